Context: an optimization exercise on an open-source flow, tuned for small area. The choices shown serve that exercise and are no tape-out recipe.
Only simulation tests tie the RTL to the original design; equivalence was not proved.
Runs are listed by start time; runs that overlapped did not see each other's results, and the first one shown may already differ from the original design.
Not every run is shown, and edits may drop behaviour that the tests do not exercise.
Power is estimated from default activity; no workload was simulated. The flow treats the clock pin as an ideal source, which a real chip does not have.

==> design/flow/design.v <==
package arm_debug_pkg;
   function automatic int snap_total(input int num_regs, input int data_capacity);
      snap_total = 1 + num_regs + data_capacity;
   endfunction
   function automatic int snap_idx_w(input int total);
      snap_idx_w = (total > 1) ? $clog2(total) : 1;
   endfunction
endpackage
module arm_snapshot_trigger
#(
   parameter int DATA_WIDTH = 32
) (
   input  logic                  clk,
   input  logic                  reset,
   input  logic                  i_Trigger,
   input  logic                  i_Match_Enable,
   input  logic [DATA_WIDTH-1:0] i_PC,
   input  logic [DATA_WIDTH-1:0] i_Match_PC,
   output logic                  o_Event
);
   logic match_now_s;
   logic match_prev_r;
   always_comb begin
      match_now_s = 1'b0;
      o_Event     = 1'b0;
      if (i_Match_Enable && (i_PC == i_Match_PC)) begin
         match_now_s = 1'b1;
      end else begin
         match_now_s = 1'b0;
      end
      o_Event = i_Trigger | (match_now_s & ~match_prev_r);
   end
   always_ff @(posedge clk) begin
      if (reset) begin
         match_prev_r <= 1'b0;
      end else begin
         match_prev_r <= match_now_s;
      end
   end
endmodule
module arm_state_snapshot
#(
   parameter  int DATA_WIDTH    = 32,
   parameter  int NUM_REGS      = 16,
   parameter  int DATA_CAPACITY = 16,
   localparam int TOTAL         = arm_debug_pkg::snap_total(NUM_REGS, DATA_CAPACITY),
   localparam int IDX_W         = arm_debug_pkg::snap_idx_w(TOTAL)
) (
   input  logic                              clk,
   input  logic                              reset,
   input  logic [DATA_WIDTH*NUM_REGS-1:0]      i_Register_Bus,
   input  logic [DATA_WIDTH*DATA_CAPACITY-1:0] i_Data_Bus,
   input  logic [DATA_WIDTH-1:0]              i_PC,
   input  logic                              i_Trigger,
   input  logic                              i_Match_Enable,
   input  logic [DATA_WIDTH-1:0]              i_Match_PC,
   input  logic                              i_Ready,
   output logic                              o_Valid,
   output logic [DATA_WIDTH-1:0]              o_Word,
   output logic [IDX_W-1:0]                   o_Index,
   output logic [1:0]                         o_Section,
   output logic                              o_Last,
   output logic                              o_Busy,
   output logic                              o_Overrun,
   output logic [15:0]                        o_Snapshot_Count
);
   logic [DATA_WIDTH-1:0] shadow_r [0:TOTAL-1];
   logic                  valid_r;
   logic [IDX_W-1:0]      idx_r;
   logic                  trig_s;
   logic                  xfer_s;
   logic                  last_s;
   logic                  last_xfer_s;
   logic                  capture_s;
   arm_snapshot_trigger #(
      .DATA_WIDTH (DATA_WIDTH)
   ) u_trigger (
      .clk            (clk),
      .reset          (reset),
      .i_Trigger      (i_Trigger),
      .i_Match_Enable (i_Match_Enable),
      .i_PC           (i_PC),
      .i_Match_PC     (i_Match_PC),
      .o_Event        (trig_s)
   );
   always_comb begin
      last_s      = (idx_r == IDX_W'(TOTAL - 1));
      xfer_s      = valid_r & i_Ready;
      last_xfer_s = xfer_s & last_s;
      capture_s   = trig_s & (~valid_r | last_xfer_s);
   end
   always_ff @(posedge clk) begin
      if (capture_s) begin
         shadow_r[0] <= i_PC;
         for (int r = 0; r < NUM_REGS; r++) begin
            shadow_r[1 + r] <= i_Register_Bus[r*DATA_WIDTH +: DATA_WIDTH];
         end
         for (int d = 0; d < DATA_CAPACITY; d++) begin
            shadow_r[1 + NUM_REGS + d] <= i_Data_Bus[d*DATA_WIDTH +: DATA_WIDTH];
         end
      end
   end
   always_ff @(posedge clk) begin
      if (capture_s) begin
         idx_r <= '0;
      end else if (xfer_s) begin
         idx_r <= idx_r + IDX_W'(1'b1);
      end
   end
   always_ff @(posedge clk) begin
      if (reset) begin
         valid_r          <= 1'b0;
         o_Overrun        <= 1'b0;
         o_Snapshot_Count <= 16'd0;
      end else begin
         if (capture_s) begin
            valid_r <= 1'b1;
         end else if (last_xfer_s) begin
            valid_r <= 1'b0;
         end
         if (last_xfer_s) begin
            o_Snapshot_Count <= o_Snapshot_Count + 16'd1;
         end else if (valid_r & trig_s) begin
            o_Overrun <= 1'b1;
         end
      end
   end
   always_comb begin
      o_Valid      = valid_r;
      o_Busy       = valid_r;
      o_Index      = idx_r;
      o_Word       = shadow_r[idx_r];
      o_Last       = last_s;
      o_Section[1] = (idx_r > IDX_W'(NUM_REGS));
      o_Section[0] = (idx_r != '0) & ~o_Section[1];
   end
endmodule
==> design/flow/run.sh <==
#!/bin/bash
# synth_recipe.tcl (not shown) runs the flow's synth.tcl, then flattens the netlist and writes it again
# the make line also repeats each setting of config.mk as NAME=value (left out here)
make -C /OpenROAD-flow-scripts/flow DESIGN_CONFIG=/design/flow/config.mk WORK_HOME=/design/flow/orfs CLKGATE_MAP_FILE= SYNTH_SCRIPT=/design/flow/synth_recipe.tcl finish
==> design/flow/config.mk <==
export PLATFORM = sky130hd
export DESIGN_NAME = arm_state_snapshot
export DESIGN_NICKNAME = arm_state_snapshot
export VERILOG_FILES = /design/flow/design.v
export SDC_FILE = /design/flow/constraint.sdc
export NUM_CORES = 4
export LEC_CHECK = 0
export CAP_MARGIN = 20
export CORE_MARGIN = 2
export CORE_UTILIZATION = 30
export SLEW_MARGIN = 20
==> design/flow/constraint.sdc <==
create_clock -name core_clock -period 6.0 [get_ports {clk}]
set_input_delay 1.2000 -clock core_clock [delete_from_list [all_inputs] [get_ports {clk}]]
set_output_delay 1.2000 -clock core_clock [all_outputs]
set_load 0.01 [all_outputs]
==> results of run 1 <==
-- worst max-delay path, stage by stage, from the launching register on --
cell and delay (ns):
dfxtp_1 0.38, inv_1 0.11, ha_1 0.41, nand3b_1 0.37
nor2_4 0.50, buf_4 0.39, buf_4 0.25, a22o_1 0.25
a221oi_1 0.09, and4_1 0.22, a31oi_1 0.37, clkdlybuf4s50_1 0.63
-- what timing repair did --
action,CTS,global route
pin swaps,0,0
setup endpoints to repair,1,8
resized for setup,1,2
-- metal layers --
metal / wire length, um / vias to the layer above / share of wire (%) / GRT usage, %
met5: 104 / - / 0.051 / 0
met4: 9230 / 16 / 4.5 / 13.1
met3: 21400 / 464 / 11 / 7.76
met2: 98700 / 2529 / 48 / 47.9
met1: 74100 / 15000 / 36 / 35.8
li1: - / 11700 / - / -
-- sequential cells by signal, summed over array words and instances (netlist names) --
| signal | flops |
|---|---|
| idx_r | 6 |
| o_Overrun | 1 |
| u_trigger.match_prev_r | 1 |
| valid_r | 1 |
| shadow_r | 1056 |
| o_Snapshot_Count | 16 |
-- worst max-delay path by stage --
stage / cells past startpoint / slack [ns] / end / from
2_1_floorplan: 5 / -14.16 / shadow_r[0][0]$_DFFE_PP_ / i_Match_PC[7]
3_3_place_gp: 10 / -0.20 / shadow_r[25][0]$_DFFE_PP_ / i_PC[19]
3_5_place_dp: 10 / 0.67 / shadow_r[28][18]$_DFFE_PP_ / i_PC[31]
4_1_cts: 8 / 0.01 / o_Word[16] / idx_r[2]$_SDFFE_PP0P_
5_1_grt: 11 / 0.02 / o_Word[25] / idx_r[1]$_SDFFE_PP0P_
6_report: 11 / 0.08 / o_Word[1] / idx_r[0]$_SDFFE_PP0P_
-- cells in the mapped netlist, types with 20 or more instances --
cell type,number
dfxtp_1,25
and3_1,20
a221oi_1,134
buf_2,73
edfxtp_1,1056
xor2_1,29
nor2_1,82
nand2_1,58
clkbuf_1,38
a31oi_1,33
nand4_1,43
and4_1,33
a22oi_1,244
nor3_1,25
a22o_1,134
-- final cells by class --
cell class | count | area share (%)
well taps | 1755 | 3.76
multi-input cells | 932 | 11.8
repair buffers | 1307 | 22.8
flip-flops and latches | 1081 | 55.1
clock buffers | 132 | 5.00
inverters | 13 | 0.0857
clock inverters | 75 | 1.27
diodes | 41 | 0.176
-- power groups by stage --
stage          Clock, uW  Combinational, uW  Sequential (uW)
3_5_place_dp           0               1740             9110
4_1_cts             7170               1750             8960
2_1_floorplan          0                364             9300
5_1_grt             7430               1810             8980
6_report            7090               1750             8970
3_3_place_gp           0               1740             9120
-- stage by stage --
stage | util, % | instances | power, uW | area (um2)
after floorplan | - | 2155 | 9670 | 39600
after global placement | 41.7 | 5086 | 10900 | 54600
after detailed placement | 41.7 | 5088 | 10800 | 54700
after CTS | 44.5 | 5295 | 17900 | 58300
after global routing | 44.6 | 5331 | 18200 | 58400
final | 44.6 | 5336 | 17800 | 58400
-- cells by family after synthesis --
kind of cell,after synthesis,synth area share [%]
DFF,1081,81.4
AOI/OAI and AO/OA,576,11.6
and+or+nand+nor,309,4.17
buffers and inverters,142,1.71
xor gates and xnor gates,41,0.908
adders and majority gates,5,0.158
muxes,1,0.0253
==> flow_metrics.py, run 1 <==
metrics = {
    "clock_network": {
        "clock_sinks": 1081,
        "post_cts_buffers": 0,
        "clock_latency_ns": 0.73,
        "clockBufferDepth": 3,
        "tritoncts": "done",
        "cts-root-buf": "clkbuf_16",
        "postCtsHoldBufs": 0,
        "clkTransAtPathRegs_ns": 0.07,
        "htree_levels": 3,
        "cts_buffers": 113,
    },
    "global_routing": {
        "first_global_vias": 28900,
        "grt_use_total_pct": 29.1,
        "grt_overflow": 0,
        "grt_start_max_net_pins": 61,
        "grt_pass1_wl_um": 262000,
        "antenna_found_initial": 68,
    },
    "logic_synthesis": {
        "syn-cell-area_mm2": 0.0396,
        "synth_cells": 2155,
        "ys_ff_latch": 1081,
        "synth_top_area_share_pct": 80.1,
        "synthDistinctLibCells": 49,
        "synthTopCellsByArea": "edfxtp_1 (80%), a22oi_1 (4.6%), a221oi_1 (3.0%)",
        "ys_warn_count": 3,
        "syn-num-nets": 3253,
        "yosysTopAreaCell": "edfxtp_1",
        "synth-edff-count": 1056,
        "async_flop_share_pct": 0,
        "synthesis.area_per_instance_um2": 18.4,
        "ys.flop_type": "edfxtp_1",
        "yosysSeqAreaShare_pct": 81.4,
    },
    "sta": {
        "finalHoldViolations": 0,
        "finalMaxSlewViolations": 0,
        "fin_setup_tns_ns": 0,
        "whs_ns": 0.484,
        "worst_slew_pin_slew_ns": 1.14,
        "finalWorstSetupSlack_ns": 0.0820,
        "slew_headroom_pct": 23.7,
        "period_needed_ns": 5.92,
        "clock_skew_ns": 0.0279,
        "rsz0062_at_grt": "no",
        "setup_viol": 0,
        "fmax_mhz": 169,
        "post-route-period-util_pct": 98.6,
    },
    "placed_design": {
        "post-place-ws_ns": 0.671,
        "gp_congestion": 0.980,
        "dp_hpwl_um": 156000,
        "numPortBuffers": 1152,
    },
    "power_and_ir_drop": {
        "power_frac_comb_pct": 9.8,
        "internal_power_uw": 13700,
        "net-switching-power_uw": 4090,
        "switching_share_pct": 23.0,
        "peakVddDrop_mv": 0.210,
        "pwr-share-clk_pct": 39.8,
        "p_seq_share_pct": 50.4,
        "p_per_area_mw_per_mm2": 305,
        "power_leakage_uw": 0.0195,
    },
    "drt": {
        "wl_per_cell_um": 38.1,
        "first_pass_iters": 7,
        "drt_iter0_drc": 4968,
        "drc_errors": 0,
        "antenna_left": 0,
        "wl_um": 204000,
        "via_per_inst": 5.56,
        "num_vias": 29700,
    },
    "critical_path": {
        "r2r_slack_ns": 2.90,
        "worst-setup-path-type": "reg2out",
        "ff2ff_path_depth": 9,
        "reg2reg_to": "o_Snapshot_Count[4]$_SDFFE_PP0P_",
        "critPathMaxFanout": 11,
        "r2r_start": "idx_r[0]$_SDFFE_PP0P_",
        "crit_required_ns": 4.80,
        "critPathCaptureType": "output port",
        "cp-start-kind": "flip-flop",
        "cp.arrival_ns": 4.72,
    },
    "die": {
        "die-height_um": 367,
        "pin_count": 1153,
        "die_area_mm2": 0.135,
        "dieWidth_um": 367,
        "rows": 133,
        "initial_core_util_pct": 30.2,
        "core_mm2": 0.131,
    },
    "layout": {
        "multi_input_area_mm2": 0.00690,
        "final_cell_mix": "clkdlybuf4s50_1 (1152), edfxtp_1 (1056), a22oi_1 (244)",
        "fillers": 11600,
        "final_nets": 4546,
        "drive_gt1_share_pct": 10.3,
        "final_common_cell": "clkdlybuf4s50_1",
        "syn_to_final_growth_pct": 47.7,
        "seq_area_mm2": 0.0322,
    },
    "hold_path": {
        "whs_path_depth": 2,
        "hp-start": "o_Overrun$_SDFFE_PP0P_",
        "min_to": "o_Overrun$_SDFFE_PP0P_",
        "hold_class": "reg2reg",
    },
    "outcome": {
        "outcome": "no timing/DRC/antenna violations",
    },
    "job": {
        "drv_cap": 0,
    },
}
==> run 2, diff against run 1 <==
==> design/flow/flow/run.sh (new file) <==
#!/bin/bash
# Standard layout flow, with small port buffers and a leaner clock tree.
export BUFFER_PORTS_ARGS="-buffer_cell sky130_fd_sc_hd__buf_1"
export CTS_ARGS="-sink_clustering_enable -repair_clock_nets -dont_use_dummy_load"
bash standard.sh > standard.log 2>&1
==> design/flow/standard.sh (new file) <==
#!/bin/bash
# synth_recipe.tcl (not shown) runs the flow's synth.tcl, then flattens the netlist and writes it again
# the make line also repeats each setting of config.mk as NAME=value (left out here)
make -C /OpenROAD-flow-scripts/flow DESIGN_CONFIG=/design/flow/config.mk WORK_HOME=/design/flow/orfs CLKGATE_MAP_FILE= SYNTH_SCRIPT=/design/flow/synth_recipe.tcl "${@:-finish}"
--- a/design/flow/config.mk
+++ b/design/flow/config.mk
@@ -7,5 +7,5 @@
 export LEC_CHECK = 0
 export CAP_MARGIN = 20
 export CORE_MARGIN = 2
-export CORE_UTILIZATION = 30
+export CORE_UTILIZATION = 60
 export SLEW_MARGIN = 20
removed: design/flow/run.sh
==> run 2 against run 1 <==
  * The run now fails in 3_2_place_iop
  * Synthesized cell count unchanged
  * Synthesized area unchanged
==> flow_metrics.py, run 2 <==
metrics = {
    "outcome": {
        "outcome": "stopped before the end",
        "stop_stage": "3_2_place_iop",
        "stop_error": "[ERROR PPL-0024] Number of IO pins (1153) exceeds maximum number of available positions (940). Increase the die perimeter from 1043.16um to 1568.08um.",
    },
    "die": {
        "dieWidth_um": 261,
        "die-height_um": 261,
        "rows": 94,
        "initial_core_util_pct": 60.4,
    },
    "logic_synthesis": {
        "synth_cells": 2155,
        "yosysTopAreaCell": "edfxtp_1",
        "ys_ff_latch": 1081,
        "yosysSeqAreaShare_pct": 81.4,
        "synth_top_area_share_pct": 80.1,
        "syn-cell-area_mm2": 0.0396,
        "synthesis.area_per_instance_um2": 18.4,
        "synth-edff-count": 1056,
        "ys.flop_type": "edfxtp_1",
        "ys_top_cells_by_count": "edfxtp_1 (1056), a22oi_1 (244), a221oi_1 (134), a22o_1 (134), nor2_1 (82)",
        "synthDistinctLibCells": 49,
        "syn-num-nets": 3253,
        "yosysMostFrequentCell": "edfxtp_1",
        "synthTopCellsByArea": "edfxtp_1 (80%), a22oi_1 (4.6%), a221oi_1 (3.0%)",
        "ys_warn_count": 3,
        "async_flop_share_pct": 0,
    },
}
-- run 2: cell counts after synthesis --
Identical to the previous run, type by type.
-- run 2: kinds of logic after synthesis --
group                      Yosys count  synth area share, %
DFF                               1081                 81.4
AOI/OAI and AO/OA                  576                 11.6
and+or+nand+nor                    309                 4.17
buffers and inverters              142                 1.71
xor gates and xnor gates            41                0.908
adders and majority gates            5                0.158
muxes                                1               0.0253
==> run 3, diff against run 2 <==
--- a/design/flow/config.mk
+++ b/design/flow/config.mk
@@ -7,5 +7,5 @@
 export LEC_CHECK = 0
 export CAP_MARGIN = 20
 export CORE_MARGIN = 2
-export CORE_UTILIZATION = 60
+export CORE_UTILIZATION = 30
 export SLEW_MARGIN = 20
==> run 3 against run 2 <==
  * The run now finishes clean
  * Synthesized area did not move
  * Synthesized cell count did not move
==> flow_metrics.py, run 3 <==
metrics = {
    "outcome": {
        "outcome": "no timing/DRC/antenna violations",
    },
    "critical_path": {
        "critPathCaptureType": "output port",
        "critical-path-max-stage-delay_ns": 0.59,
        "crit_required_ns": 4.80,
        "cp.arrival_ns": 4.50,
        "cp_top_family": "simple AND/OR/NAND/NOR gates",
        "cp_slowest_cell": "buf_4",
        "worst-path-buf-inv": 3,
        "critPathMaxFanout": 17,
        "cp-start-kind": "flip-flop",
        "worst-setup-path-type": "reg2out",
        "crit_chain": "inv_1 > ha_1 > nand3b_1 > nor2_4 > buf_4 > a22o_1 > a221oi_1 > and4_1 > a31oi_1 > buf_1",
    },
    "drt": {
        "highest_layer": "met5",
        "wl_per_cell_um": 37.2,
        "dr_wl_met3_um": 20700,
        "num_vias": 29200,
        "drc_errors": 0,
        "drt_iter0_drc": 4692,
        "met1_length_um": 71500,
        "via_per_inst": 5.65,
        "wl_met2_um": 90900,
        "wl_um": 193000,
        "first_pass_iters": 6,
        "antenna_left": 0,
    },
    "logic_synthesis": {
        "syn-cell-area_mm2": 0.0396,
        "synth_top_area_share_pct": 80.1,
        "synth_comb_area_leader": "compound AO/OA/AOI/OAI gates",
        "yosys.area_share.simple_pct": 4.17,
        "ys_warn_count": 3,
        "async_flop_share_pct": 0,
        "ys.flop_type": "edfxtp_1",
        "muxShareOfSynthArea_pct": 0.0253,
        "yosysMostFrequentCell": "edfxtp_1",
        "yosysTopAreaCell": "edfxtp_1",
        "ys_ff_latch": 1081,
        "synth-compound-area-share_pct": 11.6,
        "yosysSeqAreaShare_pct": 81.4,
        "synth_cells": 2155,
        "synthTopCellsByArea": "edfxtp_1 (80%), a22oi_1 (4.6%), a221oi_1 (3.0%)",
        "ys_top_cells_by_count": "edfxtp_1 (1056), a22oi_1 (244), a221oi_1 (134), a22o_1 (134), nor2_1 (82)",
        "synthAdderAreaFrac_pct": 0.158,
        "synthDistinctLibCells": 49,
        "synth-edff-count": 1056,
        "synthXorXnorAreaFrac_pct": 0.908,
        "synthesis.area_per_instance_um2": 18.4,
        "syn-num-nets": 3253,
    },
    "layout": {
        "largest_register": "shadow_r",
        "largest_reg_flops": 1056,
        "finish.utilization_pct": 37.9,
        "final_cell_mix": "buf_1 (1152), edfxtp_1 (1056), a22oi_1 (244)",
        "final_common_cell": "buf_1",
        "final_cells": 5174,
        "syn_to_final_growth_pct": 25.5,
        "drive_gt1_share_pct": 7.35,
        "top_regs": "shadow_r x1056, o_Snapshot_Count x16, idx_r x6",
        "final_nets": 4488,
    },
    "sta": {
        "setup_viol": 0,
        "finalHoldViolations": 0,
        "worst_slew_pin_slew_ns": 1.26,
        "whs_ns": 0.508,
        "fin_setup_tns_ns": 0,
        "period_needed_ns": 5.70,
        "post-route-period-util_pct": 95.0,
        "rsz0062_at_grt": "no",
        "slew_headroom_pct": 16.1,
        "fmax_mhz": 176,
        "clock_skew_ns": 0.0654,
        "finalWorstSetupSlack_ns": 0.303,
        "finalMaxSlewViolations": 0,
    },
    "clock_network": {
        "htree_levels": 3,
        "cts-resized-gates": 0,
        "tritoncts": "done",
        "clockBufferDepth": 3,
        "clkTransAtPathRegs_ns": 0.06,
        "cts-root-buf": "clkbuf_16",
        "clock_latency_ns": 0.73,
        "postCtsHoldBufs": 0,
        "cts_buffers": 113,
        "clock_sinks": 1081,
        "post_cts_buffers": 0,
    },
    "power_and_ir_drop": {
        "p_seq_share_pct": 55.6,
        "pwr-share-clk_pct": 37.1,
        "power_frac_comb_pct": 7.2,
        "peakVddDrop_mv": 0.236,
        "power_leakage_uw": 0.0155,
        "switching_share_pct": 23.0,
        "internal_power_uw": 12400,
        "p_per_area_mw_per_mm2": 324,
        "net-switching-power_uw": 3700,
    },
    "die": {
        "pin_count": 1153,
        "die_area_mm2": 0.135,
        "core_mm2": 0.131,
        "dieWidth_um": 367,
        "initial_core_util_pct": 30.2,
        "die-height_um": 367,
        "rows": 133,
    },
    "global_routing": {
        "antenna_found_initial": 61,
        "grt_pass1_wl_um": 246000,
        "grt_use_total_pct": 27.4,
        "grt_overflow": 0,
        "first_global_vias": 27700,
        "grt_start_max_net_pins": 73,
    },
    "placed_design": {
        "post-place-ws_ns": 0.566,
        "place_inst": 5030,
        "gp_congestion": 0.944,
        "dp_hpwl_um": 144000,
        "numPortBuffers": 1152,
    },
    "hold_path": {
        "hold_class": "reg2reg",
    },
    "job": {
        "drv_cap": 0,
    },
}
-- run 3: cell counts after synthesis --
Identical to the previous run, type by type.
-- run 3: kinds of logic (layout without fill, tap and decap cells) --
logic type	count (synthesis)	count (layout)
AOI/OAI and AO/OA	576	576
xor gates and xnor gates	41	41
adders and majority gates	5	5
buffers and inverters	142	1375
DFF	1081	1081
muxes	1	1
other	0	31
and+or+nand+nor	309	309
-- run 3: worst paths after layout --
check | cells after the start | slack, ns | endpoint | start
max | 10 | 0.30 | o_Word[17] | idx_r[0]$_SDFFE_PP0P_
min | 2 | 0.51 | o_Snapshot_Count[4]$_SDFFE_PP0P_ | o_Snapshot_Count[4]$_SDFFE_PP0P_
max reg2reg | 7 | 2.76 | shadow_r[14][9]$_DFFE_PP_ | idx_r[0]$_SDFFE_PP0P_
min reg2reg | 2 | 0.51 | o_Snapshot_Count[4]$_SDFFE_PP0P_ | o_Snapshot_Count[4]$_SDFFE_PP0P_
-- run 3: power by group through the flow --
stage | clock (uW) | combinational [uW] | sequential (uW)
after CTS | 6060 | 1160 | 8960
after global placement | 0 | 1150 | 9110
after global routing | 6320 | 1200 | 8980
final | 5980 | 1160 | 8960
after detailed placement | 0 | 1150 | 9110
after floorplan | 0 | 364 | 9300
-- run 3: final cells by class --
class | count | area (um2)
diodes | 31 | 77.6
flip-flops and latches | 1081 | 32200
fillers | 12500 | 81500
inverters | 13 | 48.8
well taps | 1755 | 2200
repair buffers | 1249 | 5390
clock buffers | 113 | 2830
multi-input cells | 932 | 6890
-- run 3: metal layers --
layer	vias up	track usage, %
met5	-	0
met4	20	11.8
met3	457	6.88
met2	2583	44.7
met1	14700	34.7
li1	11400	-
-- run 3: worst min-delay path, delay by kind of cell, from the launching register on --
| kind | cells | cell delay [ns] |
|---|---|---|
| AOI/OAI and AO/OA | 2 | 0.13 |
| DFF | 1 | 0.33 |
-- run 3: per-stage QoR --
step                      power [uW]  cell area, um2
after floorplan                 9670           39600
final                          16100           49600
after global routing           16500           49600
after CTS                      16200           49600
after detailed placement       10300           46700
after global placement         10300           46700
==> run 4, diff against run 3 <==
==> design/flow/flow/run.sh (replaced) <==
#!/bin/bash
# Standard layout flow (standard.sh) with three changes:
#  - port buffers use the smallest buffer cell;
#  - clock tree sinks are clustered in larger groups and no dummy loads are added;
#  - IO pins may sit one routing track apart, so the die can be smaller.
export BUFFER_PORTS_ARGS="-buffer_cell sky130_fd_sc_hd__buf_1"
export CTS_ARGS="-sink_clustering_enable -repair_clock_nets -dont_use_dummy_load -sink_clustering_size 24 -sink_clustering_max_diameter 80"
export PLACE_PINS_ARGS="-min_distance 1 -min_distance_in_tracks"
bash standard.sh > standard.log 2>&1
--- a/design/flow/config.mk
+++ b/design/flow/config.mk
@@ -7,5 +7,5 @@
 export LEC_CHECK = 0
 export CAP_MARGIN = 20
 export CORE_MARGIN = 2
-export CORE_UTILIZATION = 30
+export CORE_UTILIZATION = 60
 export SLEW_MARGIN = 20
==> run 4 against run 3 <==
  * Still clean
  * Synthesized cell count stayed put
  * Power is 15% lower
  * Clock power is 36% lower
==> flow_metrics.py, run 4 <==
metrics = {
    "logic_synthesis": {
        "ys_top_cells_by_count": "edfxtp_1 (1056), a22oi_1 (244), a221oi_1 (134), a22o_1 (134), nor2_1 (82)",
        "ys_warn_count": 3,
        "synth_top_area_share_pct": 80.1,
        "async_flop_share_pct": 0,
        "ys_ff_latch": 1081,
        "synth_cells": 2155,
        "synthesis.area_per_instance_um2": 18.4,
        "ys.flop_type": "edfxtp_1",
        "syn-num-nets": 3253,
        "yosysSeqAreaShare_pct": 81.4,
        "yosysMostFrequentCell": "edfxtp_1",
        "synthTopCellsByArea": "edfxtp_1 (80%), a22oi_1 (4.6%), a221oi_1 (3.0%)",
        "synth-edff-count": 1056,
        "syn-cell-area_mm2": 0.0396,
        "yosysTopAreaCell": "edfxtp_1",
        "synthDistinctLibCells": 49,
    },
    "sta": {
        "period_needed_ns": 5.58,
        "slew_headroom_pct": 16.8,
        "finalMaxSlewViolations": 0,
        "finalHoldViolations": 0,
        "rsz0062_at_grt": "no",
        "worst_slew_pin_slew_ns": 1.25,
        "setup_viol": 0,
        "clock_skew_ns": 0.0611,
        "fmax_mhz": 179,
        "post-route-period-util_pct": 93.0,
        "fin_setup_tns_ns": 0,
    },
    "critical_path": {
        "r2r_start": "idx_r[0]$_SDFFE_PP0P_",
        "critPathCaptureType": "output port",
        "critPathMaxFanout": 20,
        "r2r_slack_ns": 2.80,
        "cp.arrival_ns": 4.38,
        "worstSetupStartpoint": "idx_r[2]$_SDFFE_PP0P_",
        "worst-setup-path-type": "reg2out",
        "crit_required_ns": 4.80,
        "cp-start-kind": "flip-flop",
    },
    "drt": {
        "wl_um": 158000,
        "drt_iter0_drc": 5571,
        "via_per_inst": 6.87,
        "first_pass_iters": 7,
        "num_vias": 29400,
        "antenna_left": 0,
        "drc_errors": 0,
        "wl_per_cell_um": 37.0,
    },
    "die": {
        "dieWidth_um": 261,
        "pin_count": 1153,
        "rows": 94,
        "core_mm2": 0.0655,
        "initial_core_util_pct": 60.4,
        "die-height_um": 261,
        "die_area_mm2": 0.0680,
    },
    "hold_path": {
        "hold_class": "reg2reg",
        "hp-start": "o_Snapshot_Count[4]$_SDFFE_PP0P_",
    },
    "power_and_ir_drop": {
        "peakVddDrop_mv": 0.262,
        "p_per_area_mw_per_mm2": 293,
        "power_leakage_uw": 0.0146,
    },
    "layout": {
        "syn_to_final_growth_pct": 18.4,
        "fillers": 4408,
        "seq_area_mm2": 0.0322,
        "final_nets": 4399,
        "drive_gt1_share_pct": 4.88,
        "multi_input_area_mm2": 0.00684,
        "top_regs": "shadow_r x1056, o_Snapshot_Count x16, idx_r x6",
        "final_common_cell": "buf_1",
        "final_cell_mix": "buf_1 (1152), edfxtp_1 (1056), a22oi_1 (244)",
        "final_cells": 4280,
        "stdcell_area_mm2": 0.0468,
        "largest_reg_flops": 1056,
        "largest_register": "shadow_r",
    },
    "clock_network": {
        "postCtsHoldBufs": 0,
        "htree_levels": 2,
        "clock_latency_ns": 0.67,
        "clock_sinks": 1081,
        "cts-resized-gates": 0,
        "cts-root-buf": "clkbuf_16",
        "cts_buffers": 52,
        "clkTransAtPathRegs_ns": 0.09,
        "clockBufferDepth": 3,
        "post_cts_buffers": 0,
        "tritoncts": "done",
    },
    "global_routing": {
        "first_global_vias": 27200,
        "grt_overflow": 0,
        "grt_use_total_pct": 45.5,
        "grt_start_max_net_pins": 138,
        "antenna_found_initial": 146,
        "grt_pass1_wl_um": 208000,
    },
    "job": {
        "drv_cap": 0,
    },
    "placed_design": {
        "numPortBuffers": 1152,
        "post_dp_cell_area_mm2": 0.0452,
        "place_inst": 4111,
        "dp_hpwl_um": 112000,
        "gp_congestion": 1.08,
    },
    "outcome": {
        "outcome": "no timing/DRC/antenna violations",
    },
}
## run 4: changes by cell type in the layout (fill, tap and decap cells not counted), sizes merged
cell    delta
buf       -28
clkbuf    -61
diode     +86
## run 4: worst max-delay path, cell delays in order, from the launching register on
cell and delay (ns):
dfxtp_1 0.74, nand3b_1 0.48, nor2_4 0.98, buf_4 0.44, a22o_1 0.19, a221oi_1 0.06
and4_1 0.37, a31oi_1 0.22, buf_1 0.23
## run 4: stage by stage
stage	hold WS (ns)	total power [uW]	utilization, %	setup slack [ns]
floorplan	0.505	9670	-	-14.16
global placement	0.483	10000	69.0	1.38
CTS	0.512	13600	71.0	0.629
finish	0.512	13700	71.5	0.420
detailed placement	0.491	10000	69.0	1.31
global route	0.540	14000	71.3	0.451
## run 4: final cells by class
type | instances | area share, %
multi-input cells | 932 | 14.6
clock buffers | 52 | 2.78
diodes | 117 | 0.625
flip-flops and latches | 1081 | 68.8
repair buffers | 1221 | 10.8
well taps | 864 | 2.31
inverters | 13 | 0.104
## run 4: logic make-up after synthesis
family	count (synthesis)	synth area share, %
AO/OA/AOI/OAI	576	11.6
XOR/XNOR	41	0.908
adder cells (fa/ha/maj)	5	0.158
buffers and inverters	142	1.71
flip-flops	1081	81.4
multiplexers	1	0.0253
AND/OR/NAND/NOR	309	4.17
## run 4: path summary, 6_finish.rpt
path                                      endpoint  cells after the start
setup / recovery                        o_Word[18]                      8
hold / removal    o_Snapshot_Count[4]$_SDFFE_PP0P_                      2
setup reg to reg        shadow_r[31][23]$_DFFE_PP_                      8
hold reg to reg   o_Snapshot_Count[4]$_SDFFE_PP0P_                      2
## run 4: report_power, final
part	switching (uW)	internal (uW)
Sequential	133	8770
Clock	2250	1550
Combinational	702	316
## run 4: metal layers
metal	part of all wire (%)	global-route usage (%)	vias to the layer above	routed length, um
met5	0.41	1.14	-	653
met4	7.7	29.7	92	12300
met3	17	22.4	753	27400
met2	43	63.7	3106	67400
met1	32	56.2	14100	50600
li1	-	-	11400	-
==> run 5, diff against run 4 <==
--- a/design/flow/config.mk
+++ b/design/flow/config.mk
@@ -7,5 +7,5 @@
 export LEC_CHECK = 0
 export CAP_MARGIN = 20
 export CORE_MARGIN = 2
-export CORE_UTILIZATION = 60
+export CORE_UTILIZATION = 70
 export SLEW_MARGIN = 20
==> run 5 against run 4 <==
  * The flow now stops in 5_1_grt
  * Synthesized area stayed put
  * Synthesized cell count stayed put
==> flow_metrics.py, run 5 <==
metrics = {
    "outcome": {
        "outcome": "stopped before the end",
        "stop_stage": "5_1_grt",
        "stop_error": "[ERROR GRT-0116] Global routing finished with congestion. Check the congestion regions in the DRC Viewer.",
    },
    "logic_synthesis": {
        "ys_ff_latch": 1081,
        "yosysTopAreaCell": "edfxtp_1",
        "ys.flop_type": "edfxtp_1",
        "syn-cell-area_mm2": 0.0396,
        "synthDistinctLibCells": 49,
        "synth_top_area_share_pct": 80.1,
        "synth_cells": 2155,
        "synthTopCellsByArea": "edfxtp_1 (80%), a22oi_1 (4.6%), a221oi_1 (3.0%)",
        "synthesis.area_per_instance_um2": 18.4,
        "yosysSeqAreaShare_pct": 81.4,
        "ys_top_cells_by_count": "edfxtp_1 (1056), a22oi_1 (244), a221oi_1 (134), a22o_1 (134), nor2_1 (82)",
        "yosysMostFrequentCell": "edfxtp_1",
        "async_flop_share_pct": 0,
        "syn-num-nets": 3253,
        "synth-edff-count": 1056,
        "ys_warn_count": 3,
    },
    "die": {
        "rows": 87,
        "dieWidth_um": 242,
        "pin_count": 1153,
        "initial_core_util_pct": 70.4,
        "die-height_um": 242,
    },
    "global_routing": {
        "grt_use_total_pct": 55.2,
        "grt_pass1_wl_um": 216000,
        "grt_start_max_net_pins": 125,
        "grt_overflow": 14,
        "first_global_vias": 29800,
    },
    "placed_design": {
        "dp_hpwl_um": 111000,
        "numPortBuffers": 1152,
        "gp_congestion": 1.06,
    },
    "clock_network": {
        "clockBufferDepth": 3,
        "htree_levels": 2,
        "cts_buffers": 51,
        "post_cts_buffers": 0,
        "cts-resized-gates": 0,
        "postCtsHoldBufs": 0,
        "clock_sinks": 1081,
        "cts-root-buf": "clkbuf_16",
    },
}
run 5: power by group through the flow:
| stage | Sequential (uW) | Clock [uW] | Combinational (uW) |
|---|---|---|---|
| 3_3_place_gp | 9040 | 0 | 937 |
| 3_5_place_dp | 9070 | 0 | 966 |
| 4_1_cts | 8900 | 3640 | 973 |
| 2_1_floorplan | 9300 | 0 | 364 |
run 5: worst min path at each step:
| stage | endpoint | cells after the start | from |
|---|---|---|---|
| after detailed placement | o_Snapshot_Count[1]$_SDFFE_PP0P_ | 2 | o_Snapshot_Count[1]$_SDFFE_PP0P_ |
| after floorplan | o_Overrun$_SDFFE_PP0P_ | 2 | o_Overrun$_SDFFE_PP0P_ |
| after global placement | o_Overrun$_SDFFE_PP0P_ | 2 | o_Overrun$_SDFFE_PP0P_ |
| after CTS | o_Snapshot_Count[1]$_SDFFE_PP0P_ | 2 | o_Snapshot_Count[1]$_SDFFE_PP0P_ |
run 5: logic make-up after synthesis:
logic type / count (synthesis) / synth area share [%]
AND/OR/NAND/NOR: 309 / 4.17
flip-flops: 1081 / 81.4
buffers and inverters: 142 / 1.71
AO/OA/AOI/OAI: 576 / 11.6
XOR/XNOR: 41 / 0.908
multiplexers: 1 / 0.0253
adder cells (fa/ha/maj): 5 / 0.158
run 5: routing by layer:
layer / GRT overflow / global-route usage [%]
met3: 2 / 32.2
met5: 0 / 4.17
met4: 2 / 42.7
met1: 0 / 63.4
met2: 10 / 75.4
run 5: stage by stage:
stage          instance area (um2)  cells  power, uW  worst slack (ns)
4_1_cts                      46400   4055      13500             0.612
3_5_place_dp                 45100   4004      10000              1.10
3_3_place_gp                 45100   4004       9980              1.08
2_1_floorplan                39600   2155       9670            -14.16
==> run 6, diff against run 5 <==
--- a/design/flow/design.v
+++ b/design/flow/design.v
@@ -64,7 +64,7 @@
    output logic                              o_Overrun,
    output logic [15:0]                        o_Snapshot_Count
 );
-   logic [DATA_WIDTH-1:0] shadow_r [0:TOTAL-1];
+   logic [DATA_WIDTH-1:0] shadow_r [0:TOTAL-1];    
    logic                  valid_r;
    logic [IDX_W-1:0]      idx_r;
    logic                  trig_s;
@@ -87,19 +87,40 @@
       last_s      = (idx_r == IDX_W'(TOTAL - 1));
       xfer_s      = valid_r & i_Ready;
       last_xfer_s = xfer_s & last_s;
-      capture_s   = trig_s & (~valid_r | last_xfer_s);
+      capture_s   = trig_s & ~reset & (~valid_r | last_xfer_s);
    end
-   always_ff @(posedge clk) begin
-      if (capture_s) begin
-         shadow_r[0] <= i_PC;
-         for (int r = 0; r < NUM_REGS; r++) begin
-            shadow_r[1 + r] <= i_Register_Bus[r*DATA_WIDTH +: DATA_WIDTH];
-         end
-         for (int d = 0; d < DATA_CAPACITY; d++) begin
-            shadow_r[1 + NUM_REGS + d] <= i_Data_Bus[d*DATA_WIDTH +: DATA_WIDTH];
-         end
+   logic [TOTAL-1:0]              sel_s;
+   logic [TOTAL-1:0]              keep_s;
+   logic [DATA_WIDTH*TOTAL-1:0]   src_s;
+   logic [DATA_WIDTH*TOTAL-1:0]   store_s;
+   always_comb begin
+      for (int i = 0; i < TOTAL; i++) begin
+         sel_s[i]  = (idx_r == IDX_W'(i));
+         keep_s[i] = ~(reset | (xfer_s & sel_s[i]));
+      end
+      src_s  = {i_Data_Bus, i_Register_Bus, i_PC};
+      for (int i = 0; i < TOTAL; i++) begin
+         shadow_r[i] = store_s[i*DATA_WIDTH +: DATA_WIDTH];
       end
    end
+   arm_snapshot_store #(
+      .WIDTH (DATA_WIDTH),
+      .N     (TOTAL)
+   ) u_store (
+      .clk    (clk),
+      .i_Keep (keep_s),
+      .i_Load (capture_s),
+      .i_D    (src_s),
+      .o_Q    (store_s)
+   );
+   arm_snapshot_mux #(
+      .WIDTH (DATA_WIDTH),
+      .N     (TOTAL)
+   ) u_mux (
+      .i_Sel  (sel_s),
+      .i_D    (store_s),
+      .o_Y    (o_Word)
+   );
    always_ff @(posedge clk) begin
       if (capture_s) begin
          idx_r <= '0;
@@ -129,9 +150,42 @@
       o_Valid      = valid_r;
       o_Busy       = valid_r;
       o_Index      = idx_r;
-      o_Word       = shadow_r[idx_r];
       o_Last       = last_s;
       o_Section[1] = (idx_r > IDX_W'(NUM_REGS));
       o_Section[0] = (idx_r != '0) & ~o_Section[1];
    end
 endmodule
+module arm_snapshot_store
+#(
+   parameter int WIDTH = 32,
+   parameter int N     = 33
+) (
+   input  logic               clk,
+   input  logic [N-1:0]       i_Keep,
+   input  logic               i_Load,
+   input  logic [WIDTH*N-1:0] i_D,
+   output logic [WIDTH*N-1:0] o_Q
+);
+   always_ff @(posedge clk) begin
+      for (int i = 0; i < N; i++) begin
+         o_Q[i*WIDTH +: WIDTH] <= (o_Q[i*WIDTH +: WIDTH] & {WIDTH{i_Keep[i]}})
+                                | (i_D[i*WIDTH +: WIDTH] & {WIDTH{i_Load}});
+      end
+   end
+endmodule
+module arm_snapshot_mux
+#(
+   parameter int WIDTH = 32,
+   parameter int N     = 33
+) (
+   input  logic [N-1:0]       i_Sel,
+   input  logic [WIDTH*N-1:0] i_D,
+   output logic [WIDTH-1:0]   o_Y
+);
+   always_comb begin
+      o_Y = '0;
+      for (int i = 0; i < N; i++) begin
+         o_Y = o_Y | (i_D[i*WIDTH +: WIDTH] & {WIDTH{i_Sel[i]}});
+      end
+   end
+endmodule
--- a/design/flow/config.mk
+++ b/design/flow/config.mk
@@ -7,5 +7,6 @@
 export LEC_CHECK = 0
 export CAP_MARGIN = 20
 export CORE_MARGIN = 2
-export CORE_UTILIZATION = 70
+export CORE_UTILIZATION = 60
 export SLEW_MARGIN = 20
+export SYNTH_HIERARCHICAL = 1
==> run 6 against run 5 <==
  * Now clean on timing, DRC and antenna
  * Synthesized area up 0.51%
  * Synthesized cell count increased by 59%
==> flow_metrics.py, run 6 <==
metrics = {
    "sta": {
        "fmax_mhz": 168,
        "finalMaxSlewViolations": 0,
        "setup_viol": 0,
        "post-route-period-util_pct": 99.3,
        "worst_slew_pin_slew_ns": 1.25,
        "slew_headroom_pct": 15.7,
        "rsz0062_at_grt": "no",
        "clock_skew_ns": 0.0482,
        "finalHoldViolations": 0,
        "period_needed_ns": 5.96,
        "whs_ns": 0.494,
        "fin_setup_tns_ns": 0,
    },
    "hold_path": {
        "whs_path_depth": 1,
        "hold_class": "reg2reg",
        "hp-start": "u_store.o_Q[257]$_DFF_P_",
        "min_to": "u_store.o_Q[257]$_DFF_P_",
    },
    "power_and_ir_drop": {
        "p_per_area_mw_per_mm2": 305,
        "power_leakage_uw": 0.0172,
        "power_frac_comb_pct": 15.1,
        "p_seq_share_pct": 57.5,
        "peakVddDrop_mv": 0.286,
        "net-switching-power_uw": 4030,
        "internal_power_uw": 10100,
        "pwr-share-clk_pct": 27.4,
        "switching_share_pct": 28.6,
    },
    "die": {
        "die_area_mm2": 0.0684,
        "die-height_um": 261,
        "pin_count": 1153,
        "rows": 94,
        "core_mm2": 0.0657,
        "dieWidth_um": 261,
        "initial_core_util_pct": 60.5,
    },
    "placed_design": {
        "numPortBuffers": 1152,
        "dp_hpwl_um": 138000,
        "gp_congestion": 1.14,
    },
    "clock_network": {
        "htree_levels": 2,
        "cts-resized-gates": 0,
        "clkTransAtPathRegs_ns": 0.09,
        "postCtsHoldBufs": 0,
        "clock_latency_ns": 0.64,
        "post_cts_buffers": 0,
        "cts_buffers": 52,
        "tritoncts": "done",
        "clockBufferDepth": 3,
        "clock_sinks": 1081,
        "cts-root-buf": "clkbuf_16",
    },
    "critical_path": {
        "cp.depth": 9,
        "reg2reg_to": "u_store.o_Q[697]$_DFF_P_",
        "cp-start-kind": "flip-flop",
        "r2r_start": "idx_r[4]$_SDFFE_PP0P_",
        "cp_top_family": "simple AND/OR/NAND/NOR gates",
        "cp_slowest_cell": "nor4_2",
        "ff2ff_path_depth": 5,
        "crit_chain": "or2_2 > buf_4 > nor2_4 > buf_4 > a22oi_1 > nand4_1 > nor4_2 > nand2_1 > buf_1",
        "critPathMaxFanout": 26,
        "worst-path-buf-inv": 3,
        "r2r_slack_ns": 2.29,
        "worst-setup-path-type": "reg2out",
        "path_common_cell": "buf_4",
        "cp.arrival_ns": 4.76,
        "crit_required_ns": 4.80,
        "critical-path-max-stage-delay_ns": 1.01,
        "critPathCaptureType": "output port",
    },
    "logic_synthesis": {
        "ys.flop_type": "dfxtp_1",
        "ys_ff_latch": 1081,
        "yosysMostFrequentCell": "dfxtp_1",
        "syn-cell-area_mm2": 0.0398,
        "ys_top_cells_by_count": "dfxtp_1 (1081), a22o_1 (1056), a22oi_1 (460)",
        "async_flop_share_pct": 0,
        "synthTopCellsByArea": "dfxtp_1 (54%), a22o_1 (23%), a22oi_1 (8.7%)",
        "yosysSeqAreaShare_pct": 54.4,
        "synthDistinctLibCells": 42,
        "synth_cells": 3427,
        "ys_warn_count": 11,
        "synth-edff-count": 0,
        "synth_top_area_share_pct": 54.4,
        "synthesis.area_per_instance_um2": 11.6,
        "yosysTopAreaCell": "dfxtp_1",
        "syn-num-nets": 4525,
    },
    "layout": {
        "largest_reg_flops": 1056,
        "largest_register": "u_store.o_Q",
        "top_regs": "u_store.o_Q x1056, o_Snapshot_Count x16, idx_r x6",
        "syn_to_final_growth_pct": 16.0,
        "final_nets": 5502,
        "drive_gt1_share_pct": 6.09,
        "final_common_cell": "buf_1",
        "final_cell_mix": "buf_1 (1151), dfxtp_1 (1081), a22o_1 (1056)",
    },
    "drt": {
        "antenna_left": 0,
        "drt_iter0_drc": 7278,
        "wl_per_cell_um": 36.2,
        "num_vias": 39200,
        "drc_errors": 0,
        "via_per_inst": 7.37,
        "wl_um": 193000,
        "first_pass_iters": 10,
    },
    "job": {
        "drv_cap": 0,
    },
    "global_routing": {
        "grt_pass1_wl_um": 258000,
        "grt_overflow": 0,
        "grt_start_max_net_pins": 135,
        "first_global_vias": 35000,
        "grt_use_total_pct": 53.4,
        "antenna_found_initial": 91,
    },
    "outcome": {
        "outcome": "no timing/DRC/antenna violations",
    },
}
## run 6: cell count changes after synthesis, moves of 32 or more
cell | previous run | this run
nand4_1 | 43 | 102
and4_1 | 33 | 1
nand3_1 | 11 | 45
a22oi_1 | 244 | 460
a22o_1 | 134 | 1056
dfxtp_1 | 25 | 1081
nor4_1 | 4 | 44
a221oi_1 | 134 | 0
buf_6 | 0 | 117
edfxtp_1 | 1056 | 0
clkbuf_1 | 38 | 143
## run 6: layer usage
metal | share of wire [%] | track usage [%]
met5 | 0.30 | 1.81
met4 | 8.1 | 35.8
met3 | 18 | 28.0
met2 | 39 | 71.1
met1 | 35 | 66.4
## run 6: layout make-up
cell class	instances	area, um2
multi-input combinational	1998	16600
antenna	52	130
sequential	1081	21600
tap	864	1080
inverter	8	30.0
fill	5092	19600
timing repair buffer	1263	5350
clock buffer	52	1300
## run 6: worst max path at each step
stage	slack, ns	end	start
6_report	0.04	o_Word[9]	idx_r[4]$_SDFFE_PP0P_
5_1_grt	0.12	o_Word[30]	idx_r[0]$_SDFFE_PP0P_
4_1_cts	0.33	o_Word[2]	idx_r[4]$_SDFFE_PP0P_
3_5_place_dp	1.0	o_Word[2]	idx_r[4]$_SDFFE_PP0P_
3_3_place_gp	0.78	o_Word[9]	idx_r[4]$_SDFFE_PP0P_
2_1_floorplan	2.45	o_Word[0]	idx_r[4]$_SDFFE_PP0P_
## run 6: logic make-up after synthesis
logic type               after synthesis  synth area share, %
AO/OA/AOI/OAI                       1612                 34.1
flip-flops                          1081                 54.4
buffers and inverters                348                 5.79
AND/OR/NAND/NOR                      330                 4.41
XOR/XNOR                              44                0.969
multiplexers                           7                0.195
adder cells (fa/ha/maj)                5                0.157
## run 6: worst register-to-register path: stages (launching register included)
cell,delay [ns]
dfxtp_1,0.72
nand2b_2,0.67
nor2_4,1.04
a31oi_4,0.47
buf_4,0.43
a22o_1,0.30
## run 6: metrics by stage
step	instance area [um2]	worst slack (ns)	instances	util (%)	power, uW
after floorplan	39800	2.45	3427	-	9150
after global placement	44600	0.782	5211	67.8	10200
after detailed placement	44700	1.00	5213	67.9	10200
after CTS	46000	0.330	5265	69.9	13900
after global routing	46000	0.118	5283	70.0	14300
final	46100	0.0394	5318	70.1	14100
## run 6: power groups by stage
stage / registers [uW] / logic (uW) / clock network [uW]
4_1_cts: 8060 / 2000 / 3810
5_1_grt: 8130 / 2160 / 4030
3_3_place_gp: 8220 / 1960 / 0
6_report: 8100 / 2120 / 3870
2_1_floorplan: 8090 / 1060 / 0
3_5_place_dp: 8220 / 1990 / 0
==> run 7, diff against run 6 <==
--- a/design/flow/design.v
+++ b/design/flow/design.v
@@ -64,7 +64,6 @@
    output logic                              o_Overrun,
    output logic [15:0]                        o_Snapshot_Count
 );
-   logic [DATA_WIDTH-1:0] shadow_r [0:TOTAL-1];    
    logic                  valid_r;
    logic [IDX_W-1:0]      idx_r;
    logic                  trig_s;
@@ -87,28 +86,22 @@
       last_s      = (idx_r == IDX_W'(TOTAL - 1));
       xfer_s      = valid_r & i_Ready;
       last_xfer_s = xfer_s & last_s;
-      capture_s   = trig_s & ~reset & (~valid_r | last_xfer_s);
+      capture_s   = trig_s & (~valid_r | last_xfer_s);
    end
    logic [TOTAL-1:0]              sel_s;
-   logic [TOTAL-1:0]              keep_s;
    logic [DATA_WIDTH*TOTAL-1:0]   src_s;
    logic [DATA_WIDTH*TOTAL-1:0]   store_s;
    always_comb begin
       for (int i = 0; i < TOTAL; i++) begin
-         sel_s[i]  = (idx_r == IDX_W'(i));
-         keep_s[i] = ~(reset | (xfer_s & sel_s[i]));
-      end
-      src_s  = {i_Data_Bus, i_Register_Bus, i_PC};
-      for (int i = 0; i < TOTAL; i++) begin
-         shadow_r[i] = store_s[i*DATA_WIDTH +: DATA_WIDTH];
-      end
+         sel_s[i] = (idx_r == IDX_W'(i));
+      end
+      src_s = {i_Data_Bus, i_Register_Bus, i_PC};
    end
    arm_snapshot_store #(
-      .WIDTH (DATA_WIDTH),
-      .N     (TOTAL)
+      .WIDTH (DATA_WIDTH * TOTAL)
    ) u_store (
       .clk    (clk),
-      .i_Keep (keep_s),
+      .i_Keep (~capture_s),
       .i_Load (capture_s),
       .i_D    (src_s),
       .o_Q    (store_s)
@@ -157,35 +150,64 @@
 endmodule
 module arm_snapshot_store
 #(
+   parameter int WIDTH = 32
+) (
+   input  logic             clk,
+   input  logic             i_Keep,
+   input  logic             i_Load,
+   input  logic [WIDTH-1:0] i_D,
+   output logic [WIDTH-1:0] o_Q
+);
+   always_ff @(posedge clk) begin
+      o_Q <= (o_Q & {WIDTH{i_Keep}}) | (i_D & {WIDTH{i_Load}});
+   end
+endmodule
+module arm_snapshot_mux
+#(
    parameter int WIDTH = 32,
-   parameter int N     = 33
-) (
-   input  logic               clk,
-   input  logic [N-1:0]       i_Keep,
-   input  logic               i_Load,
-   input  logic [WIDTH*N-1:0] i_D,
-   output logic [WIDTH*N-1:0] o_Q
-);
-   always_ff @(posedge clk) begin
-      for (int i = 0; i < N; i++) begin
-         o_Q[i*WIDTH +: WIDTH] <= (o_Q[i*WIDTH +: WIDTH] & {WIDTH{i_Keep[i]}})
-                                | (i_D[i*WIDTH +: WIDTH] & {WIDTH{i_Load}});
-      end
-   end
-endmodule
-module arm_snapshot_mux
-#(
-   parameter int WIDTH = 32,
-   parameter int N     = 33
+   parameter int N     = 33,
+   localparam int G    = (N + 2) / 3
 ) (
    input  logic [N-1:0]       i_Sel,
    input  logic [WIDTH*N-1:0] i_D,
    output logic [WIDTH-1:0]   o_Y
 );
+   logic [3*G-1:0]       sel_s;
+   logic [WIDTH*3*G-1:0] d_s;
+   logic [WIDTH-1:0]     yn_s [0:G-1];
+   always_comb begin
+      sel_s = '0;
+      d_s   = '0;
+      sel_s[N-1:0]       = i_Sel;
+      d_s[WIDTH*N-1:0]   = i_D;
+   end
+   for (genvar g = 0; g < G; g++) begin : g_grp
+      arm_snapshot_aoi3 #(
+         .WIDTH (WIDTH)
+      ) u_aoi (
+         .i_Sel (sel_s[3*g +: 3]),
+         .i_D   (d_s[3*WIDTH*g +: 3*WIDTH]),
+         .o_Yn  (yn_s[g])
+      );
+   end
    always_comb begin
       o_Y = '0;
-      for (int i = 0; i < N; i++) begin
-         o_Y = o_Y | (i_D[i*WIDTH +: WIDTH] & {WIDTH{i_Sel[i]}});
-      end
-   end
-endmodule
+      for (int g = 0; g < G; g++) begin
+         o_Y = o_Y | ~yn_s[g];
+      end
+   end
+endmodule
+module arm_snapshot_aoi3
+#(
+   parameter int WIDTH = 32
+) (
+   input  logic [2:0]         i_Sel,
+   input  logic [3*WIDTH-1:0] i_D,
+   output logic [WIDTH-1:0]   o_Yn
+);
+   always_comb begin
+      o_Yn = ~((i_D[0 +: WIDTH]       & {WIDTH{i_Sel[0]}})
+             | (i_D[WIDTH +: WIDTH]   & {WIDTH{i_Sel[1]}})
+             | (i_D[2*WIDTH +: WIDTH] & {WIDTH{i_Sel[2]}}));
+   end
+endmodule
==> run 7 against run 6 <==
  * Still clean
  * Combinational power barely moved
  * Highest routed layer unchanged
  * Cell area shrank 4.5%
  * Global-route usage decreased by 9.0 points
==> flow_metrics.py, run 7 <==
metrics = {
    "global_routing": {
        "first_global_vias": 32800,
        "grt_use_total_pct": 44.4,
        "grt_overflow": 0,
        "grt_start_max_net_pins": 280,
        "antenna_found_initial": 167,
        "grt_pass1_wl_um": 220000,
    },
    "logic_synthesis": {
        "synthXorXnorAreaFrac_pct": 0.988,
        "synth-edff-count": 0,
        "yosysMostFrequentCell": "dfxtp_1",
        "syn-cell-area_mm2": 0.0390,
        "async_flop_share_pct": 0,
        "muxShareOfSynthArea_pct": 0.0834,
        "syn-num-nets": 4259,
        "synth-compound-area-share_pct": 33.0,
        "yosysSeqAreaShare_pct": 55.5,
        "ys_ff_latch": 1081,
        "synthesis.area_per_instance_um2": 12.3,
        "yosysTopAreaCell": "dfxtp_1",
        "synth_cells": 3161,
        "ys_warn_count": 12,
        "ys.flop_type": "dfxtp_1",
        "synthAdderAreaFrac_pct": 0.160,
        "yosys.area_share.simple_pct": 3.65,
        "synthDistinctLibCells": 41,
        "synth_comb_area_leader": "compound AO/OA/AOI/OAI gates",
        "synth_top_area_share_pct": 55.5,
        "ys_top_cells_by_count": "dfxtp_1 (1081), a22o_1 (1056), a222oi_1 (352)",
        "synthTopCellsByArea": "dfxtp_1 (55%), a22o_1 (24%), a222oi_1 (9.0%)",
    },
    "hold_path": {
        "hold_class": "reg2reg",
    },
    "placed_design": {
        "gp_congestion": 1.04,
        "dp_hpwl_um": 113000,
        "numPortBuffers": 1152,
    },
    "critical_path": {
        "cp.arrival_ns": 4.43,
        "reg2reg_to": "u_store.o_Q[976]$_DFF_P_",
        "crit_required_ns": 4.80,
        "ff2ff_path_depth": 9,
        "worst-setup-path-type": "reg2out",
        "r2r_start": "idx_r[1]$_SDFFE_PP0P_",
        "cp.depth": 8,
        "crit_chain": "nand2_1 > nor2_1 > and2_1 > buf_4 > a222oi_1 > nand4_1 > or3_1 > buf_1",
        "cp-endpoint": "o_Word[24]",
        "critPathMaxFanout": 20,
        "worst-path-buf-inv": 2,
        "cp_slowest_cell": "a222oi_1",
        "critPathCaptureType": "output port",
        "cp_top_family": "simple AND/OR/NAND/NOR gates",
        "critical-path-max-stage-delay_ns": 0.84,
        "cp-start-kind": "flip-flop",
        "worstSetupStartpoint": "idx_r[2]$_SDFFE_PP0P_",
        "r2r_slack_ns": 1.95,
    },
    "power_and_ir_drop": {
        "p_seq_share_pct": 60.0,
        "power_leakage_uw": 0.0170,
        "total_power_uw": 14600,
        "peakVddDrop_mv": 0.253,
        "power_frac_comb_pct": 14.3,
        "internal_power_uw": 10700,
        "net-switching-power_uw": 3830,
        "pwr-share-clk_pct": 25.7,
        "p_per_area_mw_per_mm2": 331,
        "switching_share_pct": 26.3,
    },
    "die": {
        "die-height_um": 259,
        "initial_core_util_pct": 60.6,
        "dieWidth_um": 259,
        "rows": 93,
        "core_mm2": 0.0643,
        "die_area_mm2": 0.0671,
        "pin_count": 1153,
    },
    "sta": {
        "slew_headroom_pct": 16.5,
        "fin_setup_tns_ns": 0,
        "rsz0062_at_grt": "no",
        "clock_skew_ns": 0.0482,
        "period_needed_ns": 5.63,
        "setup_viol": 0,
        "worst_slew_pin_slew_ns": 1.25,
        "finalMaxSlewViolations": 0,
        "fmax_mhz": 177,
        "finalHoldViolations": 0,
        "post-route-period-util_pct": 93.9,
    },
    "drt": {
        "wl_um": 158000,
        "via_per_inst": 7.05,
        "first_pass_iters": 11,
        "drt_iter0_drc": 6724,
        "wl_per_cell_um": 31.2,
        "drc_errors": 0,
        "antenna_left": 0,
        "num_vias": 35600,
    },
    "layout": {
        "seq_area_mm2": 0.0216,
        "largest_register": "u_store.o_Q",
        "drive_gt1_share_pct": 2.83,
        "syn_to_final_growth_pct": 12.8,
        "final_common_cell": "buf_1",
        "multi_input_area_mm2": 0.0149,
        "fillers": 5117,
        "final_nets": 5162,
        "final_cell_mix": "buf_1 (1152), dfxtp_1 (1081), a22o_1 (1056)",
        "largest_reg_flops": 1056,
        "top_regs": "u_store.o_Q x1056, o_Snapshot_Count x16, idx_r x6",
    },
    "clock_network": {
        "cts-root-buf": "clkbuf_16",
        "postCtsHoldBufs": 0,
        "post_cts_buffers": 0,
        "tritoncts": "done",
        "cts-resized-gates": 0,
        "cts_buffers": 51,
        "clock_sinks": 1081,
        "clkTransAtPathRegs_ns": 0.09,
        "htree_levels": 2,
        "clockBufferDepth": 3,
        "clock_latency_ns": 0.65,
    },
    "outcome": {
        "outcome": "no timing/DRC/antenna violations",
    },
    "job": {
        "drv_cap": 0,
    },
}
==> run 7: cell types whose count changed after synthesis, sizes merged, moves of 33 or more <==
| cell | change |
|---|---|
| clkbuf | -139 |
| or3 | +33 |
| nand2 | -39 |
| buf | +142 |
| a22oi | -480 |
| nor4 | -35 |
| a222oi | +320 |
==> run 7: how the worst min path moves through the flow <==
stage | startpoint | endpoint | slack [ns] | cells after the start
global placement | o_Overrun$_SDFFE_PP0P_ | o_Overrun$_SDFFE_PP0P_ | 0.46 | 2
floorplan | u_store.o_Q[1053]$_DFF_P_ | u_store.o_Q[1053]$_DFF_P_ | 0.45 | 1
detailed placement | u_store.o_Q[122]$_DFF_P_ | u_store.o_Q[122]$_DFF_P_ | 0.47 | 1
global route | u_store.o_Q[759]$_DFF_P_ | u_store.o_Q[759]$_DFF_P_ | 0.50 | 1
CTS | u_store.o_Q[964]$_DFF_P_ | u_store.o_Q[964]$_DFF_P_ | 0.49 | 1
finish | u_store.o_Q[676]$_DFF_P_ | u_store.o_Q[676]$_DFF_P_ | 0.49 | 1
==> run 7: through the flow <==
step / instances / cell area (um2) / setup WS [ns] / utilization, % / hold WS, ns
finish: 5058 / 44000 / 0.366 / 68.4 / 0.491
global route: 5005 / 43900 / 0.381 / 68.2 / 0.501
CTS: 4914 / 43600 / 0.642 / 67.8 / 0.493
detailed placement: 4863 / 42300 / 1.15 / 65.8 / 0.470
global placement: 4863 / 42300 / 1.34 / 65.8 / 0.460
floorplan: 3161 / 39000 / 2.62 / - / 0.449
==> run 7: area by class of cell <==
type | instances | share of cell area (%)
repair buffers | 1193 | 10.8
diodes | 141 | 0.802
flip-flops and latches | 1081 | 49.2
inverters | 8 | 0.0853
well taps | 855 | 2.43
clock buffers | 51 | 2.90
multi-input cells | 1729 | 33.8
==> run 7: routing by layer <==
layer  share of wire, %  global-route usage (%)  up-vias
met5               0.40                    1.21        -
met4                7.8                    32.9       96
met3                 15                    21.3      569
met2                 40                    58.7     2598
met1                 36                    55.5    17400
li1                   -                       -    15000
==> run 7: power groups by stage <==
stage | sequential [uW] | combinational (uW) | clock (uW)
final | 8740 | 2090 | 3750
after global routing | 8820 | 2210 | 3990
after CTS | 8700 | 2030 | 3750
after detailed placement | 8860 | 2010 | 0
after global placement | 8800 | 1930 | 0
after floorplan | 8690 | 1420 | 0
==> run 7: cell families (layout without fill, tap and decap cells) <==
kind of cell | after synthesis | count (layout)
AO/OA/AOI/OAI | 1427 | 1427
flip-flops | 1081 | 1081
buffers and inverters | 351 | 1252
AND/OR/NAND/NOR | 250 | 250
XOR/XNOR | 44 | 44
adder cells (fa/ha/maj) | 5 | 5
multiplexers | 3 | 3
other | 0 | 141
==> run 8, diff against run 7 <==
==> design/flow/flow/run.sh (replaced) <==
#!/bin/bash
# Standard layout flow (standard.sh) with three changes:
#  - port buffers use the smallest buffer cell;
#  - clock tree sinks are clustered in larger groups and no dummy loads are added;
#  - IO pins may sit one routing track apart, so the die can be smaller.
export BUFFER_PORTS_ARGS="-buffer_cell sky130_fd_sc_hd__buf_1"
export CTS_ARGS="-sink_clustering_enable -repair_clock_nets -dont_use_dummy_load -sink_clustering_size 30 -sink_clustering_max_diameter 80"
export PLACE_PINS_ARGS="-min_distance 1 -min_distance_in_tracks"
bash standard.sh > standard.log 2>&1
==> run 8 against run 7 <==
  * Still clean on timing, DRC and antenna
  * Synthesized area did not move
  * Clock power is 6.4% lower
  * Fmax grew 1.0%
  * Routed wire length grew 0.26%
  * Die area is the same
  * Count of clock-buffer cells in the layout fell by 7
  * Synthesized cell count stayed put
  * Flip-flop and latch count stayed put
  * Critical path type unchanged
  * Largest cell class unchanged
==> flow_metrics.py, run 8 <==
metrics = {
    "critical_path": {
        "cp_slowest_cell": "a222oi_1",
        "crit_chain": "nand2_1 > nor2_1 > and2_1 > buf_4 > a222oi_1 > nand4_1 > or3_1 > buf_1",
        "critPathMaxFanout": 20,
        "critical-path-max-stage-delay_ns": 0.71,
        "cp.arrival_ns": 4.38,
        "r2r_start": "idx_r[1]$_SDFFE_PP0P_",
        "cp_top_family": "simple AND/OR/NAND/NOR gates",
        "cp-start-kind": "flip-flop",
        "critPathCaptureType": "output port",
        "worst-path-buf-inv": 2,
        "worstSetupStartpoint": "idx_r[2]$_SDFFE_PP0P_",
        "worst-setup-path-type": "reg2out",
        "crit_required_ns": 4.80,
    },
    "drt": {
        "via_per_inst": 7.03,
        "drt_iter0_drc": 6999,
        "antenna_left": 0,
        "first_pass_iters": 10,
        "wl_um": 158000,
        "drc_errors": 0,
        "wl_per_cell_um": 31.3,
        "num_vias": 35500,
    },
    "layout": {
        "final_nets": 5154,
        "final_common_cell": "buf_1",
        "final_cell_mix": "buf_1 (1152), dfxtp_1 (1081), a22o_1 (1056)",
        "syn_to_final_growth_pct": 12.3,
        "drive_gt1_share_pct": 2.64,
        "largest_register": "u_store.o_Q",
        "top_regs": "u_store.o_Q x1056, o_Snapshot_Count x16, idx_r x6",
        "fillers": 5160,
        "largest_reg_flops": 1056,
    },
    "clock_network": {
        "post_cts_buffers": 0,
        "clockBufferDepth": 3,
        "clkTransAtPathRegs_ns": 0.11,
        "cts_buffers": 44,
        "cts-root-buf": "clkbuf_16",
        "clock_sinks": 1081,
        "htree_levels": 2,
        "cts-resized-gates": 0,
        "clock_latency_ns": 0.64,
        "postCtsHoldBufs": 0,
        "tritoncts": "done",
    },
    "global_routing": {
        "first_global_vias": 32700,
        "grt_overflow": 0,
        "top_usage_layer": "met2",
        "grt_use_met1_pct": 55.6,
        "grt_use_met2_pct": 59.3,
        "grt_pass1_wl_um": 219000,
        "grt_use_total_pct": 44.2,
        "antenna_found_initial": 171,
        "grt_use_met3_pct": 21.1,
        "grt_start_max_net_pins": 280,
    },
    "placed_design": {
        "numPortBuffers": 1152,
        "dp_hpwl_um": 113000,
        "gp_congestion": 1.04,
    },
    "die": {
        "die_area_mm2": 0.0671,
        "dieWidth_um": 259,
        "die-height_um": 259,
        "pin_count": 1153,
        "rows": 93,
        "initial_core_util_pct": 60.6,
        "core_mm2": 0.0643,
    },
    "logic_synthesis": {
        "synth-edff-count": 0,
        "yosysSeqAreaShare_pct": 55.5,
        "yosysMostFrequentCell": "dfxtp_1",
        "syn-num-nets": 4259,
        "syn-cell-area_mm2": 0.0390,
        "yosysTopAreaCell": "dfxtp_1",
        "ys.flop_type": "dfxtp_1",
        "synthTopCellsByArea": "dfxtp_1 (55%), a22o_1 (24%), a222oi_1 (9.0%)",
        "ys_ff_latch": 1081,
        "synthesis.area_per_instance_um2": 12.3,
        "ys_top_cells_by_count": "dfxtp_1 (1081), a22o_1 (1056), a222oi_1 (352)",
        "ys_warn_count": 12,
        "synth_cells": 3161,
        "async_flop_share_pct": 0,
        "synth_top_area_share_pct": 55.5,
        "synthDistinctLibCells": 41,
    },
    "power_and_ir_drop": {
        "power_leakage_uw": 0.0169,
        "total_power_uw": 14300,
        "p_per_area_mw_per_mm2": 327,
        "peakVddDrop_mv": 0.254,
    },
    "sta": {
        "post-route-period-util_pct": 93.0,
        "finalHoldViolations": 0,
        "fmax_mhz": 179,
        "worst_slew_pin_slew_ns": 1.29,
        "clock_skew_ns": 0.0491,
        "fin_setup_tns_ns": 0,
        "period_needed_ns": 5.58,
        "finalMaxSlewViolations": 0,
        "setup_viol": 0,
        "rsz0062_at_grt": "no",
        "slew_headroom_pct": 13.8,
    },
    "hold_path": {
        "hp-start": "o_Overrun$_SDFFE_PP0P_",
        "hold_class": "reg2reg",
    },
    "job": {
        "drv_cap": 0,
    },
    "outcome": {
        "outcome": "no timing/DRC/antenna violations",
    },
}
-- run 8: cell types whose count changed in the layout (fill, tap and decap cells not counted), sizes merged --
cell and delta:
buf -1, clkbuf -7, diode -4
-- run 8: final cells by class --
class                   count  area [um2]  area share, %
flip-flops and latches   1081       21600           49.4
multi-input cells        1729       14900           33.9
repair buffers           1192        4760           10.9
clock buffers              44        1100           2.51
well taps                 855        1070           2.44
diodes                    137         343          0.782
inverters                   8        37.5         0.0856
-- run 8: final timing paths --
check	end	slack [ns]	cells after the start
worst min register to register	o_Overrun$_SDFFE_PP0P_	0.49	2
worst max-delay path	o_Word[21]	0.42	8
worst min-delay path	o_Overrun$_SDFFE_PP0P_	0.49	2
worst max register to register	u_store.o_Q[983]$_DFF_P_	2.02	9
-- run 8: metal layers --
layer  up-vias  share of wire, %
li1      15000                 -
met1     17200                36
met2      2600                40
met3       586                16
met4       118               7.5
met5         -              0.48
-- run 8: kinds of logic after synthesis --
family / after synthesis / synth area share, %
AOI/OAI and AO/OA: 1427 / 33.0
DFF: 1081 / 55.5
buffers and inverters: 351 / 6.60
and+or+nand+nor: 250 / 3.65
xor gates and xnor gates: 44 / 0.988
adders and majority gates: 5 / 0.160
muxes: 3 / 0.0834
-- run 8: metrics by stage --
| step | cells | area (um2) | hold slack [ns] | worst slack (ns) | util [%] |
|---|---|---|---|---|---|
| floorplan | 3161 | 39000 | 0.449 | 2.62 | - |
| global placement | 4863 | 42300 | 0.460 | 1.34 | 65.8 |
| detailed placement | 4863 | 42300 | 0.470 | 1.15 | 65.8 |
| CTS | 4907 | 43400 | 0.491 | 0.683 | 67.5 |
| global route | 4993 | 43700 | 0.502 | 0.366 | 67.9 |
| finish | 5046 | 43800 | 0.490 | 0.423 | 68.1 |
-- run 8: report_power, final --
part	total [uW]	leakage, uW	internal (uW)	switching [uW]
combinational	2090	0.00724	1060	1030
sequential	8740	0.00908	8160	578
clock	3510	0.000543	1330	2180
-- run 8: worst reg2reg max path, cell delays in order (launching register included) --
cell and delay [ns]:
dfxtp_1 0.39, inv_1 0.12, ha_1 0.35, nor3b_4 0.60, a41oi_1 0.37, nor2b_4 0.30
buf_12 0.37, buf_12 0.45, buf_16 0.46, a22o_1 0.52
==> run 9, diff against run 8 <==
==> design/flow/flow/run.sh (replaced) <==
#!/bin/bash
# Standard layout flow (standard.sh) with three changes:
#  - port buffers use the smallest buffer cell;
#  - clock tree sinks are clustered in larger groups and no dummy loads are added;
#  - IO pins may sit one routing track apart, so the die can be smaller.
export BUFFER_PORTS_ARGS="-buffer_cell sky130_fd_sc_hd__buf_1"
export CTS_ARGS="-sink_clustering_enable -repair_clock_nets -dont_use_dummy_load -sink_clustering_size 24 -sink_clustering_max_diameter 80"
export PLACE_PINS_ARGS="-min_distance 1 -min_distance_in_tracks"
bash standard.sh > standard.log 2>&1
--- a/design/flow/config.mk
+++ b/design/flow/config.mk
@@ -7,6 +7,6 @@
 export LEC_CHECK = 0
 export CAP_MARGIN = 20
 export CORE_MARGIN = 2
-export CORE_UTILIZATION = 60
+export CORE_UTILIZATION = 50
 export SLEW_MARGIN = 20
 export SYNTH_HIERARCHICAL = 1
==> run 9 against run 8 <==
  * Still clean
  * Cell area is 1.1% higher
  * Utilization decreased by 11 points
  * Fmax decreased by 1.4%
  * Global-route usage is 6.6 points lower
==> flow_metrics.py, run 9 <==
metrics = {
    "drt": {
        "wl_um": 160000,
        "drt_iter0_drc": 5389,
        "wl_per_cell_um": 30.6,
        "num_vias": 34100,
        "drc_errors": 0,
        "via_per_inst": 6.52,
        "met1_length_um": 65000,
        "wl_met2_um": 62900,
        "dr_wl_met3_um": 21100,
        "antenna_left": 0,
        "highest_layer": "met5",
        "first_pass_iters": 9,
    },
    "critical_path": {
        "cp.arrival_ns": 4.46,
        "critPathCaptureType": "output port",
        "worst-setup-path-type": "reg2out",
        "cp_slowest_cell": "a222oi_1",
        "crit_chain": "inv_1 > ha_1 > nand2_1 > nor2_2 > buf_4 > a222oi_1 > nand4_1 > or3_1 > buf_1",
        "ff2ff_path_depth": 8,
        "worst-path-buf-inv": 3,
        "critPathMaxFanout": 32,
        "cp_top_family": "simple AND/OR/NAND/NOR gates",
        "critical-path-max-stage-delay_ns": 1.08,
        "r2r_start": "idx_r[0]$_SDFFE_PP0P_",
        "crit_required_ns": 4.80,
        "reg2reg_to": "u_store.o_Q[539]$_DFF_P_",
        "r2r_slack_ns": 2.40,
        "cp-start-kind": "flip-flop",
    },
    "layout": {
        "drive_gt1_share_pct": 3.07,
        "final_cell_mix": "buf_1 (1152), dfxtp_1 (1081), a22o_1 (1056)",
        "final_common_cell": "buf_1",
        "final_nets": 5170,
        "syn_to_final_growth_pct": 13.6,
        "largest_reg_flops": 1056,
        "largest_register": "u_store.o_Q",
        "finish.utilization_pct": 57.3,
        "fillers": 6968,
        "top_regs": "u_store.o_Q x1056, o_Snapshot_Count x16, idx_r x6",
    },
    "logic_synthesis": {
        "synth_cells": 3161,
        "synth_top_area_share_pct": 55.5,
        "ys.flop_type": "dfxtp_1",
        "yosysTopAreaCell": "dfxtp_1",
        "syn-cell-area_mm2": 0.0390,
        "yosysMostFrequentCell": "dfxtp_1",
        "synthDistinctLibCells": 41,
        "synthTopCellsByArea": "dfxtp_1 (55%), a22o_1 (24%), a222oi_1 (9.0%)",
        "ys_top_cells_by_count": "dfxtp_1 (1081), a22o_1 (1056), a222oi_1 (352)",
        "async_flop_share_pct": 0,
        "synth-edff-count": 0,
        "ys_ff_latch": 1081,
        "ys_warn_count": 12,
        "yosysSeqAreaShare_pct": 55.5,
        "syn-num-nets": 4259,
        "synthesis.area_per_instance_um2": 12.3,
    },
    "clock_network": {
        "clkTransAtPathRegs_ns": 0.10,
        "cts-resized-gates": 0,
        "clock_sinks": 1081,
        "cts-root-buf": "clkbuf_16",
        "cts_buffers": 52,
        "clockBufferDepth": 3,
        "htree_levels": 2,
        "clock_latency_ns": 0.65,
        "post_cts_buffers": 0,
        "postCtsHoldBufs": 0,
        "tritoncts": "done",
    },
    "power_and_ir_drop": {
        "power_frac_comb_pct": 14.1,
        "net-switching-power_uw": 3860,
        "pwr-share-clk_pct": 26.3,
        "peakVddDrop_mv": 0.256,
        "internal_power_uw": 10800,
        "p_per_area_mw_per_mm2": 330,
        "p_seq_share_pct": 59.6,
        "switching_share_pct": 26.4,
        "power_leakage_uw": 0.0170,
    },
    "die": {
        "pin_count": 1153,
        "dieWidth_um": 283,
        "initial_core_util_pct": 50.4,
        "die-height_um": 283,
        "core_mm2": 0.0773,
        "rows": 102,
        "die_area_mm2": 0.0803,
    },
    "global_routing": {
        "grt_overflow": 0,
        "first_global_vias": 31100,
        "grt_start_max_net_pins": 200,
        "antenna_found_initial": 180,
        "grt_use_total_pct": 37.6,
        "grt_pass1_wl_um": 222000,
    },
    "sta": {
        "period_needed_ns": 5.66,
        "slew_headroom_pct": 19.1,
        "fin_setup_tns_ns": 0,
        "worst_slew_pin_slew_ns": 1.21,
        "fmax_mhz": 177,
        "finalMaxSlewViolations": 0,
        "finalHoldViolations": 0,
        "clock_skew_ns": 0.0353,
        "post-route-period-util_pct": 94.3,
        "setup_viol": 0,
        "rsz0062_at_grt": "no",
    },
    "hold_path": {
        "min_to": "o_Overrun$_SDFFE_PP0P_",
        "whs_path_depth": 2,
        "hold_class": "reg2reg",
        "hp-start": "o_Overrun$_SDFFE_PP0P_",
    },
    "placed_design": {
        "gp_congestion": 0.957,
        "dp_hpwl_um": 115000,
        "numPortBuffers": 1152,
    },
    "job": {
        "drv_cap": 0,
    },
    "outcome": {
        "outcome": "no timing/DRC/antenna violations",
    },
}
-- run 9: cell counts after synthesis --
Identical to the previous run, type by type.
-- run 9: area by class of cell --
| cell class | instances | area [um2] | area share, % |
|---|---|---|---|
| inverter | 8 | 37.5 | 0.0847 |
| timing repair buffer | 1200 | 4820 | 10.9 |
| sequential | 1081 | 21600 | 48.9 |
| multi-input combinational | 1729 | 14900 | 33.6 |
| antenna | 126 | 315 | 0.712 |
| clock buffer | 52 | 1300 | 2.94 |
| tap | 1040 | 1300 | 2.94 |
-- run 9: power by group through the flow --
stage	Combinational, uW	Clock [uW]	Sequential (uW)
after CTS	2020	3890	8680
after global routing	2200	4130	8810
after global placement	1980	0	8840
final	2060	3850	8720
after floorplan	1420	0	8690
after detailed placement	2010	0	8840
-- run 9: stage by stage --
step	cells	worst slack (ns)	power [uW]	cell area, um2	hold slack (ns)
floorplan	3161	2.62	10100	39000	0.449
global placement	5058	1.19	10800	42700	0.457
detailed placement	5058	1.19	10900	42700	0.460
CTS	5110	0.480	14600	44000	0.477
global route	5200	0.309	15100	44200	0.497
finish	5236	0.345	14600	44300	0.477
-- run 9: worst reg2reg max path, delay by kind of cell (launching register included) --
kind	cells	cell delay, ns
AOI/OAI and AO/OA	2	0.84
adders and majority gates	1	0.32
buffers and inverters	3	1.57
DFF	1	0.46
and+or+nand+nor	2	0.37
-- run 9: cell families after synthesis --
kind of cell | share of synthesized area (%)
buffers and inverters | 6.60
XOR/XNOR | 0.988
adder cells (fa/ha/maj) | 0.160
flip-flops | 55.5
AO/OA/AOI/OAI | 33.0
AND/OR/NAND/NOR | 3.65
multiplexers | 0.0834
-- run 9: how the worst max path moves through the flow --
| stage | from | to | slack [ns] | cells after the start |
|---|---|---|---|---|
| floorplan | i_Match_PC[19] | u_store.o_Q[1000]$_DFF_P_ | 2.62 | 11 |
| global placement | idx_r[0]$_SDFFE_PP0P_ | o_Word[15] | 1.19 | 9 |
| detailed placement | idx_r[1]$_SDFFE_PP0P_ | o_Word[15] | 1.19 | 9 |
| CTS | idx_r[0]$_SDFFE_PP0P_ | o_Word[15] | 0.48 | 9 |
| global route | idx_r[3]$_SDFFE_PP0P_ | o_Word[21] | 0.31 | 8 |
| finish | idx_r[1]$_SDFFE_PP0P_ | o_Word[12] | 0.34 | 9 |
-- run 9: routing by layer --
metal | vias up | GRT usage, %
li1 | 15000 | -
met1 | 16500 | 51.0
met2 | 2023 | 48.0
met3 | 443 | 17.0
met4 | 114 | 23.0
met5 | - | 0.595
==> run 10, diff against run 9 <==
==> design/flow/flow/run.sh (replaced) <==
#!/bin/bash
# Standard layout flow (standard.sh) with three changes:
#  - port buffers use the smallest buffer cell;
#  - clock tree sinks are clustered in larger groups and no dummy loads are added;
#  - IO pins may sit one routing track apart, so the die can be smaller.
export BUFFER_PORTS_ARGS="-buffer_cell sky130_fd_sc_hd__buf_1"
export CTS_ARGS="-sink_clustering_enable -repair_clock_nets -dont_use_dummy_load -sink_clustering_size 30 -sink_clustering_max_diameter 80"
export PLACE_PINS_ARGS="-min_distance 1 -min_distance_in_tracks"
bash standard.sh > standard.log 2>&1
--- a/design/flow/config.mk
+++ b/design/flow/config.mk
@@ -7,6 +7,6 @@
 export LEC_CHECK = 0
 export CAP_MARGIN = 20
 export CORE_MARGIN = 2
-export CORE_UTILIZATION = 50
+export CORE_UTILIZATION = 65
 export SLEW_MARGIN = 20
 export SYNTH_HIERARCHICAL = 1
==> run 10 against run 9 <==
  * Flip-flop and latch count is the same
  * Register-to-register slack worse by 0.44 ns
  * Final cell count is 5.0% lower
  * First-iteration DRC count grew 32%
  * Sequential power barely moved
  * Non-clock buffer count fell by 3
  * Routed wire length barely moved
  * Synthesized cell count is the same
  * Utilization up 17 points
  * Synthesized area did not move
  * Power shrank 1.8%
  * Fmax is 1.7% lower
  * Critical path type unchanged
==> flow_metrics.py, run 10 <==
metrics = {
    "die": {
        "die-height_um": 249,
        "dieWidth_um": 249,
        "core_mm2": 0.0591,
        "rows": 89,
        "initial_core_util_pct": 66.0,
        "die_area_mm2": 0.0620,
        "pin_count": 1153,
    },
    "critical_path": {
        "worstSetupStartpoint": "idx_r[5]$_SDFFE_PP0P_",
        "r2r_slack_ns": 1.96,
        "critPathCaptureType": "output port",
        "r2r_start": "idx_r[1]$_SDFFE_PP0P_",
        "worst-setup-path-type": "reg2out",
        "ff2ff_path_depth": 9,
        "worst-path-buf-inv": 2,
        "critical-path-max-stage-delay_ns": 0.88,
        "cp_slowest_cell": "a222oi_1",
        "crit_required_ns": 4.80,
        "critPathMaxFanout": 17,
        "reg2reg_to": "u_store.o_Q[595]$_DFF_P_",
        "cp-endpoint": "o_Word[1]",
        "cp.arrival_ns": 4.56,
        "crit_chain": "nand2b_1 > nor2_1 > and2_1 > buf_4 > a222oi_1 > nand4_1 > or3_1 > buf_1",
        "cp_top_family": "simple AND/OR/NAND/NOR gates",
        "cp.depth": 8,
        "cp-start-kind": "flip-flop",
    },
    "global_routing": {
        "antenna_found_initial": 178,
        "grt_use_met1_pct": 61.3,
        "grt_pass1_wl_um": 226000,
        "grt_use_met3_pct": 24.6,
        "grt_use_met2_pct": 63.6,
        "grt_use_total_pct": 49.3,
        "grt_start_max_net_pins": 259,
        "top_usage_layer": "met2",
        "grt_overflow": 0,
        "first_global_vias": 33400,
    },
    "drt": {
        "drc_errors": 0,
        "drt_iter0_drc": 7093,
        "antenna_left": 0,
        "wl_um": 160000,
        "first_pass_iters": 11,
        "via_per_inst": 7.32,
        "num_vias": 36400,
        "wl_per_cell_um": 32.2,
    },
    "sta": {
        "clock_skew_ns": 0.0454,
        "fin_setup_tns_ns": 0,
        "rsz0062_at_grt": "no",
        "finalHoldViolations": 0,
        "period_needed_ns": 5.76,
        "post-route-period-util_pct": 95.9,
        "setup_viol": 0,
        "finalMaxSlewViolations": 0,
        "slew_headroom_pct": 16.6,
        "fmax_mhz": 174,
        "worst_slew_pin_slew_ns": 1.25,
    },
    "power_and_ir_drop": {
        "power_frac_comb_pct": 14.7,
        "power_leakage_uw": 0.0169,
        "net-switching-power_uw": 3810,
        "p_seq_share_pct": 61.0,
        "internal_power_uw": 10500,
        "switching_share_pct": 26.5,
        "pwr-share-clk_pct": 24.4,
        "peakVddDrop_mv": 0.253,
        "p_per_area_mw_per_mm2": 328,
    },
    "clock_network": {
        "cts-root-buf": "clkbuf_16",
        "clockBufferDepth": 3,
        "clock_latency_ns": 0.65,
        "clkTransAtPathRegs_ns": 0.11,
        "cts_buffers": 44,
        "tritoncts": "done",
        "postCtsHoldBufs": 0,
        "cts-resized-gates": 0,
        "clock_sinks": 1081,
        "htree_levels": 2,
        "post_cts_buffers": 0,
    },
    "logic_synthesis": {
        "synth-edff-count": 0,
        "ys_warn_count": 12,
        "yosysTopAreaCell": "dfxtp_1",
        "synthesis.area_per_instance_um2": 12.3,
        "yosysSeqAreaShare_pct": 55.5,
        "synth_top_area_share_pct": 55.5,
        "syn-cell-area_mm2": 0.0390,
        "synth_cells": 3161,
        "async_flop_share_pct": 0,
        "synthDistinctLibCells": 41,
        "syn-num-nets": 4259,
        "yosysMostFrequentCell": "dfxtp_1",
        "ys_top_cells_by_count": "dfxtp_1 (1081), a22o_1 (1056), a222oi_1 (352)",
        "ys_ff_latch": 1081,
        "ys.flop_type": "dfxtp_1",
        "synthTopCellsByArea": "dfxtp_1 (55%), a22o_1 (24%), a222oi_1 (9.0%)",
    },
    "hold_path": {
        "hold_class": "reg2reg",
    },
    "layout": {
        "drive_gt1_share_pct": 2.73,
        "syn_to_final_growth_pct": 12.2,
        "finish.utilization_pct": 74.0,
        "final_nets": 5159,
        "fillers": 4318,
        "final_cell_mix": "buf_1 (1152), dfxtp_1 (1081), a22o_1 (1056)",
        "top_regs": "u_store.o_Q x1056, o_Snapshot_Count x16, idx_r x6",
        "largest_register": "u_store.o_Q",
        "final_common_cell": "buf_1",
        "multi_input_area_mm2": 0.0149,
        "seq_area_mm2": 0.0216,
        "largest_reg_flops": 1056,
    },
    "job": {
        "drv_cap": 0,
    },
    "placed_design": {
        "dp_hpwl_um": 114000,
        "numPortBuffers": 1152,
        "gp_congestion": 1.05,
    },
    "outcome": {
        "outcome": "no timing/DRC/antenna violations",
    },
}
## run 10: cell counts after synthesis
Identical to the previous run, type by type.
## run 10: kinds of logic (layout without fill, tap and decap cells)
| kind of cell | Yosys count | count (layout) | share of synthesized area (%) |
|---|---|---|---|
| AOI/OAI and AO/OA | 1427 | 1427 | 33.0 |
| DFF | 1081 | 1081 | 55.5 |
| buffers and inverters | 351 | 1249 | 6.60 |
| and+or+nand+nor | 250 | 250 | 3.65 |
| xor gates and xnor gates | 44 | 44 | 0.988 |
| adders and majority gates | 5 | 5 | 0.160 |
| muxes | 3 | 3 | 0.0834 |
| other | 0 | 144 | 0 |
## run 10: worst reg2reg max path, cell delays in order (launching register included)
cell and delay, ns:
dfxtp_1 0.46, inv_1 0.11, ha_1 0.33, nor3b_4 0.27, a41oi_1 0.44, nor2b_4 0.18, inv_8 0.27, buf_16 0.46
buf_4 1.07, a22o_1 0.40
## run 10: per-stage QoR
| stage | setup slack [ns] | hold slack (ns) | instances | cell area (um2) | total power, uW |
|---|---|---|---|---|---|
| floorplan | 2.62 | 0.449 | 3161 | 39000 | 10100 |
| global placement | 1.06 | 0.465 | 4786 | 42200 | 10700 |
| detailed placement | 1.11 | 0.470 | 4786 | 42200 | 10900 |
| CTS | 0.517 | 0.481 | 4830 | 43300 | 14200 |
| global route | 0.225 | 0.507 | 4918 | 43600 | 14800 |
| finish | 0.245 | 0.495 | 4976 | 43800 | 14400 |
## run 10: power groups by stage
| stage | Clock (uW) | Combinational, uW | Sequential [uW] |
|---|---|---|---|
| after global placement | 0 | 1930 | 8800 |
| final | 3500 | 2110 | 8750 |
| after CTS | 3480 | 2030 | 8710 |
| after floorplan | 0 | 1420 | 8690 |
| after global routing | 3720 | 2220 | 8820 |
| after detailed placement | 0 | 2020 | 8860 |
## run 10: final cells by class
cell class	count	share of cell area, %
diodes	144	0.824
clock buffers	44	2.52
inverters	8	0.0858
multi-input cells	1729	34.0
flip-flops and latches	1081	49.5
well taps	773	2.21
repair buffers	1197	10.9
## run 10: metal layers
| layer | part of all wire [%] | vias to the layer above |
|---|---|---|
| met1 | 35 | 17500 |
| met3 | 17 | 706 |
| li1 | - | 15000 |
| met5 | 0.44 | - |
| met2 | 39 | 3083 |
| met4 | 9.0 | 108 |
## run 10: how the worst min path moves through the flow
stage                                 to  slack, ns                 startpoint  cells past startpoint
2_1_floorplan  u_store.o_Q[1053]$_DFF_P_       0.45  u_store.o_Q[1053]$_DFF_P_                      1
3_3_place_gp    u_store.o_Q[490]$_DFF_P_       0.46   u_store.o_Q[490]$_DFF_P_                      1
3_5_place_dp     u_store.o_Q[46]$_DFF_P_       0.47    u_store.o_Q[46]$_DFF_P_                      1
5_1_grt         u_store.o_Q[288]$_DFF_P_       0.51   u_store.o_Q[288]$_DFF_P_                      1
6_report        u_store.o_Q[873]$_DFF_P_       0.49   u_store.o_Q[873]$_DFF_P_                      1
4_1_cts         u_store.o_Q[873]$_DFF_P_       0.48   u_store.o_Q[873]$_DFF_P_                      1
==> run 11, diff against run 10 <==
--- a/design/flow/config.mk
+++ b/design/flow/config.mk
@@ -7,6 +7,7 @@
 export LEC_CHECK = 0
 export CAP_MARGIN = 20
 export CORE_MARGIN = 2
-export CORE_UTILIZATION = 65
+export CORE_UTILIZATION = 60
+export PLACE_DENSITY = 0.75
 export SLEW_MARGIN = 20
 export SYNTH_HIERARCHICAL = 1
==> run 11 against run 10 <==
  * Still clean
  * Combinational power is 2% lower
  * Power is 0.61% lower
  * Sequential share of layout area is 0.051 points lower
  * Setup slack better by 0.042 ns
  * Synthesized area stayed put
  * Register-to-register slack better by 0.20 ns
  * Cell area is 0.10% higher
  * Worst hold slack worse by 0.00096 ns
  * Final cell count is 1.5% higher
  * Largest cell class unchanged
  * Largest power group unchanged
==> flow_metrics.py, run 11 <==
metrics = {
    "hold_path": {
        "hp-start": "o_Overrun$_SDFFE_PP0P_",
        "hold_class": "reg2reg",
    },
    "sta": {
        "post-route-period-util_pct": 95.2,
        "finalWorstSetupSlack_ns": 0.287,
        "whs_ns": 0.494,
        "fin_setup_tns_ns": 0,
        "finalHoldViolations": 0,
        "slew_headroom_pct": 12.8,
        "finalMaxSlewViolations": 0,
        "clock_skew_ns": 0.0426,
        "fmax_mhz": 175,
        "period_needed_ns": 5.71,
        "setup_viol": 0,
        "rsz0062_at_grt": "no",
        "worst_slew_pin_slew_ns": 1.31,
    },
    "power_and_ir_drop": {
        "p_seq_share_pct": 61.2,
        "internal_power_uw": 10500,
        "power_leakage_uw": 0.0169,
        "peakVddDrop_mv": 0.270,
        "net-switching-power_uw": 3750,
        "switching_share_pct": 26.3,
        "pwr-share-clk_pct": 24.4,
        "power_frac_comb_pct": 14.4,
        "p_per_area_mw_per_mm2": 326,
    },
    "logic_synthesis": {
        "yosysMostFrequentCell": "dfxtp_1",
        "synthDistinctLibCells": 41,
        "ys_warn_count": 12,
        "syn-num-nets": 4259,
        "yosysSeqAreaShare_pct": 55.5,
        "async_flop_share_pct": 0,
        "synth_cells": 3161,
        "synthTopCellsByArea": "dfxtp_1 (55%), a22o_1 (24%), a222oi_1 (9.0%)",
        "ys_top_cells_by_count": "dfxtp_1 (1081), a22o_1 (1056), a222oi_1 (352)",
        "yosysTopAreaCell": "dfxtp_1",
        "ys_ff_latch": 1081,
        "synth_top_area_share_pct": 55.5,
        "synthesis.area_per_instance_um2": 12.3,
        "synth-edff-count": 0,
        "ys.flop_type": "dfxtp_1",
        "syn-cell-area_mm2": 0.0390,
    },
    "critical_path": {
        "cp-start-kind": "flip-flop",
        "worst-setup-path-type": "reg2out",
        "crit_required_ns": 4.80,
        "cp.arrival_ns": 4.51,
        "critPathCaptureType": "output port",
        "worstSetupStartpoint": "idx_r[0]$_SDFFE_PP0P_",
        "critPathMaxFanout": 18,
        "r2r_start": "idx_r[0]$_SDFFE_PP0P_",
    },
    "die": {
        "pin_count": 1153,
        "initial_core_util_pct": 60.6,
        "core_mm2": 0.0643,
        "die-height_um": 259,
        "dieWidth_um": 259,
        "die_area_mm2": 0.0671,
        "rows": 93,
    },
    "drt": {
        "wl_um": 154000,
        "num_vias": 35100,
        "drt_iter0_drc": 6848,
        "via_per_inst": 6.95,
        "antenna_left": 0,
        "wl_per_cell_um": 30.4,
        "first_pass_iters": 10,
        "drc_errors": 0,
    },
    "clock_network": {
        "clock_sinks": 1081,
        "postCtsHoldBufs": 0,
        "clock_latency_ns": 0.64,
        "post_cts_buffers": 0,
        "clockBufferDepth": 3,
        "cts-resized-gates": 0,
        "htree_levels": 2,
        "cts_buffers": 43,
        "tritoncts": "done",
        "clkTransAtPathRegs_ns": 0.11,
        "cts-root-buf": "clkbuf_16",
    },
    "layout": {
        "largest_reg_flops": 1056,
        "final_nets": 5155,
        "fillers": 5203,
        "syn_to_final_growth_pct": 12.3,
        "final_cell_mix": "buf_1 (1152), dfxtp_1 (1081), a22o_1 (1056)",
        "top_regs": "u_store.o_Q x1056, o_Snapshot_Count x16, idx_r x6",
        "drive_gt1_share_pct": 2.66,
        "final_common_cell": "buf_1",
        "largest_register": "u_store.o_Q",
        "final_cells": 5050,
    },
    "placed_design": {
        "post-place-ws_ns": 1.24,
        "gp_congestion": 0.997,
        "dp_hpwl_um": 108000,
        "place_inst": 4867,
        "numPortBuffers": 1152,
    },
    "global_routing": {
        "grt_use_total_pct": 43.3,
        "grt_pass1_wl_um": 214000,
        "grt_overflow": 0,
        "grt_start_max_net_pins": 255,
        "antenna_found_initial": 168,
        "first_global_vias": 31500,
    },
    "outcome": {
        "outcome": "no timing/DRC/antenna violations",
    },
    "job": {
        "drv_cap": 0,
    },
}
-- run 11: cell types whose count changed in the layout (fill, tap and decap cells not counted), sizes merged --
cell and delta:
clkbuf -1, buf -3, diode -4
-- run 11: per-layer routing --
layer  vias to the layer above  routed length [um]  global-route usage (%)
li1                      15000                   -                       -
met2                      2604               60700                    55.2
met1                     16800               56500                    55.6
met5                         -                 564                   0.926
met4                        90               10500                    29.5
met3                       597               25300                    22.7
-- run 11: final timing paths --
| check | end | slack [ns] | cells after the start |
|---|---|---|---|
| min reg2reg | o_Overrun$_SDFFE_PP0P_ | 0.49 | 2 |
| max reg2reg | u_store.o_Q[720]$_DFF_P_ | 2.16 | 8 |
| max | o_Word[0] | 0.29 | 9 |
| min | o_Overrun$_SDFFE_PP0P_ | 0.49 | 2 |
-- run 11: logic make-up after synthesis --
family / count (synthesis) / share of synthesized area, %
buffers and inverters: 351 / 6.60
DFF: 1081 / 55.5
adders and majority gates: 5 / 0.160
muxes: 3 / 0.0834
and+or+nand+nor: 250 / 3.65
AOI/OAI and AO/OA: 1427 / 33.0
xor gates and xnor gates: 44 / 0.988
-- run 11: through the flow --
stage | cell area [um2] | power (uW) | utilization (%)
2_1_floorplan | 39000 | 10100 | -
3_3_place_gp | 42400 | 10800 | 65.8
3_5_place_dp | 42400 | 10800 | 65.8
4_1_cts | 43400 | 14200 | 67.5
5_1_grt | 43700 | 14700 | 67.9
6_report | 43800 | 14300 | 68.1
-- run 11: power groups by stage --
| stage | registers, uW | clock network (uW) | logic (uW) |
|---|---|---|---|
| 5_1_grt | 8820 | 3730 | 2190 |
| 3_3_place_gp | 8830 | 0 | 1940 |
| 6_report | 8730 | 3480 | 2060 |
| 3_5_place_dp | 8850 | 0 | 1990 |
| 4_1_cts | 8690 | 3470 | 2000 |
| 2_1_floorplan | 8690 | 0 | 1420 |
-- run 11: critical path, cell delays in order, from the launching register on --
cell	delay [ns]
dfxtp_1	0.39
inv_1	0.10
ha_1	0.32
nor3b_4	0.53
and3_1	1.03
buf_4	0.45
a222oi_1	0.21
nand4_1	0.22
or3_1	0.13
buf_1	0.46
-- run 11: area by class of cell --
class,count,area [um2],share of cell area (%)
tap,855,1070,2.44
inverter,8,37.5,0.0857
clock buffer,43,1080,2.46
sequential,1081,21600,49.4
timing repair buffer,1194,4750,10.8
multi-input combinational,1729,14900,34.0
antenna,140,350,0.800

-- re-timing with driven ports --
Ports are ideal in the flow. The routed layouts listed here were re-timed in OpenROAD. Step 1 sets driving cells, clkbuf_16 on the clock port and buf_2 on the other inputs (assumed; they add their load-dependent delay and slew). Step 2 adds t to the input delays and takes it off the output delays; t is the mean of the earliest and latest rising clock arrival at the registers after step 1. Input paths then give back, and output paths get back, about the clock's delay inside the block. Slacks: ideal / step 1 / step 2; pairs: ideal / step 1.
run | t, ns | slack for setup (ns) | worst setup path after step 2 | latest minus earliest clock arrival (ns)
run 1 | 0.791 | 0.082 / 0.004 / 0.713 | input to register | 0.038 / 0.038
run 3 | 0.758 | 0.303 / 0.225 / 0.665 | input to register | 0.101 / 0.101
run 4 | 0.709 | 0.420 / 0.351 / 1.060 | register to output | 0.065 / 0.065
run 6 | 0.699 | 0.039 / -0.033 / 0.666 | register to output | 0.063 / 0.063
run 7 | 0.688 | 0.366 / 0.300 / 0.988 | register to output | 0.048 / 0.048
run 8 | 0.684 | 0.423 / 0.356 / 1.040 | register to output | 0.050 / 0.049
run 9 | 0.705 | 0.345 / 0.274 / 0.979 | register to output | 0.044 / 0.043
run 10 | 0.681 | 0.245 / 0.180 / 0.861 | register to output | 0.066 / 0.067
run 11 | 0.688 | 0.287 / 0.220 / 0.908 | register to output | 0.048 / 0.048
After both steps setup and hold are still met in every run listed.
